This design comes from an exercise in tuning for small area, a short achievable clock period and few clock cycles per item on the open sky130 flow, not from production work.
At most, simulation tests tie the RTL to the original design; equivalence was not proved.
The runs stand in the order in which they began. Some may have run side by side, so a run need not build on the results above it, and the first need not be the original design.
The series may have gaps, and a smaller design here may also do less where the tests do not look.
Function not checked in runs 2 to 4: the RTL went through the layout flow alone.

--- config.mk ---
export PLATFORM = sky130hd
export DESIGN_NAME = sw_top
export DESIGN_NICKNAME = sw_top
export VERILOG_FILES = /design/flow/design.v
export SDC_FILE = /design/flow/constraint.sdc
export NUM_CORES = 4
export LEC_CHECK = 0
export CAP_MARGIN = 20
export CORE_MARGIN = 2
export CORE_UTILIZATION = 40
export SLEW_MARGIN = 20
--- constraint.sdc ---
create_clock -name core_clock -period 18.0 [get_ports {clk}]
set_input_delay 3.6000 -clock core_clock [delete_from_list [all_inputs] [get_ports {clk}]]
set_output_delay 3.6000 -clock core_clock [all_outputs]
set_load 0.01 [all_outputs]
--- design.v ---
package sw_pkg;
	localparam int PE_NUM = 8;
	localparam int PE_NUM_LOG = 4;
	localparam int MAX_T = 32;
	localparam int MAX_T_LOG = 6;
	localparam int SCORE_W = 12;
	localparam int PARAM_W = 8;
	localparam int DEF_MATCH = 6;
	localparam int DEF_MISMATCH = 1;
	localparam int DEF_OPEN = 2;
	localparam int DEF_EXTEND = 1;
	typedef enum logic [1:0] {
		IDLE  = 2'd0,
		SETT  = 2'd1,
		CALC  = 2'd2,
		DRAIN = 2'd3
	} ctrl_state_t;
endpackage
`timescale 1ns/1ps
module sw_pe (
	input  logic clk,
	input  logic rst_n,
	input  logic i_clear,
	input  logic i_enable,
	input  logic [1:0] i_s_base,
	input  logic [1:0] i_t_base,
	input  logic i_t_valid,
	input  logic signed [sw_pkg::SCORE_W-1:0] i_h_left,
	input  logic signed [sw_pkg::SCORE_W-1:0] i_f_left,
	input  logic signed [sw_pkg::SCORE_W-1:0] i_match,
	input  logic signed [sw_pkg::SCORE_W-1:0] i_mismatch,
	input  logic signed [sw_pkg::SCORE_W-1:0] i_open,
	input  logic signed [sw_pkg::SCORE_W-1:0] i_extend,
	output logic [1:0] o_t_base,
	output logic o_t_valid,
	output logic signed [sw_pkg::SCORE_W-1:0] o_h,
	output logic signed [sw_pkg::SCORE_W-1:0] o_f
);
	logic signed [sw_pkg::SCORE_W-1:0] e_q;
	logic signed [sw_pkg::SCORE_W-1:0] h_diag;
	logic signed [sw_pkg::SCORE_W-1:0] e_from_h;
	logic signed [sw_pkg::SCORE_W-1:0] e_from_e;
	logic signed [sw_pkg::SCORE_W-1:0] f_from_h;
	logic signed [sw_pkg::SCORE_W-1:0] f_from_f;
	logic signed [sw_pkg::SCORE_W-1:0] e_new;
	logic signed [sw_pkg::SCORE_W-1:0] f_new;
	logic signed [sw_pkg::SCORE_W-1:0] diag_score;
	logic signed [sw_pkg::SCORE_W-1:0] h_new;
	always_comb begin
		e_from_h = o_h + i_open;
		e_from_e = e_q + i_extend;
		f_from_h = i_h_left + i_open;
		f_from_f = i_f_left + i_extend;
		e_new = (e_from_h > e_from_e) ? e_from_h : e_from_e;
		f_new = (f_from_h > f_from_f) ? f_from_h : f_from_f;
		diag_score = h_diag + ((i_t_base == i_s_base) ? i_match : i_mismatch);
		h_new = '0;
		if (e_new > h_new)
			h_new = e_new;
		if (f_new > h_new)
			h_new = f_new;
		if (diag_score > h_new)
			h_new = diag_score;
	end
	always_ff @(posedge clk or negedge rst_n) begin
		if (!rst_n) begin
			o_t_valid <= 1'b0;
			o_h <= '0;
			o_f <= '0;
			e_q <= '0;
			h_diag <= '0;
		end else if (i_clear) begin
			o_t_valid <= 1'b0;
			o_h <= '0;
			o_f <= '0;
			e_q <= '0;
			h_diag <= '0;
		end else begin
			o_t_valid <= i_t_valid;
			if (i_t_valid && i_enable) begin
				o_h <= h_new;
				o_f <= f_new;
				e_q <= e_new;
				h_diag <= i_h_left;
			end
		end
	end
	always_ff @(posedge clk) begin
		o_t_base <= i_t_base;
	end
endmodule
`timescale 1ns/1ps
module t_store (
	input  logic clk,
	input  logic rst_n,
	input  logic i_load_start,
	input  logic [sw_pkg::MAX_T_LOG-1:0] i_load_len,
	input  logic [1:0] i_base,
	input  logic i_base_valid,
	input  logic i_play_start,
	output logic o_base_ready,
	output logic o_loading,
	output logic [sw_pkg::MAX_T_LOG-1:0] o_t_len,
	output logic [1:0] o_play_base,
	output logic o_play_valid,
	output logic o_play_last
);
	localparam int MAX_T_LOG = sw_pkg::MAX_T_LOG;
	logic [1:0] mem [0:sw_pkg::MAX_T-1];
	logic [sw_pkg::MAX_T_LOG-1:0] wr_ptr;
	logic [sw_pkg::MAX_T_LOG-1:0] rd_ptr;
	logic [sw_pkg::MAX_T_LOG-1:0] len_clamped;
	logic loading;
	always_comb begin
		if (i_load_len == '0)
			len_clamped = MAX_T_LOG'(1);
		else if (i_load_len > MAX_T_LOG'(sw_pkg::MAX_T))
			len_clamped = MAX_T_LOG'(sw_pkg::MAX_T);
		else
			len_clamped = i_load_len;
	end
	always_ff @(posedge clk or negedge rst_n) begin
		if (!rst_n) begin
			loading <= 1'b0;
			wr_ptr <= '0;
			o_t_len <= '0;
		end else if (i_load_start) begin
			loading <= 1'b1;
			wr_ptr <= '0;
			o_t_len <= len_clamped;
		end else if (loading && i_base_valid) begin
			wr_ptr <= wr_ptr + MAX_T_LOG'(1);
			if (wr_ptr + MAX_T_LOG'(1) == o_t_len)
				loading <= 1'b0;
		end
	end
	always_ff @(posedge clk) begin
		if (loading && i_base_valid)
			mem[wr_ptr[sw_pkg::MAX_T_LOG-2:0]] <= i_base;
	end
	always_ff @(posedge clk or negedge rst_n) begin
		if (!rst_n) begin
			o_play_valid <= 1'b0;
			o_play_last <= 1'b0;
			rd_ptr <= '0;
		end else if (i_play_start) begin
			o_play_valid <= 1'b1;
			o_play_last <= (o_t_len == MAX_T_LOG'(1));
			rd_ptr <= MAX_T_LOG'(1);
		end else if (o_play_valid && !o_play_last) begin
			o_play_last <= (rd_ptr + MAX_T_LOG'(1) == o_t_len);
			rd_ptr <= rd_ptr + MAX_T_LOG'(1);
		end else begin
			o_play_valid <= 1'b0;
			o_play_last <= 1'b0;
		end
	end
	always_ff @(posedge clk) begin
		if (i_play_start)
			o_play_base <= mem[0];
		else if (o_play_valid)
			o_play_base <= mem[rd_ptr[sw_pkg::MAX_T_LOG-2:0]];
	end
	assign o_base_ready = loading;
	assign o_loading = loading;
endmodule
`timescale 1ns/1ps
module pe_array (
	input  logic clk,
	input  logic rst_n,
	input  logic i_start,
	input  logic [sw_pkg::PE_NUM*2-1:0] i_s,
	input  logic [sw_pkg::PE_NUM_LOG-1:0] i_s_len,
	input  logic [1:0] i_t_base,
	input  logic i_t_valid,
	input  logic i_t_last,
	input  logic signed [sw_pkg::SCORE_W-1:0] i_match,
	input  logic signed [sw_pkg::SCORE_W-1:0] i_mismatch,
	input  logic signed [sw_pkg::SCORE_W-1:0] i_open,
	input  logic signed [sw_pkg::SCORE_W-1:0] i_extend,
	output logic signed [sw_pkg::SCORE_W-1:0] o_result,
	output logic o_done
);
	localparam int PE_NUM_LOG = sw_pkg::PE_NUM_LOG;
	logic [1:0] t_chain [0:sw_pkg::PE_NUM];
	logic v_chain [0:sw_pkg::PE_NUM];
	logic signed [sw_pkg::SCORE_W-1:0] h_chain [0:sw_pkg::PE_NUM];
	logic signed [sw_pkg::SCORE_W-1:0] f_chain [0:sw_pkg::PE_NUM];
	logic [sw_pkg::PE_NUM-1:0] last_sr;
	logic signed [sw_pkg::SCORE_W-1:0] max_next;
	assign t_chain[0] = i_t_base;
	assign v_chain[0] = i_t_valid;
	assign h_chain[0] = '0;
	assign f_chain[0] = '0;
	for (genvar k = 0; k < sw_pkg::PE_NUM; k++) begin : g_pe
		sw_pe u_pe (
			.clk        (clk),
			.rst_n      (rst_n),
			.i_clear    (i_start),
			.i_enable   (i_s_len > PE_NUM_LOG'(k)),
			.i_s_base   (i_s[2*k+1:2*k]),
			.i_t_base   (t_chain[k]),
			.i_t_valid  (v_chain[k]),
			.i_h_left   (h_chain[k]),
			.i_f_left   (f_chain[k]),
			.i_match    (i_match),
			.i_mismatch (i_mismatch),
			.i_open     (i_open),
			.i_extend   (i_extend),
			.o_t_base   (t_chain[k+1]),
			.o_t_valid  (v_chain[k+1]),
			.o_h        (h_chain[k+1]),
			.o_f        (f_chain[k+1])
		);
	end
	always_comb begin
		max_next = o_result;
		for (int j = 1; j <= sw_pkg::PE_NUM; j++) begin
			if (h_chain[j] > max_next)
				max_next = h_chain[j];
		end
	end
	always_ff @(posedge clk or negedge rst_n) begin
		if (!rst_n) begin
			o_result <= '0;
			last_sr <= '0;
			o_done <= 1'b0;
		end else if (i_start) begin
			o_result <= '0;
			last_sr <= '0;
			o_done <= 1'b0;
		end else begin
			o_result <= max_next;
			last_sr <= {last_sr[sw_pkg::PE_NUM-2:0], i_t_last & i_t_valid};
			o_done <= last_sr[sw_pkg::PE_NUM-1] & v_chain[sw_pkg::PE_NUM];
		end
	end
endmodule
`timescale 1ns/1ps
module sw_top (
	input  logic clk,
	input  logic rst_n,
	input  logic i_set_t,
	input  logic [sw_pkg::MAX_T_LOG-1:0] i_t_len,
	input  logic [1:0] i_t_base,
	input  logic i_t_valid,
	output logic o_t_ready,
	input  logic i_start_cal,
	input  logic [sw_pkg::PE_NUM*2-1:0] i_s,
	input  logic [sw_pkg::PE_NUM_LOG-1:0] i_s_len,
	input  logic [sw_pkg::PARAM_W-1:0] i_match,
	input  logic [sw_pkg::PARAM_W-1:0] i_mismatch,
	input  logic [sw_pkg::PARAM_W-1:0] i_gap_open,
	input  logic [sw_pkg::PARAM_W-1:0] i_gap_extend,
	input  logic i_param_valid,
	output logic o_busy,
	output logic signed [sw_pkg::SCORE_W-1:0] o_result,
	output logic o_valid
);
	localparam int SCORE_W = sw_pkg::SCORE_W;
	logic set_t_r;
	logic start_r;
	logic param_valid_r;
	logic [sw_pkg::MAX_T_LOG-1:0] t_len_r;
	logic [sw_pkg::PE_NUM*2-1:0] s_r;
	logic [sw_pkg::PE_NUM_LOG-1:0] s_len_r;
	logic [sw_pkg::PARAM_W-1:0] match_r;
	logic [sw_pkg::PARAM_W-1:0] mismatch_r;
	logic [sw_pkg::PARAM_W-1:0] open_r;
	logic [sw_pkg::PARAM_W-1:0] extend_r;
	sw_pkg::ctrl_state_t state;
	sw_pkg::ctrl_state_t n_state;
	logic load_start;
	logic play_start;
	logic [sw_pkg::PE_NUM*2-1:0] s_cal;
	logic [sw_pkg::PE_NUM_LOG-1:0] s_len_cal;
	logic signed [sw_pkg::SCORE_W-1:0] score_match;
	logic signed [sw_pkg::SCORE_W-1:0] score_mismatch;
	logic signed [sw_pkg::SCORE_W-1:0] score_open;
	logic signed [sw_pkg::SCORE_W-1:0] score_extend;
	logic loading;
	logic [sw_pkg::MAX_T_LOG-1:0] t_len;
	logic [1:0] t_base;
	logic t_base_valid;
	logic t_base_last;
	logic signed [sw_pkg::SCORE_W-1:0] array_result;
	logic array_done;
	always_ff @(posedge clk or negedge rst_n) begin
		if (!rst_n) begin
			set_t_r <= 1'b0;
			start_r <= 1'b0;
			param_valid_r <= 1'b0;
		end else begin
			set_t_r <= i_set_t;
			start_r <= i_start_cal;
			param_valid_r <= i_param_valid;
		end
	end
	always_ff @(posedge clk) begin
		t_len_r <= i_t_len;
		s_r <= i_s;
		s_len_r <= i_s_len;
		match_r <= i_match;
		mismatch_r <= i_mismatch;
		open_r <= i_gap_open;
		extend_r <= i_gap_extend;
	end
	always_comb begin
		n_state = state;
		load_start = 1'b0;
		play_start = 1'b0;
		case (state)
			sw_pkg::IDLE: begin
				if (set_t_r) begin
					n_state = sw_pkg::SETT;
					load_start = 1'b1;
				end else if (start_r && (t_len != '0)) begin
					n_state = sw_pkg::CALC;
					play_start = 1'b1;
				end
			end
			sw_pkg::SETT: begin
				if (!loading)
					n_state = sw_pkg::IDLE;
			end
			sw_pkg::CALC: begin
				if (array_done)
					n_state = sw_pkg::DRAIN;
			end
			default: n_state = sw_pkg::IDLE;
		endcase
	end
	always_ff @(posedge clk or negedge rst_n) begin
		if (!rst_n) begin
			state <= sw_pkg::IDLE;
			o_busy <= 1'b0;
			o_valid <= 1'b0;
			o_result <= '0;
		end else begin
			state <= n_state;
			o_busy <= (n_state != sw_pkg::IDLE);
			o_valid <= array_done;
			if (array_done)
				o_result <= array_result;
		end
	end
	always_ff @(posedge clk or negedge rst_n) begin
		if (!rst_n) begin
			score_match <= SCORE_W'(sw_pkg::DEF_MATCH);
			score_mismatch <= -(SCORE_W'(sw_pkg::DEF_MISMATCH));
			score_open <= -(SCORE_W'(sw_pkg::DEF_OPEN));
			score_extend <= -(SCORE_W'(sw_pkg::DEF_EXTEND));
		end else if (param_valid_r && (state != sw_pkg::CALC)) begin
			score_match <= SCORE_W'(match_r);
			score_mismatch <= -(SCORE_W'(mismatch_r));
			score_open <= -(SCORE_W'(open_r));
			score_extend <= -(SCORE_W'(extend_r));
		end
	end
	always_ff @(posedge clk) begin
		if (play_start) begin
			s_cal <= s_r;
			s_len_cal <= s_len_r;
		end
	end
	t_store u_t_store (
		.clk          (clk),
		.rst_n        (rst_n),
		.i_load_start (load_start),
		.i_load_len   (t_len_r),
		.i_base       (i_t_base),
		.i_base_valid (i_t_valid),
		.i_play_start (play_start),
		.o_base_ready (o_t_ready),
		.o_loading    (loading),
		.o_t_len      (t_len),
		.o_play_base  (t_base),
		.o_play_valid (t_base_valid),
		.o_play_last  (t_base_last)
	);
	pe_array u_pe_array (
		.clk        (clk),
		.rst_n      (rst_n),
		.i_start    (play_start),
		.i_s        (s_cal),
		.i_s_len    (s_len_cal),
		.i_t_base   (t_base),
		.i_t_valid  (t_base_valid),
		.i_t_last   (t_base_last),
		.i_match    (score_match),
		.i_mismatch (score_mismatch),
		.i_open     (score_open),
		.i_extend   (score_extend),
		.o_result   (array_result),
		.o_done     (array_done)
	);
endmodule
--- run.sh ---
#!/bin/bash
# synth_recipe.tcl (not shown) runs the flow's synth.tcl, then flattens the netlist and writes it again
# the make line also repeats each setting of config.mk as NAME=value (left out here)
make -C /OpenROAD-flow-scripts/flow DESIGN_CONFIG=/design/flow/config.mk WORK_HOME=/design/flow/orfs CLKGATE_MAP_FILE= SYNTH_SCRIPT=/design/flow/synth_recipe.tcl finish
==> impl_metrics.ini, run 1 <==
[status]
status = timing/DRC/antenna clean

[drt]
wire_per_inst_um = 21.6
vias = 43700
drt_first_pass_iters = 6
vias_per_cell = 5.48
route.detailed.drc = 0
ant_nets = 0
wire_length_after_detailed_routing_mm = 172
drt_initial_violations = 3383

[cts]
clock-root-buffer = sky130_fd_sc_hd__clkbuf_16
count_of_hold_buffers_inserted_by_post_cts_repair = 0
h-tree-depth = 3
cts_tree = built
clock_path_buffers = 3
cts-buffers-inserted = 78
clk-insertion-delay-late_ps = 720
post_cts_clock_slew_at_the_launch_and_capture_registers_of_the_worst_setup_and_hold_paths_ps = 60
clock-sinks = 631

[grt]
globalRouteMet2Util_pct = 39.4
grt_pass1_wl_mm = 260
busiest_layer = met2
global_route.usage.met1_pct = 33.9
grt_remaining_overflow = 0
grt_pass1_vias = 42800
gr-usage-met3_pct = 4.77
number_of_antenna_violations_at_the_first_check_in_global_routing = 9
grt.total_usage_pct = 24.9
maximum_number_of_pins_on_one_net_before_global_route_repair = 138

[sta]
fmax_mhz = 59.8
worst_clock_skew_ps = 69.9
post-route-min-period_ps = 16720
hold_violations = 0
tightestPinTransition_ps = 1250
timing.final.setup_violations = 0
fin_crit_sh_pct = 92.9
maxSlewHeadroom_pct = 16.9
setup_slack_ps = 1280
slew_viol_final = 0

[synth]
synthCells = 6072
yosysWarnings = 12
simple_logic_cell_fraction_of_the_synthesized_area_pct = 13.3
post_synth_instance_area_mm2 = 0.0535
synthMuxAreaShare_pct = 8.10
synth-compound-area-share_pct = 17.0
postSynthRegisterBits = 631
synthFlopType = sky130_fd_sc_hd__dfrtp_1
post_synth_fa_ha_maj_area_fraction_pct = 19.9
synth_top_area_share_pct = 20.4
async_flop_share_pct = 75.0
synth.lib_cells_used.distinct = 80
yosys.area.top_type = sky130_fd_sc_hd__dfrtp_1
synth_enable_flop_cells = 86
synth_comb_area_leader = adder cells
synthesized_area_per_cell_um2 = 8.81
synth.yosys.seq_area_share_pct = 29.7
top_area_cells_in_the_synthesized_netlist = sky130_fd_sc_hd__dfrtp_1 (20%), sky130_fd_sc_hd__ha_1 (19%), sky130_fd_sc_hd__a21oi_1 (5.8%)
xor_xnor_fraction_of_synth_area_pct = 6.48

[setup_path]
worst-setup-path-type = flip-flop to flip-flop
critPathRequiredTime_ps = 18580
cp_slowest_stage_delay_ps = 600
critical_path_peak_fanout = 13
critical_path_sink_type = flip-flop
worst-endpoint-arrival_ps = 17300
cp_slowest_cell = sky130_fd_sc_hd__or4b_2
type_of_element_launching_the_critical_path = flip-flop

[hold_path]
hold_path.class = flip-flop to flip-flop

[floorplanning]
num_io_pins = 81
die_w_um = 370
initial_utilization_pct = 40.2
die_height_um = 370
design.die.area_mm2 = 0.137
num_rows = 134
core_area_mm2 = 0.133

[finish]
finish.net_count = 7026
area_growth_pct = 11.5
drive_gt1_share_pct = 8.87

[placement]
place_ws_ps = 465
hpwl_mm = 129
gpl.final_weighted_congestion = 0.913
numPortBuffers = 80

[run]
maxCapViolations = 0
## sequential cells by signal, summed over array words and instances, names as in the netlist, 14 cells and up
name,flops
u_pe_array.g_pe.u_pe.o_t_base,14
u_pe_array.g_pe.u_pe.o_f,84
u_pe_array.g_pe.u_pe.e_q,96
s_cal,16
u_t_store.mem,64
u_pe_array.g_pe.u_pe.h_diag,84
u_pe_array.g_pe.u_pe.o_h,96
s_r,16
## critical path: cells and delay by family, from the launching register on
family	cells	cell delay (ps)
fa+ha+maj	8	2280
buf+inv	6	720
mux	7	1880
flops	1	470
compound gates	37	6500
simple gates	31	4730
## cell type report
cell class / count / area (um^2)
multi-input cells: 4670 / 34900
flip-flops and latches: 631 / 15900
clock inverters: 38 / 554
inverters: 561 / 2110
diodes: 8 / 20.0
repair buffers: 188 / 1670
fillers: 13100 / 73500
clock buffers: 104 / 2240
well taps: 1768 / 2210
## repair_timing
action	4_1_cts	5_1_grt
setup buffers	0	8
resized for setup	0	49
endpoints found under the hold margin	0	0
setup endpoints to repair	0	12
## final timing paths
| path | startpoint | end | slack [ps] | cells past startpoint |
|---|---|---|---|---|
| max in group asynchronous | rst_n | u_pe_array.g_pe[6].u_pe.e_q[10] | 12910 | 3 |
| worst min register to register | u_pe_array.g_pe[0].u_pe.o_t_base[0] | u_pe_array.g_pe[1].u_pe.o_t_base[0] | 360 | 0 |
| worst min-delay path | u_pe_array.g_pe[0].u_pe.o_t_base[0] | u_pe_array.g_pe[1].u_pe.o_t_base[0] | 360 | 0 |
| min in group asynchronous | rst_n | u_pe_array.g_pe[0].u_pe.e_q[9] | 2920 | 1 |
| worst max-delay path | u_pe_array.g_pe[0].u_pe.o_h[11] | u_pe_array.o_result[0] | 1280 | 89 |
| worst max register to register | u_pe_array.g_pe[0].u_pe.o_h[11] | u_pe_array.o_result[0] | 1280 | 89 |
## metrics by stage
stage / TNS (ps) / hold WS (ps) / std cells / area [um^2] / utilization, %
6_report: 0 / 365 / 7968 / 59700 / 44.8
5_1_grt: -13.5 / 369 / 7960 / 59600 / 44.8
4_1_cts: 0 / 366 / 7951 / 59400 / 44.6
3_5_place_dp: 0 / 358 / 7809 / 56600 / 42.5
2_1_floorplan: 0 / 350 / 6079 / 53500 / -
3_3_place_gp: 0 / 353 / 7808 / 56600 / 42.5
## Yosys cell counts, types with 78 or more instances
cell type,number
sky130_fd_sc_hd__inv_1,560
sky130_fd_sc_hd__nor2_1,501
sky130_fd_sc_hd__clkbuf_1,203
sky130_fd_sc_hd__nor2b_1,112
sky130_fd_sc_hd__o21bai_1,208
sky130_fd_sc_hd__ha_1,800
sky130_fd_sc_hd__nand4_1,79
sky130_fd_sc_hd__nand2_1,516
sky130_fd_sc_hd__mux2i_1,228
sky130_fd_sc_hd__o21a_1,90
sky130_fd_sc_hd__dfrtp_1,436
sky130_fd_sc_hd__o21ai_0,213
sky130_fd_sc_hd__edfxtp_1,86
sky130_fd_sc_hd__xnor2_1,348
sky130_fd_sc_hd__nand2b_1,78
sky130_fd_sc_hd__mux2_2,165
sky130_fd_sc_hd__a21oi_1,616
sky130_fd_sc_hd__a211oi_1,141
## cells by family (layout without fill, tap and decap cells)
group,count (synthesis),after routing
compound gates,1472,1473
other cells,1,16
flops,631,631
simple gates,1558,1558
buf+inv,779,891
xor+xnor,396,396
fa+ha+maj,833,833
mux,402,402
## metal layers
metal  part of all wire (%)  routed length (um)
met1                     46               78600
met4                    3.4                5840
met3                    6.3               10700
met5                      0                   0
met2                     45               76600
## placed cells by master, fill, tap and decap left out, types with 165 or more instances in the layout
cell / instances
sky130_fd_sc_hd__mux2_2: 165
sky130_fd_sc_hd__ha_1: 797
sky130_fd_sc_hd__xnor2_1: 348
sky130_fd_sc_hd__nor2_1: 499
sky130_fd_sc_hd__inv_1: 560
sky130_fd_sc_hd__mux2i_1: 226
sky130_fd_sc_hd__dfrtp_1: 432
sky130_fd_sc_hd__o21bai_1: 207
sky130_fd_sc_hd__o21ai_0: 201
sky130_fd_sc_hd__nand2_1: 516
sky130_fd_sc_hd__a21oi_1: 609
Testbench counts, summed over its fixed seeds: cycles 19,358, items 576.
Power of run 1 is left out: the tool's default activity adds up to more than one toggle a clock period on the data nets, which glitch-free logic cannot reach.
==> run 2, diff against run 1 <==
==> design.v (replaced) <==
package sw_pkg;
	localparam int PE_NUM = 8;
	localparam int PE_NUM_LOG = 4;
	localparam int MAX_T = 32;
	localparam int MAX_T_LOG = 6;
	localparam int SCORE_W = 12;
	localparam int VAL_W = 11;
	localparam int PARAM_W = 8;
	localparam int DEF_MATCH = 6;
	localparam int DEF_MISMATCH = 1;
	localparam int DEF_OPEN = 2;
	localparam int DEF_EXTEND = 1;
endpackage
`timescale 1ns/1ps
module sw_pe #(
	parameter int J = 1,
	parameter int WL = 8,
	parameter int W = 8
) (
	input  logic clk,
	input  logic rst_n,
	input  logic i_en,
	input  logic [1:0] i_s_base,
	input  logic [1:0] i_t_left,
	input  logic i_v_left,
	input  logic [WL-1:0] i_h_left,
	input  logic [WL-1:0] i_f_left,
	input  logic [WL-1:0] i_m_left,
	input  logic i_clear,
	input  logic [sw_pkg::PARAM_W-1:0] i_match,
	input  logic [sw_pkg::PARAM_W:0] i_neg_mismatch,
	input  logic [sw_pkg::PARAM_W-1:0] i_open,
	input  logic [sw_pkg::PARAM_W-1:0] i_extend,
	output logic [1:0] o_t,
	output logic o_v,
	output logic [W-1:0] o_h,
	output logic [W-1:0] o_f,
	output logic [W-1:0] o_m
);
	localparam int PW = sw_pkg::PARAM_W;
	function automatic logic [W-1:0] sat_sub(input logic [W-1:0] a, input logic [PW-1:0] b);
		logic [W:0] d;
		d = {1'b0, a} - (W+1)'(b);
		sat_sub = d[W] ? '0 : d[W-1:0];
	endfunction
	function automatic logic uge(input logic [W-1:0] a, input logic [W-1:0] b);
		logic c;
		c = 1'b1;
		for (int i = 0; i < W; i++)
			c = (a[i] & ~b[i]) | ((a[i] | ~b[i]) & c);
		uge = c;
	endfunction
	function automatic logic [W-1:0] umax(input logic [W-1:0] a, input logic [W-1:0] b);
		umax = uge(b, a) ? b : a;
	endfunction
	logic [W-1:0] e_q;
	logic [W-1:0] ds;
	logic [W-1:0] f_in;
	logic [W-1:0] h;
	logic [W-1:0] ho;
	logic [W-1:0] e_n;
	logic [W-1:0] f_n;
	logic [W-1:0] h_n;
	logic act;
	always_ff @(posedge clk or negedge rst_n) begin
		if (!rst_n)
			o_v <= 1'b0;
		else
			o_v <= i_v_left;
	end
	always_ff @(posedge clk)
		o_t <= i_t_left;
	assign act = o_v & i_en;
	assign f_in = W'(i_f_left);
	if (J == 1) begin : g_first
		assign ds = (o_t == i_s_base) ? W'(i_match) : '0;
		always_comb begin
			if (!uge(e_q, ds)) begin
				h = ds;
				ho = sat_sub(ds, i_open);
			end else begin
				h = e_q;
				ho = sat_sub(e_q, i_open);
			end
		end
	end else begin : g_rest
		logic [W-1:0] ds_q;
		logic [W:0] ds_sum;
		logic sel_d;
		logic sel_e;
		assign ds_sum = (W+1)'(i_h_left) + ((i_t_left == i_s_base) ? (W+1)'(i_match)
			: {{(W-PW){i_neg_mismatch[PW]}}, i_neg_mismatch});
		always_ff @(posedge clk)
			ds_q <= ds_sum[W] ? '0 : ds_sum[W-1:0];
		assign ds = ds_q;
		assign sel_d = uge(ds, e_q) & uge(ds, f_in);
		assign sel_e = uge(e_q, f_in);
		always_comb begin
			if (sel_d)
				h = ds;
			else if (sel_e)
				h = e_q;
			else
				h = f_in;
			ho = sat_sub(h, i_open);
		end
	end
	always_comb begin
		e_n = act ? umax(ho, sat_sub(e_q, i_extend)) : '0;
		if (J == 1)
			f_n = act ? ho : '0;
		else
			f_n = act ? umax(ho, sat_sub(f_in, i_extend)) : '0;
		h_n = act ? h : '0;
	end
	always_ff @(posedge clk)
		e_q <= e_n;
	if (J < sw_pkg::PE_NUM) begin : g_out
		always_ff @(posedge clk) begin
			o_h <= h_n;
			o_f <= f_n;
		end
	end else begin : g_noout
		assign o_h = '0;
		assign o_f = '0;
	end
	if (J == 1) begin : g_m1
		assign o_m = o_h;
	end else if (J < sw_pkg::PE_NUM) begin : g_m
		always_ff @(posedge clk)
			o_m <= umax(W'(i_m_left), h_n);
	end else begin : g_mlast
		always_ff @(posedge clk) begin
			if (i_clear)
				o_m <= '0;
			else
				o_m <= umax(umax(o_m, W'(i_m_left)), h_n);
		end
	end
endmodule
`timescale 1ns/1ps
module t_store (
	input  logic clk,
	input  logic i_we,
	input  logic [sw_pkg::MAX_T_LOG-2:0] i_waddr,
	input  logic [1:0] i_base,
	input  logic [sw_pkg::MAX_T_LOG-2:0] i_raddr,
	output logic [1:0] o_base
);
	logic [1:0] mem [0:sw_pkg::MAX_T-1];
	always_ff @(posedge clk) begin
		if (i_we)
			mem[i_waddr] <= i_base;
	end
	assign o_base = mem[i_raddr];
endmodule
`timescale 1ns/1ps
module pe_array (
	input  logic clk,
	input  logic rst_n,
	input  logic i_clear,
	input  logic [sw_pkg::PE_NUM*2-1:0] i_s,
	input  logic [sw_pkg::PE_NUM_LOG-1:0] i_s_len,
	input  logic [1:0] i_t_base,
	input  logic i_t_valid,
	input  logic [sw_pkg::PARAM_W-1:0] i_match,
	input  logic [sw_pkg::PARAM_W:0] i_neg_mismatch,
	input  logic [sw_pkg::PARAM_W-1:0] i_open,
	input  logic [sw_pkg::PARAM_W-1:0] i_extend,
	output logic [sw_pkg::VAL_W-1:0] o_result
);
	localparam int W = sw_pkg::VAL_W;
	localparam int NL = sw_pkg::PE_NUM_LOG;
	function automatic int wid(input int k);
		wid = (k <= 1) ? 8 : (k == 2) ? 9 : (k <= 4) ? 10 : 11;
	endfunction
	logic [1:0] t_chain [0:sw_pkg::PE_NUM];
	logic v_chain [0:sw_pkg::PE_NUM];
	logic [W-1:0] h_chain [0:sw_pkg::PE_NUM];
	logic [W-1:0] f_chain [0:sw_pkg::PE_NUM];
	logic [W-1:0] m_chain [0:sw_pkg::PE_NUM];
	assign t_chain[0] = i_t_base;
	assign v_chain[0] = i_t_valid;
	assign h_chain[0] = '0;
	assign f_chain[0] = '0;
	assign m_chain[0] = '0;
	for (genvar k = 0; k < sw_pkg::PE_NUM; k++) begin : g_pe
		sw_pe #(.J(k + 1), .WL(wid(k)), .W(wid(k + 1))) u_pe (
			.clk        (clk),
			.rst_n      (rst_n),
			.i_en       (i_s_len > NL'(k)),
			.i_s_base   (i_s[2*k+1:2*k]),
			.i_t_left   (t_chain[k]),
			.i_v_left   (v_chain[k]),
			.i_h_left   (h_chain[k][wid(k)-1:0]),
			.i_f_left   (f_chain[k][wid(k)-1:0]),
			.i_m_left   (m_chain[k][wid(k)-1:0]),
			.i_clear    (i_clear),
			.i_match    (i_match),
			.i_neg_mismatch (i_neg_mismatch),
			.i_open     (i_open),
			.i_extend   (i_extend),
			.o_t        (t_chain[k+1]),
			.o_v        (v_chain[k+1]),
			.o_h        (h_chain[k+1][wid(k+1)-1:0]),
			.o_f        (f_chain[k+1][wid(k+1)-1:0]),
			.o_m        (m_chain[k+1][wid(k+1)-1:0])
		);
		if (wid(k + 1) < W) begin : g_pad
			assign h_chain[k+1][W-1:wid(k+1)] = '0;
			assign f_chain[k+1][W-1:wid(k+1)] = '0;
			assign m_chain[k+1][W-1:wid(k+1)] = '0;
		end
	end
	assign o_result = m_chain[sw_pkg::PE_NUM];
endmodule
`timescale 1ns/1ps
module sw_top (
	input  logic clk,
	input  logic rst_n,
	input  logic i_set_t,
	input  logic [sw_pkg::MAX_T_LOG-1:0] i_t_len,
	input  logic [1:0] i_t_base,
	input  logic i_t_valid,
	output logic o_t_ready,
	input  logic i_start_cal,
	input  logic [sw_pkg::PE_NUM*2-1:0] i_s,
	input  logic [sw_pkg::PE_NUM_LOG-1:0] i_s_len,
	input  logic [sw_pkg::PARAM_W-1:0] i_match,
	input  logic [sw_pkg::PARAM_W-1:0] i_mismatch,
	input  logic [sw_pkg::PARAM_W-1:0] i_gap_open,
	input  logic [sw_pkg::PARAM_W-1:0] i_gap_extend,
	input  logic i_param_valid,
	output logic o_busy,
	output logic signed [sw_pkg::SCORE_W-1:0] o_result,
	output logic o_valid
);
	localparam int TL = sw_pkg::MAX_T_LOG;
	localparam int PW = sw_pkg::PARAM_W;
	logic loading;
	logic loaded;
	logic calc;
	logic [TL-2:0] lenm1;
	logic [TL-2:0] wptr;
	logic [TL-1:0] cnt;
	logic [TL-2:0] lenm1_in;
	logic [sw_pkg::PE_NUM*2-1:0] s_q;
	logic [sw_pkg::PE_NUM_LOG-1:0] s_len_q;
	logic [PW-1:0] match_q;
	logic [PW-1:0] mismatch_q;
	logic [PW-1:0] open_q;
	logic [PW-1:0] extend_q;
	logic start;
	logic accept;
	logic last_accept;
	logic done;
	logic head_valid;
	logic [1:0] head_base;
	logic [sw_pkg::VAL_W-1:0] result;
	always_comb begin
		if (i_t_len == '0)
			lenm1_in = '0;
		else if (i_t_len > TL'(sw_pkg::MAX_T))
			lenm1_in = '1;
		else
			lenm1_in = (TL-1)'(i_t_len - TL'(1));
	end
	assign start = i_start_cal & loaded;
	assign accept = loading & i_t_valid;
	assign last_accept = accept & (wptr == lenm1);
	assign done = calc & (cnt == {1'b0, lenm1} + TL'(8));
	assign head_valid = start | (calc & (cnt <= {1'b0, lenm1}));
	always_ff @(posedge clk or negedge rst_n) begin
		if (!rst_n) begin
			loading <= 1'b0;
			loaded <= 1'b0;
			calc <= 1'b0;
			cnt <= '0;
			o_busy <= 1'b0;
			o_valid <= 1'b0;
		end else begin
			o_valid <= done;
			o_busy <= i_set_t | start | (loading & !last_accept) | calc;
			if (i_set_t) begin
				loading <= 1'b1;
				loaded <= 1'b0;
			end else if (last_accept) begin
				loading <= 1'b0;
				loaded <= 1'b1;
			end
			if (start) begin
				calc <= 1'b1;
				cnt <= TL'(1);
			end else if (done) begin
				calc <= 1'b0;
				cnt <= '0;
			end else if (calc) begin
				cnt <= cnt + TL'(1);
			end
		end
	end
	always_ff @(posedge clk) begin
		if (i_set_t) begin
			lenm1 <= lenm1_in;
			wptr <= '0;
		end else if (accept) begin
			wptr <= wptr + (TL-1)'(1);
		end
		if (i_start_cal) begin
			s_q <= i_s;
			s_len_q <= i_s_len;
		end
	end
	always_ff @(posedge clk or negedge rst_n) begin
		if (!rst_n) begin
			match_q <= PW'(sw_pkg::DEF_MATCH);
			mismatch_q <= PW'(sw_pkg::DEF_MISMATCH);
			open_q <= PW'(sw_pkg::DEF_OPEN);
			extend_q <= PW'(sw_pkg::DEF_EXTEND);
		end else if (i_param_valid) begin
			match_q <= i_match;
			mismatch_q <= i_mismatch;
			open_q <= i_gap_open;
			extend_q <= i_gap_extend;
		end
	end
	assign o_t_ready = loading;
	t_store u_t_store (
		.clk     (clk),
		.i_we    (loading),
		.i_waddr (wptr),
		.i_base  (i_t_base),
		.i_raddr (cnt[TL-2:0]),
		.o_base  (head_base)
	);
	pe_array u_pe_array (
		.clk        (clk),
		.rst_n      (rst_n),
		.i_clear    (start),
		.i_s        (s_q),
		.i_s_len    (s_len_q),
		.i_t_base   (head_base),
		.i_t_valid  (head_valid),
		.i_match    (match_q),
		.i_neg_mismatch (-{1'b0, mismatch_q}),
		.i_open     (open_q),
		.i_extend   (extend_q),
		.o_result   (result)
	);
	assign o_result = {1'b0, result};
endmodule
==> flow/run.sh (new file) <==
#!/bin/bash
# Standard layout, with repair_timing aiming for more setup slack than the 0 ns default.
set -euo pipefail
bash standard.sh SETUP_SLACK_MARGIN=13.4 finish > standard_flow.log 2>&1
==> standard.sh (new file) <==
#!/bin/bash
# synth_recipe.tcl (not shown) runs the flow's synth.tcl, then flattens the netlist and writes it again
# the make line also repeats each setting of config.mk as NAME=value (left out here)
make -C /OpenROAD-flow-scripts/flow DESIGN_CONFIG=/design/flow/config.mk WORK_HOME=/design/flow/orfs CLKGATE_MAP_FILE= SYNTH_SCRIPT=/design/flow/synth_recipe.tcl "${@:-finish}"
--- a/config.mk
+++ b/config.mk
@@ -5,6 +5,7 @@
 export SDC_FILE = /design/flow/constraint.sdc
 export NUM_CORES = 4
 export LEC_CHECK = 0
+export ABC_AREA = 1
 export CAP_MARGIN = 20
 export CORE_MARGIN = 2
 export CORE_UTILIZATION = 40
removed: run.sh
==> run 2 against run 1 <==
Effect of this change:
- cell count is 3.5% lower
- wire length is 23% lower
- die area is 27% lower
- sequential share of layout area is 2.6 points lower
- via count is 8.2% lower
- design area is 18% lower
- non-clock buffer count is 223 higher
- largest cell class unchanged
==> impl_metrics.ini, run 2 <==
[finish]
largest_reg_flops = 81
layout_top_registers = u_pe_array.g_pe.u_pe.e_q x81, u_pe_array.g_pe.u_pe.g_rest.ds_q x73, u_pe_array.g_pe.u_pe.o_m x73
fillerInstances = 9430
top_register = u_pe_array.g_pe.u_pe.e_q
finish.net_count = 6725
final_cell_mix = sky130_fd_sc_hd__nand2_1 (1269), sky130_fd_sc_hd__inv_1 (974), sky130_fd_sc_hd__nor2_1 (670), sky130_fd_sc_hd__dfxtp_1 (332), sky130_fd_sc_hd__o21ai_0 (304)
drive_gt1_share_pct = 19.8
area_growth_pct = 25.8
most_common_library_cell_in_the_layout_ignoring_fill_and_taps = sky130_fd_sc_hd__nand2_1

[synth]
synthFlopType = sky130_fd_sc_hd__dfxtp_1
top_area_cells_in_the_synthesized_netlist = sky130_fd_sc_hd__dfxtp_1 (20%), sky130_fd_sc_hd__nand2_1 (14%), sky130_fd_sc_hd__inv_1 (10%)
synthesized_area_per_cell_um2 = 6.53
synth_top_area_share_pct = 19.8
synthCells = 5963
post_synth_instance_area_mm2 = 0.0390
yosys.area.top_type = sky130_fd_sc_hd__dfxtp_1
async_flop_share_pct = 9.70
synth_enable_flop_cells = 89
yosys.cell_count.top_type = sky130_fd_sc_hd__nand2_1
synth.yosys.seq_area_share_pct = 30.0
yosysWarnings = 21
postSynthRegisterBits = 526
synth.lib_cells_used.distinct = 68
synth_top_cells_by_count = sky130_fd_sc_hd__nand2_1 (1406), sky130_fd_sc_hd__inv_1 (1042), sky130_fd_sc_hd__nor2_1 (719)

[cts]
cts_tree = built
clock-root-buffer = sky130_fd_sc_hd__clkbuf_16
h-tree-depth = 3
clock-sinks = 526
post_cts_clock_slew_at_the_launch_and_capture_registers_of_the_worst_setup_and_hold_paths_ps = 60
cts-buffers-inserted = 67
clock_path_buffers = 3
clk-insertion-delay-late_ps = 640
count_of_hold_buffers_inserted_by_post_cts_repair = 0

[grt]
gr-usage-met3_pct = 3.15
grt.total_usage_pct = 25.8
grt_pass1_wl_mm = 203
busiest_layer = met2
global_route.usage.met1_pct = 34.8
grt_remaining_overflow = 0
globalRouteMet2Util_pct = 42.8
grt_pass1_vias = 37000
maximum_number_of_pins_on_one_net_before_global_route_repair = 62
number_of_antenna_violations_at_the_first_check_in_global_routing = 6

[hold_path]
hold_path.class = flip-flop to flip-flop
hold_path_depth = 0

[floorplanning]
die_w_um = 316
die_height_um = 316
initial_utilization_pct = 40.3
num_rows = 114
core_area_mm2 = 0.0966
design.die.area_mm2 = 0.0999
num_io_pins = 81

[sta]
tns_ps = 0
hold_violations = 0
rsz0062_at_grt = true
maxSlewHeadroom_pct = 14.3
timing.final.setup_violations = 0
setup_slack_ps = 12930
slew_viol_final = 0
final.hold.worst_slack_ps = 359
fmax_mhz = 197
tightestPinTransition_ps = 1280
post-route-min-period_ps = 5070
worst_clock_skew_ps = 39.2
fin_crit_sh_pct = 28.2

[setup_path]
type_of_element_launching_the_critical_path = flip-flop
critical_path_sink_type = flip-flop
critical_path_peak_fanout = 7
critPathRequiredTime_ps = 18550
cp_slowest_cell = sky130_fd_sc_hd__dfxtp_4
worst-endpoint-arrival_ps = 5620
timing.critical_path.mode_cell = sky130_fd_sc_hd__buf_4
worst_reg_to_reg_path_cell_count = 38
cp_slowest_stage_delay_ps = 360
worst-setup-path-type = flip-flop to flip-flop

[placement]
gpl.final_weighted_congestion = 0.900
hpwl_mm = 92.0
place_ws_ps = 11760
numPortBuffers = 79

[drt]
drt_first_pass_iters = 6
wire_per_inst_um = 17.3
drt_initial_violations = 3086
wire_length_after_detailed_routing_mm = 133
route.detailed.drc = 0
vias = 40100
vias_per_cell = 5.22
ant_nets = 0

[run]
maxCapViolations = 0

[status]
status = timing/DRC/antenna clean
==> run 2: critical path, delay by kind of cell, from the launching register on <==
| kind | cells | cell delay, ps |
|---|---|---|
| AOI/OAI and AO/OA | 12 | 1500 |
| and+or+nand+nor | 9 | 940 |
| adders and majority gates | 2 | 340 |
| DFF | 1 | 360 |
| buffers and inverters | 15 | 1850 |
==> run 2: path summary, 6_finish.rpt <==
check / from / to / slack (ps)
setup / recovery: u_pe_array.g_pe[0].u_pe.o_f[1] / u_pe_array.g_pe[1].u_pe.o_f[0] / 12930
hold / removal: u_pe_array.g_pe[1].u_pe.o_t[0] / u_pe_array.g_pe[2].u_pe.o_t[0] / 360
setup reg to reg: u_pe_array.g_pe[0].u_pe.o_f[1] / u_pe_array.g_pe[1].u_pe.o_f[0] / 12930
hold reg to reg: u_pe_array.g_pe[1].u_pe.o_t[0] / u_pe_array.g_pe[2].u_pe.o_t[0] / 360
max in group asynchronous: rst_n / extend_q[1] / 14310
min in group asynchronous: rst_n / loaded / 3100
==> run 2: stage by stage <==
step | instances | instance area [um^2] | utilization, %
after detailed placement | 7223 | 40900 | 42.3
after global placement | 7223 | 40900 | 42.3
final | 7689 | 49000 | 50.7
after global routing | 7689 | 49000 | 50.7
after floorplan | 5963 | 39000 | -
after CTS | 7600 | 47000 | 48.6
==> run 2: cell type report <==
class | count | area, um^2 | area share, %
antenna | 1 | 2.50 | 0.00511
clock buffer | 95 | 1910 | 3.89
clock inverter | 26 | 287 | 0.585
inverter | 1061 | 4030 | 8.23
multi-input combinational | 4293 | 25900 | 52.9
sequential | 526 | 11800 | 24.1
tap | 1276 | 1600 | 3.26
timing repair buffer | 411 | 3450 | 7.05
==> run 2: cells by family after synthesis <==
logic type      count (synthesis)  share of synthesized area [%]
simple gates                 2880                           31.4
buf+inv                      1185                           12.0
compound gates                973                           14.1
flops                         526                           30.0
fa+ha+maj                     302                           10.3
xor+xnor                       93                           2.09
mux                             3                         0.0867
other cells                     1                        0.00963
==> run 2: what timing repair did <==
item                                    CTS  global route
endpoints found under the setup margin  169           207
pin swaps                               150           233
resized for setup                       592           360
cloned                                   37             6
setup buffers                           219            81
==> run 2: layer usage <==
metal / wire [um] / vias to the layer above / share of wire, %
li1: - / 20100 / -
met1: 59700 / 18500 / 45
met2: 60700 / 1246 / 46
met3: 7770 / 260 / 5.8
met4: 4780 / 6 / 3.6
met5: 38 / - / 0.029
Power of run 2 is left out for the same reason.
==> run 3, diff against run 2 <==
==> flow/run.sh (replaced) <==
#!/bin/bash
# Standard layout, with repair_timing aiming for more setup slack than the 0 ns default.
set -euo pipefail
bash standard.sh SETUP_SLACK_MARGIN=12.95 finish > standard_flow.log 2>&1
--- a/config.mk
+++ b/config.mk
@@ -10,3 +10,4 @@
 export CORE_MARGIN = 2
 export CORE_UTILIZATION = 40
 export SLEW_MARGIN = 20
+export TNS_END_PERCENT = 5
==> run 3 against run 2 <==
Effect of this change:
- sequential share of layout area increased by 1.8 points
- area after synthesis unchanged
- first-iteration DRC count is 1.5% lower
- design area decreased by 7.4%
==> impl_metrics.ini, run 3 <==
[status]
status = timing/DRC/antenna clean

[sta]
fmax_mhz = 191
rsz0062_at_grt = true
slew_viol_final = 0
maxSlewHeadroom_pct = 19.6
tightestPinTransition_ps = 1210
hold_violations = 0
final.hold.worst_slack_ps = 361
fin_crit_sh_pct = 29.0
tns_ps = 0
post-route-min-period_ps = 5230
timing.final.setup_violations = 0
worst_clock_skew_ps = 25.7

[finish]
area_growth_pct = 16.5
most_common_library_cell_in_the_layout_ignoring_fill_and_taps = sky130_fd_sc_hd__nand2_1
finish.net_count = 6512
drive_gt1_share_pct = 10.3
final_cell_mix = sky130_fd_sc_hd__nand2_1 (1354), sky130_fd_sc_hd__inv_1 (1019), sky130_fd_sc_hd__nor2_1 (711), sky130_fd_sc_hd__nand3_1 (431), sky130_fd_sc_hd__dfxtp_1 (358)
largest_reg_flops = 81
top_register = u_pe_array.g_pe.u_pe.e_q
layout_top_registers = u_pe_array.g_pe.u_pe.e_q x81, u_pe_array.g_pe.u_pe.g_rest.ds_q x73, u_pe_array.g_pe.u_pe.o_m x73
final_cell_area_mm2 = 0.0454
fillerInstances = 9931

[hold_path]
min_to = u_pe_array.g_pe[3].u_pe.o_t[1]
hold_path.class = flip-flop to flip-flop
holdCritStartpoint = u_pe_array.g_pe[2].u_pe.o_t[1]
hold_path_depth = 0

[drt]
vias_per_cell = 5.14
drt_first_pass_iters = 6
wire_length_after_detailed_routing_mm = 126
vias = 38500
ant_nets = 0
route.detailed.drc = 0
wire_per_inst_um = 16.9
drt_initial_violations = 3039

[floorplanning]
design.die.area_mm2 = 0.0999
initial_utilization_pct = 40.3
num_io_pins = 81
core_area_mm2 = 0.0966
die_w_um = 316
num_rows = 114
die_height_um = 316

[synth]
yosysWarnings = 21
yosys.cell_count.top_type = sky130_fd_sc_hd__nand2_1
simple_logic_cell_fraction_of_the_synthesized_area_pct = 31.4
synth.lib_cells_used.distinct = 68
top_area_cells_in_the_synthesized_netlist = sky130_fd_sc_hd__dfxtp_1 (20%), sky130_fd_sc_hd__nand2_1 (14%), sky130_fd_sc_hd__inv_1 (10%)
synth_top_cells_by_count = sky130_fd_sc_hd__nand2_1 (1406), sky130_fd_sc_hd__inv_1 (1042), sky130_fd_sc_hd__nor2_1 (719)
synth-compound-area-share_pct = 14.1
yosys.area.top_type = sky130_fd_sc_hd__dfxtp_1
xor_xnor_fraction_of_synth_area_pct = 2.09
synth_top_area_share_pct = 19.8
post_synth_instance_area_mm2 = 0.0390
synth_comb_area_leader = simple AND/OR/NAND/NOR gates
synth_enable_flop_cells = 89
postSynthRegisterBits = 526
synthCells = 5963
post_synth_fa_ha_maj_area_fraction_pct = 10.3
synth.yosys.seq_area_share_pct = 30.0
synthMuxAreaShare_pct = 0.0867
async_flop_share_pct = 9.70
synthesized_area_per_cell_um2 = 6.53
synthFlopType = sky130_fd_sc_hd__dfxtp_1

[placement]
place_area_mm2 = 0.0409
gpl.final_weighted_congestion = 0.903
numPortBuffers = 79
hpwl_mm = 92.8

[setup_path]
reg2reg_setup_slack_ps = 12820
cp_num_buf_inv = 1
critical_path.startpoint = loading
worst-endpoint-arrival_ps = 1630
type_of_element_launching_the_critical_path = flip-flop
cp_slowest_stage_delay_ps = 560
r2r_start = u_pe_array.g_pe[0].u_pe.o_f[1]
worstReg2RegEnd = u_pe_array.g_pe[1].u_pe.o_f[1]
cp_slowest_cell = sky130_fd_sc_hd__clkdlybuf4s50_1
worst_reg_to_reg_path_cell_count = 38
path_delay_family = buffers and inverters
critPathRequiredTime_ps = 14400
critical_path_sink_type = primary output
timing.critical_path.cells = clkdlybuf4s50_1
critical_path_peak_fanout = 8
worst-setup-path-type = flip-flop to primary output

[cts]
h-tree-depth = 3
clock-root-buffer = sky130_fd_sc_hd__clkbuf_16
clock_path_buffers = 3
count_of_hold_buffers_inserted_by_post_cts_repair = 0
post_cts_clock_slew_at_the_launch_and_capture_registers_of_the_worst_setup_and_hold_paths_ps = 60
clock-sinks = 526
cts_tree = built
clk-insertion-delay-late_ps = 630
cts-buffers-inserted = 67

[grt]
grt.total_usage_pct = 24.0
grt_remaining_overflow = 0
global_route.usage.met1_pct = 32.6
maximum_number_of_pins_on_one_net_before_global_route_repair = 62
grt_pass1_vias = 34300
globalRouteMet2Util_pct = 39.0
grt_pass1_wl_mm = 188
number_of_antenna_violations_at_the_first_check_in_global_routing = 9
busiest_layer = met2
gr-usage-met3_pct = 3.02

[run]
maxCapViolations = 0
## run 3: cell types whose count changed in the layout (fill, tap and decap cells not counted), sizes merged, moves of 4 or more
cell           before   now
clkdlybuf4s50      60    73
nand2            1456  1451
clkinv             20    26
inv              1057  1061
clkbuf             96    85
nand3             500   496
buf               350   130
## run 3: area by class of cell
cell class	count	area [um^2]	share of cell area, %
Multi-Input combinational cell	4284	24000	52.8
Sequential cell	526	11700	25.9
Inverter	1061	4000	8.81
Timing Repair Buffer	207	1830	4.03
Clock buffer	83	1780	3.91
Tap cell	1276	1600	3.52
Clock inverter	40	468	1.03
Antenna cell	1	2.50	0.00551
## run 3: kinds of logic (layout without fill, tap and decap cells)
kind of cell,after synthesis,in the layout
AO/OA/AOI/OAI,973,973
XOR/XNOR,93,93
adder cells (fa/ha/maj),302,302
buffers and inverters,1185,1391
flip-flops,526,526
multiplexers,3,3
other,1,2
AND/OR/NAND/NOR,2880,2912
## run 3: timing repair
action                                  CTS  global route
resized for setup                        56           264
endpoints found under the setup margin  156           190
setup buffers                            15            82
pin swaps                                16           112
hold endpoints to repair                  0             0
cloned                                    6            28
## run 3: worst max path at each step
stage / cells past startpoint / to / slack (ps)
final: 1 / o_t_ready / 12770
after global routing: 38 / u_pe_array.g_pe[1].u_pe.o_f[1] / 12470
after CTS: 43 / u_pe_array.g_pe[2].u_pe.o_f[0] / 12730
after detailed placement: 6 / cnt[0] / 11800
after global placement: 6 / cnt[0] / 11840
after floorplan: 40 / u_pe_array.g_pe[1].u_pe.o_f[3] / 13370
## run 3: stage by stage
step / setup WS (ps) / utilization, % / instances
detailed placement: 11800 / 42.3 / 7223
global placement: 11840 / 42.3 / 7223
finish: 12770 / 47.0 / 7478
CTS: 12730 / 45.1 / 7367
global route: 12470 / 47.0 / 7478
floorplan: 13370 / - / 5963
## run 3: per-layer routing
| metal | wire [um] | vias to the layer above |
|---|---|---|
| met2 | 56700 | 1036 |
| met5 | 56 | - |
| li1 | - | 19600 |
| met3 | 7100 | 238 |
| met4 | 4610 | 8 |
| met1 | 57600 | 17500 |
Power of run 3 is left out for the same reason.
==> run 4, diff against run 3 <==
--- a/design.v
+++ b/design.v
@@ -27,6 +27,9 @@
 	input  logic [WL-1:0] i_f_left,
 	input  logic [WL-1:0] i_m_left,
 	input  logic i_clear,
+	input  logic i_fast,
+	input  logic i_fast_hit,
+	input  logic [sw_pkg::PARAM_W-1:0] i_match_open,
 	input  logic [sw_pkg::PARAM_W-1:0] i_match,
 	input  logic [sw_pkg::PARAM_W:0] i_neg_mismatch,
 	input  logic [sw_pkg::PARAM_W-1:0] i_open,
@@ -53,6 +56,9 @@
 	function automatic logic [W-1:0] umax(input logic [W-1:0] a, input logic [W-1:0] b);
 		umax = uge(b, a) ? b : a;
 	endfunction
+	logic [1:0] t_q;
+	logic v_q;
+	logic v_cur;
 	logic [W-1:0] e_q;
 	logic [W-1:0] ds;
 	logic [W-1:0] f_in;
@@ -64,24 +70,28 @@
 	logic act;
 	always_ff @(posedge clk or negedge rst_n) begin
 		if (!rst_n)
-			o_v <= 1'b0;
+			v_q <= 1'b0;
 		else
-			o_v <= i_v_left;
+			v_q <= i_v_left;
 	end
 	always_ff @(posedge clk)
-		o_t <= i_t_left;
-	assign act = o_v & i_en;
+		t_q <= i_t_left;
+	assign v_cur = (J == 1) ? (v_q | i_fast) : v_q;
+	assign o_t = t_q;
+	assign o_v = v_cur;
+	assign act = v_cur & i_en;
 	assign f_in = W'(i_f_left);
 	if (J == 1) begin : g_first
-		assign ds = (o_t == i_s_base) ? W'(i_match) : '0;
+		logic [W-1:0] ds_q;
+		always_ff @(posedge clk)
+			ds_q <= (i_t_left == i_s_base) ? W'(i_match) : '0;
+		assign ds = ds_q;
 		always_comb begin
-			if (!uge(e_q, ds)) begin
+			if (!uge(e_q, ds))
 				h = ds;
-				ho = sat_sub(ds, i_open);
-			end else begin
+			else
 				h = e_q;
-				ho = sat_sub(e_q, i_open);
-			end
+			ho = sat_sub(h, i_open);
 		end
 	end else begin : g_rest
 		logic [W-1:0] ds_q;
@@ -90,8 +100,12 @@
 		logic sel_e;
 		assign ds_sum = (W+1)'(i_h_left) + ((i_t_left == i_s_base) ? (W+1)'(i_match)
 			: {{(W-PW){i_neg_mismatch[PW]}}, i_neg_mismatch});
-		always_ff @(posedge clk)
-			ds_q <= ds_sum[W] ? '0 : ds_sum[W-1:0];
+		always_ff @(posedge clk) begin
+			if (J == 2 && i_fast)
+				ds_q <= i_fast_hit ? W'(i_match) : '0;
+			else
+				ds_q <= ds_sum[W] ? '0 : ds_sum[W-1:0];
+		end
 		assign ds = ds_q;
 		assign sel_d = uge(ds, e_q) & uge(ds, f_in);
 		assign sel_e = uge(e_q, f_in);
@@ -112,6 +126,11 @@
 		else
 			f_n = act ? umax(ho, sat_sub(f_in, i_extend)) : '0;
 		h_n = act ? h : '0;
+		if (J == 1 && i_fast) begin
+			e_n = i_fast_hit ? W'(i_match_open) : '0;
+			f_n = e_n;
+			h_n = i_fast_hit ? W'(i_match) : '0;
+		end
 	end
 	always_ff @(posedge clk)
 		e_q <= e_n;
@@ -145,7 +164,9 @@
 	input  logic [sw_pkg::MAX_T_LOG-2:0] i_waddr,
 	input  logic [1:0] i_base,
 	input  logic [sw_pkg::MAX_T_LOG-2:0] i_raddr,
-	output logic [1:0] o_base
+	output logic [1:0] o_base,
+	output logic [1:0] o_base0,
+	output logic [1:0] o_base1
 );
 	logic [1:0] mem [0:sw_pkg::MAX_T-1];
 	always_ff @(posedge clk) begin
@@ -153,6 +174,8 @@
 			mem[i_waddr] <= i_base;
 	end
 	assign o_base = mem[i_raddr];
+	assign o_base0 = mem[0];
+	assign o_base1 = mem[1];
 endmodule
 `timescale 1ns/1ps
 module pe_array (
@@ -163,7 +186,13 @@
 	input  logic [sw_pkg::PE_NUM_LOG-1:0] i_s_len,
 	input  logic [1:0] i_t_base,
 	input  logic i_t_valid,
+	input  logic i_fast,
+	input  logic [3:0] i_fast_s,
+	input  logic i_fast_en,
+	input  logic [sw_pkg::PARAM_W-1:0] i_match_open,
 	input  logic [sw_pkg::PARAM_W-1:0] i_match,
+	input  logic [1:0] i_s1_next,
+	input  logic [sw_pkg::PARAM_W-1:0] i_match_next,
 	input  logic [sw_pkg::PARAM_W:0] i_neg_mismatch,
 	input  logic [sw_pkg::PARAM_W-1:0] i_open,
 	input  logic [sw_pkg::PARAM_W-1:0] i_extend,
@@ -179,6 +208,9 @@
 	logic [W-1:0] h_chain [0:sw_pkg::PE_NUM];
 	logic [W-1:0] f_chain [0:sw_pkg::PE_NUM];
 	logic [W-1:0] m_chain [0:sw_pkg::PE_NUM];
+	logic [1:0] fast_hit;
+	assign fast_hit[0] = (t_chain[1] == i_fast_s[1:0]) & i_fast_en;
+	assign fast_hit[1] = (t_chain[1] == i_fast_s[3:2]);
 	assign t_chain[0] = i_t_base;
 	assign v_chain[0] = i_t_valid;
 	assign h_chain[0] = '0;
@@ -189,14 +221,17 @@
 			.clk        (clk),
 			.rst_n      (rst_n),
 			.i_en       (i_s_len > NL'(k)),
-			.i_s_base   (i_s[2*k+1:2*k]),
+			.i_s_base   (k == 0 ? i_s1_next : i_s[2*k+1:2*k]),
 			.i_t_left   (t_chain[k]),
 			.i_v_left   (v_chain[k]),
 			.i_h_left   (h_chain[k][wid(k)-1:0]),
 			.i_f_left   (f_chain[k][wid(k)-1:0]),
 			.i_m_left   (m_chain[k][wid(k)-1:0]),
 			.i_clear    (i_clear),
-			.i_match    (i_match),
+			.i_fast     (i_fast),
+			.i_fast_hit (fast_hit[k < 2 ? k : 1]),
+			.i_match_open (i_match_open),
+			.i_match    (k == 0 ? i_match_next : i_match),
 			.i_neg_mismatch (i_neg_mismatch),
 			.i_open     (i_open),
 			.i_extend   (i_extend),
@@ -251,6 +286,12 @@
 	logic [PW-1:0] open_q;
 	logic [PW-1:0] extend_q;
 	logic start;
+	logic fast;
+	logic [1:0] mem_base;
+	logic [1:0] mem_base0;
+	logic [1:0] mem_base1;
+	logic playing;
+	logic [PW-1:0] match_open;
 	logic accept;
 	logic last_accept;
 	logic done;
@@ -266,10 +307,23 @@
 			lenm1_in = (TL-1)'(i_t_len - TL'(1));
 	end
 	assign start = i_start_cal & loaded;
+	assign fast = start & !i_param_valid;
 	assign accept = loading & i_t_valid;
 	assign last_accept = accept & (wptr == lenm1);
 	assign done = calc & (cnt == {1'b0, lenm1} + TL'(8));
-	assign head_valid = start | (calc & (cnt <= {1'b0, lenm1}));
+	assign playing = calc & (cnt <= {1'b0, lenm1});
+	assign head_valid = fast ? (lenm1 != '0) : (start | playing);
+	always_comb begin
+		if (loading && wptr == '0)
+			head_base = i_t_base;
+		else if (fast)
+			head_base = mem_base1;
+		else if (playing)
+			head_base = mem_base;
+		else
+			head_base = mem_base0;
+	end
+	assign match_open = (match_q > open_q) ? match_q - open_q : '0;
 	always_ff @(posedge clk or negedge rst_n) begin
 		if (!rst_n) begin
 			loading <= 1'b0;
@@ -290,7 +344,7 @@
 			end
 			if (start) begin
 				calc <= 1'b1;
-				cnt <= TL'(1);
+				cnt <= fast ? TL'(2) : TL'(1);
 			end else if (done) begin
 				calc <= 1'b0;
 				cnt <= '0;
@@ -331,7 +385,9 @@
 		.i_waddr (wptr),
 		.i_base  (i_t_base),
 		.i_raddr (cnt[TL-2:0]),
-		.o_base  (head_base)
+		.o_base  (mem_base),
+		.o_base0 (mem_base0),
+		.o_base1 (mem_base1)
 	);
 	pe_array u_pe_array (
 		.clk        (clk),
@@ -341,7 +397,13 @@
 		.i_s_len    (s_len_q),
 		.i_t_base   (head_base),
 		.i_t_valid  (head_valid),
+		.i_fast     (fast),
+		.i_fast_s   (i_s[3:0]),
+		.i_fast_en  (i_s_len != '0),
+		.i_match_open (match_open),
 		.i_match    (match_q),
+		.i_s1_next  (calc ? s_q[1:0] : i_s[1:0]),
+		.i_match_next (calc ? match_q : (i_param_valid ? i_match : match_q)),
 		.i_neg_mismatch (-{1'b0, mismatch_q}),
 		.i_open     (open_q),
 		.i_extend   (extend_q),
==> flow/run.sh (replaced) <==
#!/bin/bash
# Standard layout, with buf_4 port buffers and repair_timing aiming for more
# setup slack than the 0 ns default.
set -euo pipefail
bash standard.sh SETUP_SLACK_MARGIN=13.2 "BUFFER_PORTS_ARGS=-buffer_cell sky130_fd_sc_hd__buf_4" finish > standard_flow.log 2>&1
--- a/config.mk
+++ b/config.mk
@@ -8,6 +8,5 @@
 export ABC_AREA = 1
 export CAP_MARGIN = 20
 export CORE_MARGIN = 2
-export CORE_UTILIZATION = 40
+export CORE_UTILIZATION = 55
 export SLEW_MARGIN = 20
-export TNS_END_PERCENT = 5
==> run 4 against run 3 <==
Effect of this change:
- critical path type is now flip-flop to flip-flop
- sequential cell count is 8 higher
- clock skew fell by 0.56 ps
- die area down 27%
- worst hold slack improved by 3.3 ps
- area after synthesis grew 0.49%
- critical path depth is 33 higher
- maximum frequency is 3.1% higher
- global-route usage rose by 9.9 points
==> impl_metrics.ini, run 4 <==
[status]
status = timing/DRC/antenna clean

[grt]
grt_remaining_overflow = 0
grt.total_usage_pct = 33.9
number_of_antenna_violations_at_the_first_check_in_global_routing = 2
grt_pass1_wl_mm = 197
maximum_number_of_pins_on_one_net_before_global_route_repair = 63
grt_pass1_vias = 36200

[cts]
clock_path_buffers = 3
clock-root-buffer = sky130_fd_sc_hd__clkbuf_16
post_cts_clock_slew_at_the_launch_and_capture_registers_of_the_worst_setup_and_hold_paths_ps = 60
h-tree-depth = 3
cts_tree = built
cts-buffers-inserted = 66
count_of_hold_buffers_inserted_by_post_cts_repair = 0
clk-insertion-delay-late_ps = 630
clock-sinks = 534

[hold_path]
min_to = u_pe_array.g_pe[4].u_pe.t_q[0]
holdCritStartpoint = u_pe_array.g_pe[3].u_pe.t_q[0]
hold_path_depth = 0
hold_path.class = flip-flop to flip-flop

[placement]
numPortBuffers = 79
hpwl_mm = 91.5
gpl.final_weighted_congestion = 0.959

[finish]
final_cell_mix = sky130_fd_sc_hd__nand2_1 (1304), sky130_fd_sc_hd__inv_1 (954), sky130_fd_sc_hd__nor2_1 (621), sky130_fd_sc_hd__dfxtp_1 (344), sky130_fd_sc_hd__o21ai_0 (322)
finish.net_count = 6647
fillerInstances = 6263
area_of_all_sequential_standard_cells_mm2 = 0.0120
drive_gt1_share_pct = 19.1
top_register = u_pe_array.g_pe.u_pe.e_q
area_growth_pct = 22.2
largest_reg_flops = 81
most_common_library_cell_in_the_layout_ignoring_fill_and_taps = sky130_fd_sc_hd__nand2_1
layout_top_registers = u_pe_array.g_pe.u_pe.e_q x81, u_pe_array.g_pe.u_pe.g_rest.ds_q x73, u_pe_array.g_pe.u_pe.o_m x73
area_of_combinational_cells_with_multiple_inputs_mm2 = 0.0259
n_antenna_cell = 0

[drt]
drt_first_pass_iters = 9
route.detailed.drc = 0
wire_per_inst_um = 18.0
wire_length_after_detailed_routing_mm = 131
drt_initial_violations = 3793
ant_nets = 0
vias_per_cell = 5.58
vias = 40600

[sta]
timing.final.setup_violations = 0
fin_crit_sh_pct = 28.2
fmax_mhz = 197
maxSlewHeadroom_pct = 17.9
rsz0062_at_grt = true
tightestPinTransition_ps = 1230
post-route-min-period_ps = 5070
tns_ps = 0
hold_violations = 0
slew_viol_final = 0
worst_clock_skew_ps = 25.1

[synth]
yosys.area.top_type = sky130_fd_sc_hd__dfxtp_1
async_flop_share_pct = 9.55
synth.lib_cells_used.distinct = 77
top_area_cells_in_the_synthesized_netlist = sky130_fd_sc_hd__dfxtp_1 (20%), sky130_fd_sc_hd__nand2_1 (14%), sky130_fd_sc_hd__inv_1 (9.7%)
synthesized_area_per_cell_um2 = 6.54
postSynthRegisterBits = 534
synthFlopType = sky130_fd_sc_hd__dfxtp_1
synth_top_area_share_pct = 20.2
post_synth_instance_area_mm2 = 0.0391
synth_top_cells_by_count = sky130_fd_sc_hd__nand2_1 (1446), sky130_fd_sc_hd__inv_1 (1009), sky130_fd_sc_hd__nor2_1 (675)
yosys.cell_count.top_type = sky130_fd_sc_hd__nand2_1
yosysWarnings = 21
synthCells = 5982
synth_enable_flop_cells = 89
synth.yosys.seq_area_share_pct = 30.3

[setup_path]
type_of_element_launching_the_critical_path = flip-flop
worst_reg_to_reg_path_cell_count = 34
cp_num_buf_inv = 6
path_depth = 34
path_delay_family = simple AND/OR/NAND/NOR gates
worst-endpoint-arrival_ps = 5610
critPathRequiredTime_ps = 18540
timing.critical_path.mode_cell = sky130_fd_sc_hd__nand2_1
reg2reg_setup_slack_ps = 12930
worst-setup-path-type = flip-flop to flip-flop
cp_slowest_cell = sky130_fd_sc_hd__nor2_1
critical_path_peak_fanout = 8
critical_path_sink_type = flip-flop
worstReg2RegEnd = u_pe_array.g_pe[1].u_pe.e_q[7]
r2r_start = u_pe_array.g_pe[0].u_pe.o_f[1]
cp_slowest_stage_delay_ps = 630

[floorplanning]
core_area_mm2 = 0.0703
design.die.area_mm2 = 0.0733
num_io_pins = 81
die_height_um = 271
die_w_um = 271
initial_utilization_pct = 55.7
num_rows = 97

[run]
maxCapViolations = 0
-- run 4: cell count changes after synthesis, moves of 8 or more --
cell                       change
sky130_fd_sc_hd__nand3_1      +34
sky130_fd_sc_hd__buf_2         -9
sky130_fd_sc_hd__xor2_1        +9
sky130_fd_sc_hd__nand4_1      -15
sky130_fd_sc_hd__nand2_1      +40
sky130_fd_sc_hd__dfxtp_1       +8
sky130_fd_sc_hd__o211ai_1     +11
sky130_fd_sc_hd__nor2_1       -44
sky130_fd_sc_hd__o21ai_0      +31
sky130_fd_sc_hd__a21oi_1      -10
sky130_fd_sc_hd__clkbuf_1      +9
sky130_fd_sc_hd__inv_1        -33
-- run 4: final cells by class --
type	instances	share of cell area (%)
clock inverters	29	0.688
repair buffers	319	5.50
flip-flops and latches	534	25.0
inverters	1030	8.25
well taps	940	2.46
clock buffers	92	4.04
multi-input cells	4331	54.1
-- run 4: cell families after synthesis --
family                   share of synthesized area, %
flip-flops                                       30.3
adder cells (fa/ha/maj)                          10.2
AND/OR/NAND/NOR                                  31.3
buffers and inverters                            11.5
XOR/XNOR                                         2.13
multiplexers                                    0.112
other                                         0.00958
AO/OA/AOI/OAI                                    14.5
-- run 4: repair_timing --
action | in CTS | in global routing
setup buffers | 120 | 90
cloned | 28 | 16
endpoints found under the setup margin | 164 | 186
gates resized for setup | 262 | 577
pin swaps | 93 | 251
-- run 4: worst max path at each step --
| stage | start | end | slack (ps) |
|---|---|---|---|
| 6_report | u_pe_array.g_pe[0].u_pe.o_f[1] | u_pe_array.g_pe[1].u_pe.e_q[7] | 12930 |
| 5_1_grt | u_pe_array.g_pe[0].u_pe.o_f[1] | u_pe_array.g_pe[1].u_pe.e_q[5] | 12620 |
| 4_1_cts | u_pe_array.g_pe[2].u_pe.o_f[1] | u_pe_array.g_pe[3].u_pe.o_f[1] | 13100 |
| 3_5_place_dp | u_pe_array.g_pe[3].u_pe.o_f[1] | u_pe_array.g_pe[4].u_pe.e_q[6] | 12100 |
| 3_3_place_gp | u_pe_array.g_pe[7].u_pe.e_q[1] | u_pe_array.g_pe[7].u_pe.e_q[0] | 12170 |
| 2_1_floorplan | i_param_valid | u_pe_array.g_pe[0].u_pe.g_first.ds_q[7] | 13200 |
-- run 4: per-layer routing --
layer	GRT usage [%]	routed length (um)	vias to the layer above
met1	47.0	57900	18700
met3	4.38	9630	317
met5	0	13	-
met4	11.6	5120	2
li1	-	-	20100
met2	54.2	58500	1574
-- run 4: stage by stage --
step / utilization [%] / instance area (um^2) / cells / setup slack [ps] / hold slack (ps)
2_1_floorplan: - / 39200 / 5982 / 13200 / 347
3_3_place_gp: 57.6 / 40500 / 6900 / 12170 / 355
3_5_place_dp: 57.6 / 40500 / 6900 / 12100 / 359
4_1_cts: 63.9 / 44900 / 7169 / 13100 / 366
5_1_grt: 68.1 / 47800 / 7275 / 12620 / 370
6_report: 68.1 / 47800 / 7275 / 12930 / 364
Power of run 4 is left out for the same reason.
==> run 5, diff against run 4 <==
--- a/design.v
+++ b/design.v
@@ -87,11 +87,13 @@
 			ds_q <= (i_t_left == i_s_base) ? W'(i_match) : '0;
 		assign ds = ds_q;
 		always_comb begin
-			if (!uge(e_q, ds))
+			if (!uge(e_q, ds)) begin
 				h = ds;
-			else
+				ho = sat_sub(ds, i_open);
+			end else begin
 				h = e_q;
-			ho = sat_sub(h, i_open);
+				ho = sat_sub(e_q, i_open);
+			end
 		end
 	end else begin : g_rest
 		logic [W-1:0] ds_q;
@@ -110,13 +112,16 @@
 		assign sel_d = uge(ds, e_q) & uge(ds, f_in);
 		assign sel_e = uge(e_q, f_in);
 		always_comb begin
-			if (sel_d)
+			if (sel_d) begin
 				h = ds;
-			else if (sel_e)
+				ho = sat_sub(ds, i_open);
+			end else if (sel_e) begin
 				h = e_q;
-			else
+				ho = sat_sub(e_q, i_open);
+			end else begin
 				h = f_in;
-			ho = sat_sub(h, i_open);
+				ho = sat_sub(f_in, i_open);
+			end
 		end
 	end
 	always_comb begin
==> run 5 against run 4 <==
Effect of this change:
- still clean
- cell count up 13%
- critical path type is now flip-flop to primary output
- critical path depth shrank 33
- clock skew rose by 7.6 ps
- first-iteration DRC count decreased by 0.69%
- non-clock buffer count shrank 207
- via count grew 14%
- design area increased by 5.1%
- setup slack improved by 280 ps
- register-to-register slack improved by 580 ps
- maximum frequency rose by 5.8%
==> impl_metrics.ini, run 5 <==
[status]
status = timing/DRC/antenna clean

[cts]
h-tree-depth = 3
clock-sinks = 534
clock-root-buffer = sky130_fd_sc_hd__clkbuf_16
post_cts_clock_slew_at_the_launch_and_capture_registers_of_the_worst_setup_and_hold_paths_ps = 60
cts-buffers-inserted = 66
clk-insertion-delay-late_ps = 650
count_of_hold_buffers_inserted_by_post_cts_repair = 0
cts_tree = built
clock_path_buffers = 3

[drt]
ant_nets = 0
wire_per_inst_um = 18.5
route.detailed.drc = 0
vias = 46400
vias_per_cell = 5.63
wire_length_after_detailed_routing_mm = 153
drt_initial_violations = 3767
drt_first_pass_iters = 6

[sta]
timing.final.setup_violations = 0
setup_slack_ps = 13210
fmax_mhz = 209
worst_clock_skew_ps = 32.7
post-route-min-period_ps = 4790
final.hold.worst_slack_ps = 357
slew_viol_final = 0
rsz0062_at_grt = true
hold_violations = 0
tns_ps = 0
fin_crit_sh_pct = 26.6
maxSlewHeadroom_pct = 27.3
tightestPinTransition_ps = 1090

[hold_path]
hold_path.class = flip-flop to flip-flop

[placement]
gpl.final_weighted_congestion = 0.975
numPortBuffers = 79
hpwl_mm = 116
place_area_mm2 = 0.0477
place_ws_ps = 12350

[floorplanning]
initial_utilization_pct = 55.5
core_area_mm2 = 0.0834
die_w_um = 294
die_height_um = 294
num_rows = 106
num_io_pins = 81
design.die.area_mm2 = 0.0865

[setup_path]
worst-endpoint-arrival_ps = 1190
type_of_element_launching_the_critical_path = flip-flop
cp_num_buf_inv = 1
timing.critical_path.cells = buf_6
cp_slowest_stage_delay_ps = 430
worst-setup-path-type = flip-flop to primary output
critPathRequiredTime_ps = 14400
critical_path_sink_type = primary output
path_delay_family = flip-flops
critical_path_peak_fanout = 2
cp_slowest_cell = sky130_fd_sc_hd__dfrtp_2

[finish]
area_growth_pct = 8.60
final_cell_mix = sky130_fd_sc_hd__nand2_1 (1716), sky130_fd_sc_hd__inv_1 (1065), sky130_fd_sc_hd__nor2_1 (623), sky130_fd_sc_hd__nand3_1 (619), sky130_fd_sc_hd__a21oi_1 (429)
largest_reg_flops = 81
layout_top_registers = u_pe_array.g_pe.u_pe.e_q x81, u_pe_array.g_pe.u_pe.g_rest.ds_q x73, u_pe_array.g_pe.u_pe.o_m x73
top_register = u_pe_array.g_pe.u_pe.e_q
final_cell_area_mm2 = 0.0503
most_common_library_cell_in_the_layout_ignoring_fill_and_taps = sky130_fd_sc_hd__nand2_1
finish.net_count = 7609
n_antenna_cell = 0
drive_gt1_share_pct = 7.79

[grt]
grt_pass1_vias = 42100
grt.total_usage_pct = 34.7
grt_remaining_overflow = 0
grt_pass1_wl_mm = 235
busiest_layer = met2
globalRouteMet2Util_pct = 55.6
global_route.usage.met1_pct = 47.3
number_of_antenna_violations_at_the_first_check_in_global_routing = 0
maximum_number_of_pins_on_one_net_before_global_route_repair = 63
gr-usage-met3_pct = 4.14

[synth]
synth_top_cells_by_count = sky130_fd_sc_hd__nand2_1 (1720), sky130_fd_sc_hd__inv_1 (1078), sky130_fd_sc_hd__nand3_1 (627)
yosys.cell_count.top_type = sky130_fd_sc_hd__nand2_1
synth_enable_flop_cells = 89
top_area_cells_in_the_synthesized_netlist = sky130_fd_sc_hd__dfxtp_1 (17%), sky130_fd_sc_hd__nand2_1 (14%), sky130_fd_sc_hd__ha_1 (11%)
synthFlopType = sky130_fd_sc_hd__dfxtp_1
synth.lib_cells_used.distinct = 82
yosys.area.top_type = sky130_fd_sc_hd__dfxtp_1
synth.yosys.seq_area_share_pct = 25.6
postSynthRegisterBits = 534
yosysWarnings = 21
synth_top_area_share_pct = 17.0
synthesized_area_per_cell_um2 = 6.55
synthCells = 7069
post_synth_instance_area_mm2 = 0.0463
async_flop_share_pct = 9.55

[run]
maxCapViolations = 0
==> run 5: cell types whose count changed after synthesis, moves of 43 or more <==
| cell | previous run | this run |
|---|---|---|
| sky130_fd_sc_hd__nand2_1 | 1446 | 1720 |
| sky130_fd_sc_hd__inv_1 | 1009 | 1078 |
| sky130_fd_sc_hd__nand3_1 | 495 | 627 |
| sky130_fd_sc_hd__or2_2 | 70 | 113 |
| sky130_fd_sc_hd__a21oi_1 | 273 | 429 |
| sky130_fd_sc_hd__ha_1 | 269 | 389 |
| sky130_fd_sc_hd__nor2_1 | 675 | 626 |
| sky130_fd_sc_hd__xor2_1 | 61 | 112 |
==> run 5: worst paths after layout <==
kind,from,cells past startpoint,to,slack [ps]
worst max-delay path,loading,1,o_t_ready,13210
worst min-delay path,u_pe_array.g_pe[2].u_pe.t_q[0],0,u_pe_array.g_pe[3].u_pe.t_q[0],360
worst max register to register,open_q[0],28,u_pe_array.g_pe[2].u_pe.e_q[0],13510
worst min register to register,u_pe_array.g_pe[2].u_pe.t_q[0],0,u_pe_array.g_pe[3].u_pe.t_q[0],360
max in group asynchronous,rst_n,1,open_q[0],14310
min in group asynchronous,rst_n,1,o_valid,3020
==> run 5: area by class of cell <==
type / count / area, um^2
clock inverters: 38 / 543
multi-input cells: 5265 / 29600
inverters: 1130 / 4270
well taps: 1080 / 1350
repair buffers: 112 / 902
clock buffers: 81 / 1750
flip-flops and latches: 534 / 11900
fillers: 8210 / 33200
==> run 5: metal layers <==
| layer | vias to the layer above | share of wire, % |
|---|---|---|
| li1 | 23300 | - |
| met1 | 21200 | 45 |
| met2 | 1569 | 44 |
| met3 | 323 | 6.8 |
| met4 | 0 | 4.5 |
| met5 | - | 0 |
==> run 5: what timing repair did <==
item | CTS | global route
gates cloned | 0 | 0
pin swaps | 0 | 0
hold endpoints to repair | 0 | 0
setup buffers | 6 | 0
endpoints found under the setup margin | 111 | 175
gates resized for setup | 25 | 43
==> run 5: stage by stage <==
stage | utilization (%) | instances
4_1_cts | 60.0 | 8240
3_3_place_gp | 57.1 | 8115
6_report | 60.3 | 8240
2_1_floorplan | - | 7069
5_1_grt | 60.3 | 8240
3_5_place_dp | 57.1 | 8115
==> run 5: cell families (layout without fill, tap and decap cells) <==
kind of cell    Yosys count  in the layout  share of synthesized area, %
mux                       4              4                        0.0946
other cells               1              1                       0.00810
flops                   534            534                          25.6
fa+ha+maj               434            434                          12.5
buf+inv                1270           1361                          10.9
compound gates         1260           1260                          15.7
xor+xnor                162            162                          3.07
simple gates           3404           3404                          32.2
Testbench counts for the RTL of run 5, summed over its fixed seeds: cycles 17,102, items 576.
Power of run 5 is not shown: the default activity estimate is doubtful for this run.
==> run 6, diff against run 5 <==
--- a/design.v
+++ b/design.v
@@ -29,6 +29,7 @@
 	input  logic i_clear,
 	input  logic i_fast,
 	input  logic i_fast_hit,
+	input  logic [sw_pkg::PARAM_W-1:0] i_ds1_next,
 	input  logic [sw_pkg::PARAM_W-1:0] i_match_open,
 	input  logic [sw_pkg::PARAM_W-1:0] i_match,
 	input  logic [sw_pkg::PARAM_W:0] i_neg_mismatch,
@@ -84,7 +85,7 @@
 	if (J == 1) begin : g_first
 		logic [W-1:0] ds_q;
 		always_ff @(posedge clk)
-			ds_q <= (i_t_left == i_s_base) ? W'(i_match) : '0;
+			ds_q <= W'(i_ds1_next);
 		assign ds = ds_q;
 		always_comb begin
 			if (!uge(e_q, ds)) begin
@@ -196,8 +197,7 @@
 	input  logic i_fast_en,
 	input  logic [sw_pkg::PARAM_W-1:0] i_match_open,
 	input  logic [sw_pkg::PARAM_W-1:0] i_match,
-	input  logic [1:0] i_s1_next,
-	input  logic [sw_pkg::PARAM_W-1:0] i_match_next,
+	input  logic [sw_pkg::PARAM_W-1:0] i_ds1_next,
 	input  logic [sw_pkg::PARAM_W:0] i_neg_mismatch,
 	input  logic [sw_pkg::PARAM_W-1:0] i_open,
 	input  logic [sw_pkg::PARAM_W-1:0] i_extend,
@@ -226,7 +226,7 @@
 			.clk        (clk),
 			.rst_n      (rst_n),
 			.i_en       (i_s_len > NL'(k)),
-			.i_s_base   (k == 0 ? i_s1_next : i_s[2*k+1:2*k]),
+			.i_s_base   (i_s[2*k+1:2*k]),
 			.i_t_left   (t_chain[k]),
 			.i_v_left   (v_chain[k]),
 			.i_h_left   (h_chain[k][wid(k)-1:0]),
@@ -236,7 +236,8 @@
 			.i_fast     (i_fast),
 			.i_fast_hit (fast_hit[k < 2 ? k : 1]),
 			.i_match_open (i_match_open),
-			.i_match    (k == 0 ? i_match_next : i_match),
+			.i_match    (i_match),
+			.i_ds1_next (i_ds1_next),
 			.i_neg_mismatch (i_neg_mismatch),
 			.i_open     (i_open),
 			.i_extend   (i_extend),
@@ -296,6 +297,7 @@
 	logic [1:0] mem_base0;
 	logic [1:0] mem_base1;
 	logic playing;
+	logic [PW-1:0] ds1_next;
 	logic [PW-1:0] match_open;
 	logic accept;
 	logic last_accept;
@@ -328,6 +330,20 @@
 		else
 			head_base = mem_base0;
 	end
+	logic [PW-1:0] ds1_fast;
+	logic [PW-1:0] ds1_play;
+	logic [PW-1:0] ds1_idle;
+	assign ds1_fast = (mem_base1 == i_s[1:0]) ? match_q : '0;
+	assign ds1_play = (mem_base == s_q[1:0]) ? match_q : '0;
+	assign ds1_idle = (mem_base0 == i_s[1:0]) ? (i_param_valid ? i_match : match_q) : '0;
+	always_comb begin
+		if (fast)
+			ds1_next = ds1_fast;
+		else if (playing)
+			ds1_next = ds1_play;
+		else
+			ds1_next = ds1_idle;
+	end
 	assign match_open = (match_q > open_q) ? match_q - open_q : '0;
 	always_ff @(posedge clk or negedge rst_n) begin
 		if (!rst_n) begin
@@ -407,8 +423,7 @@
 		.i_fast_en  (i_s_len != '0),
 		.i_match_open (match_open),
 		.i_match    (match_q),
-		.i_s1_next  (calc ? s_q[1:0] : i_s[1:0]),
-		.i_match_next (calc ? match_q : (i_param_valid ? i_match : match_q)),
+		.i_ds1_next (ds1_next),
 		.i_neg_mismatch (-{1'b0, mismatch_q}),
 		.i_open     (open_q),
 		.i_extend   (extend_q),
==> run 6 against run 5 <==
Effect of this change:
- area after synthesis barely moved
- global-route usage rose by 0.83 points
- non-clock buffer count rose by 10
- sequential cell count did not move
- register-to-register slack improved by 50 ps
- count of clock-buffer cells in the layout rose by 6
- synthesized cell count rose by 0.78%
- worst hold slack improved by 3.1 ps
- largest cell class unchanged
==> impl_metrics.ini, run 6 <==
[synth]
top_area_cells_in_the_synthesized_netlist = sky130_fd_sc_hd__dfxtp_1 (17%), sky130_fd_sc_hd__nand2_1 (14%), sky130_fd_sc_hd__ha_1 (11%)
synthesized_area_per_cell_um2 = 6.50
postSynthRegisterBits = 534
yosysWarnings = 21
synthCells = 7124
synthFlopType = sky130_fd_sc_hd__dfxtp_1
post_synth_instance_area_mm2 = 0.0463
synth_enable_flop_cells = 89
yosys.area.top_type = sky130_fd_sc_hd__dfxtp_1
yosys.cell_count.top_type = sky130_fd_sc_hd__nand2_1
synth.yosys.seq_area_share_pct = 25.6
async_flop_share_pct = 9.55
synth_top_cells_by_count = sky130_fd_sc_hd__nand2_1 (1741), sky130_fd_sc_hd__inv_1 (1122), sky130_fd_sc_hd__nand3_1 (643)
synth_top_area_share_pct = 17.0
synth.lib_cells_used.distinct = 71

[finish]
top_register = u_pe_array.g_pe.u_pe.e_q
final_cell_mix = sky130_fd_sc_hd__nand2_1 (1739), sky130_fd_sc_hd__inv_1 (1111), sky130_fd_sc_hd__nand3_1 (637), sky130_fd_sc_hd__nor2_1 (626), sky130_fd_sc_hd__a21oi_1 (458)
largest_reg_flops = 81
drive_gt1_share_pct = 6.89
area_growth_pct = 8.94
most_common_library_cell_in_the_layout_ignoring_fill_and_taps = sky130_fd_sc_hd__nand2_1
layout_top_registers = u_pe_array.g_pe.u_pe.e_q x81, u_pe_array.g_pe.u_pe.g_rest.ds_q x73, u_pe_array.g_pe.u_pe.o_m x73
finish.net_count = 7661

[placement]
gpl.final_weighted_congestion = 0.961
numPortBuffers = 79
hpwl_mm = 117

[sta]
worst_clock_skew_ps = 61.8
maxSlewHeadroom_pct = 28.9
timing.final.setup_violations = 0
post-route-min-period_ps = 4800
slew_viol_final = 0
hold_violations = 0
tns_ps = 0
fin_crit_sh_pct = 26.7
rsz0062_at_grt = true
fmax_mhz = 208
tightestPinTransition_ps = 1060

[setup_path]
worst-setup-path-type = flip-flop to primary output
path_delay_family = flip-flops
type_of_element_launching_the_critical_path = flip-flop
timing.critical_path.cells = buf_6
cp_slowest_stage_delay_ps = 430
critical_path_peak_fanout = 2
worst-endpoint-arrival_ps = 1200
cp_num_buf_inv = 1
critical_path_sink_type = primary output
cp_slowest_cell = sky130_fd_sc_hd__dfxtp_4
critPathRequiredTime_ps = 14400
r2r_start = open_q[5]
critical_path.startpoint = u_pe_array.g_pe[7].u_pe.o_m[10]

[drt]
wire_per_inst_um = 18.9
vias = 46900
vias_per_cell = 5.65
route.detailed.drc = 0
drt_initial_violations = 4330
ant_nets = 0
drt_first_pass_iters = 8
wire_length_after_detailed_routing_mm = 157

[floorplanning]
die_height_um = 294
num_rows = 106
die_w_um = 294
initial_utilization_pct = 55.4
num_io_pins = 81
design.die.area_mm2 = 0.0865
core_area_mm2 = 0.0836

[cts]
h-tree-depth = 3
clock_path_buffers = 3
clk-insertion-delay-late_ps = 640
post_cts_clock_slew_at_the_launch_and_capture_registers_of_the_worst_setup_and_hold_paths_ps = 60
cts_tree = built
clock-root-buffer = sky130_fd_sc_hd__clkbuf_16
clock-sinks = 534
count_of_hold_buffers_inserted_by_post_cts_repair = 0
cts-buffers-inserted = 66

[status]
status = timing/DRC/antenna clean

[run]
maxCapViolations = 0

[grt]
grt_remaining_overflow = 0
maximum_number_of_pins_on_one_net_before_global_route_repair = 63
number_of_antenna_violations_at_the_first_check_in_global_routing = 4
grt_pass1_vias = 42400
grt.total_usage_pct = 35.6
grt_pass1_wl_mm = 239

[hold_path]
hold_path.class = flip-flop to flip-flop
holdCritStartpoint = u_pe_array.g_pe[3].u_pe.t_q[1]
==> run 6: cell types whose count changed after synthesis, sizes merged, moves of 17 or more <==
cell	before	now
o21ai	440	394
a21oi	435	459
or2	141	164
inv	1117	1138
o32ai	2	21
o21bai	44	62
o22ai	133	116
==> run 6: metal layers <==
layer	track usage, %	share of wire, %	vias to the layer above
met1	47.5	43	21200
met3	5.20	8.0	367
met5	0	0.0083	-
met4	16.3	4.8	2
met2	56.8	44	1819
li1	-	-	23400
==> run 6: path summary, 6_finish.rpt <==
kind / end / slack (ps) / depth (start not counted)
max in group asynchronous: match_q[7] / 14490 / 1
worst max register to register: u_pe_array.g_pe[6].u_pe.e_q[8] / 13560 / 24
worst min-delay path: u_pe_array.g_pe[4].u_pe.t_q[1] / 360 / 0
worst min register to register: u_pe_array.g_pe[4].u_pe.t_q[1] / 360 / 0
min in group asynchronous: loading / 2990 / 1
worst max-delay path: o_result[10] / 13200 / 1
==> run 6: cell type report <==
class | instances | area, um^2
clock inverter | 32 | 531
timing repair buffer | 122 | 993
multi-input combinational | 5290 | 29500
fill | 8177 | 33100
inverter | 1145 | 4330
clock buffer | 87 | 1830
timing repair inverter | 2 | 10.0
tap | 1080 | 1350
antenna | 2 | 5.00
sequential | 534 | 11900
==> run 6: cell families after synthesis <==
group,Yosys count,synth area share [%]
XOR/XNOR,164,3.10
AO/OA/AOI/OAI,1249,15.6
other,1,0.00810
flip-flops,534,25.6
adder cells (fa/ha/maj),434,12.5
AND/OR/NAND/NOR,3437,32.1
buffers and inverters,1300,11.1
multiplexers,5,0.116
==> run 6: what timing repair did <==
| action | CTS | global route |
|---|---|---|
| setup buffers | 7 | 2 |
| hold endpoints to repair | 0 | 0 |
| resized for setup | 19 | 45 |
| setup endpoints to repair | 143 | 203 |
| pin swaps | 1 | 1 |
| gates cloned | 1 | 1 |
==> run 6: metrics by stage <==
stage	instance area [um^2]	hold slack [ps]	setup WS (ps)	utilization [%]	std cells
6_report	50400	360	13200	60.4	8294
3_3_place_gp	47700	351	11360	57.1	8161
3_5_place_dp	47700	355	11330	57.1	8162
5_1_grt	50400	365	13170	60.4	8293
2_1_floorplan	46300	347	13210	-	7124
4_1_cts	50200	362	13160	60.1	8289
Testbench counts for the RTL of run 6, summed over its fixed seeds: cycles 17,102, items 576.
Power of run 6 is not shown: the default activity estimate is doubtful for this run.
==> run 7, diff against run 6 <==
--- a/config.mk
+++ b/config.mk
@@ -8,5 +8,6 @@
 export ABC_AREA = 1
 export CAP_MARGIN = 20
 export CORE_MARGIN = 2
-export CORE_UTILIZATION = 55
+export CORE_UTILIZATION = 60
+export CTS_BUF_LIST = sky130_fd_sc_hd__clkbuf_8
 export SLEW_MARGIN = 20
==> run 7 against run 6 <==
Effect of this change:
- via count increased by 0.73%
- worst hold slack better by 3.3 ps
- sequential cell count unchanged
- clock skew is 18 ps lower
- sequential share of layout area increased by 0.23 points
- wire length is 3.4% lower
- cell count about the same
- synthesized cell count stayed put
- die area decreased by 8.2%
- highest routed layer unchanged
- critical endpoint is now o_busy
- still clean
- critical path type unchanged
- register-to-register slack lost 40 ps
- global-route usage is 1.8 points higher
==> impl_metrics.ini, run 7 <==
[synth]
yosys.area.top_type = sky130_fd_sc_hd__dfxtp_1
top_area_cells_in_the_synthesized_netlist = sky130_fd_sc_hd__dfxtp_1 (17%), sky130_fd_sc_hd__nand2_1 (14%), sky130_fd_sc_hd__ha_1 (11%)
yosysWarnings = 21
postSynthRegisterBits = 534
synthMuxAreaShare_pct = 0.116
post_synth_instance_area_mm2 = 0.0463
synth_top_cells_by_count = sky130_fd_sc_hd__nand2_1 (1741), sky130_fd_sc_hd__inv_1 (1122), sky130_fd_sc_hd__nand3_1 (643)
synth_enable_flop_cells = 89
synth.lib_cells_used.distinct = 71
synthFlopType = sky130_fd_sc_hd__dfxtp_1
yosys.cell_count.top_type = sky130_fd_sc_hd__nand2_1
synth_top_area_share_pct = 17.0
synth-compound-area-share_pct = 15.6
xor_xnor_fraction_of_synth_area_pct = 3.10
simple_logic_cell_fraction_of_the_synthesized_area_pct = 32.1
async_flop_share_pct = 9.55
synthCells = 7124
synthesized_area_per_cell_um2 = 6.50
synth_comb_area_leader = simple AND/OR/NAND/NOR gates
synth.yosys.seq_area_share_pct = 25.6
post_synth_fa_ha_maj_area_fraction_pct = 12.5

[run]
maxCapViolations = 0

[sta]
hold_violations = 0
tns_ps = 0
worst_clock_skew_ps = 43.8
final.hold.worst_slack_ps = 363
tightestPinTransition_ps = 1210
timing.final.setup_violations = 0
fin_crit_sh_pct = 27.2
slew_viol_final = 0
maxSlewHeadroom_pct = 19.3
fmax_mhz = 204
rsz0062_at_grt = true
post-route-min-period_ps = 4900

[drt]
drt_initial_violations = 4173
vias = 47200
vias_per_cell = 5.69
wire_per_inst_um = 18.3
ant_nets = 0
drt_first_pass_iters = 7
wire_length_after_detailed_routing_mm = 152
route.detailed.drc = 0

[finish]
fin_cells = 8293
drive_gt1_share_pct = 7.45
final_cell_mix = sky130_fd_sc_hd__nand2_1 (1738), sky130_fd_sc_hd__inv_1 (1137), sky130_fd_sc_hd__nand3_1 (636), sky130_fd_sc_hd__nor2_1 (626), sky130_fd_sc_hd__a21oi_1 (458)
fillerInstances = 7257
top_register = u_pe_array.g_pe.u_pe.e_q
finish.net_count = 7684
area_growth_pct = 8.05
layout_top_registers = u_pe_array.g_pe.u_pe.e_q x81, u_pe_array.g_pe.u_pe.g_rest.ds_q x73, u_pe_array.g_pe.u_pe.o_m x73
largest_reg_flops = 81
most_common_library_cell_in_the_layout_ignoring_fill_and_taps = sky130_fd_sc_hd__nand2_1

[grt]
number_of_antenna_violations_at_the_first_check_in_global_routing = 6
grt_remaining_overflow = 0
grt_pass1_vias = 42500
maximum_number_of_pins_on_one_net_before_global_route_repair = 63
grt.total_usage_pct = 37.4
grt_pass1_wl_mm = 232

[floorplanning]
initial_utilization_pct = 60.7
num_io_pins = 81
num_rows = 101
design.die.area_mm2 = 0.0794
die_w_um = 282
die_height_um = 282
core_area_mm2 = 0.0762

[cts]
clock-sinks = 534
clock-root-buffer = sky130_fd_sc_hd__clkbuf_8
clock_path_buffers = 3
cts_tree = built
cts-buffers-inserted = 95
clk-insertion-delay-late_ps = 750
post_cts_clock_slew_at_the_launch_and_capture_registers_of_the_worst_setup_and_hold_paths_ps = 60
h-tree-depth = 3

[hold_path]
hold_path_depth = 0
hold_path.class = flip-flop to flip-flop

[placement]
gpl.final_weighted_congestion = 0.995
hpwl_mm = 115
placedCellCount = 8104
numPortBuffers = 79

[setup_path]
type_of_element_launching_the_critical_path = flip-flop
cp_slowest_stage_delay_ps = 420
worst-setup-path-type = flip-flop to primary output
worst-endpoint-arrival_ps = 1300
critical_path.startpoint = o_busy
reg2reg_setup_slack_ps = 13520
worst_reg_to_reg_path_cell_count = 23
path_delay_family = flip-flops
cp_num_buf_inv = 1
worstReg2RegEnd = u_pe_array.g_pe[1].u_pe.o_f[6]
critPathCapture = o_busy
path_depth = 1
cp_slowest_cell = sky130_fd_sc_hd__dfrtp_1
critPathRequiredTime_ps = 14400
critical_path_sink_type = primary output
r2r_start = open_q[2]
timing.critical_path.cells = buf_6
critical_path_peak_fanout = 1

[status]
status = timing/DRC/antenna clean
[run 7: cell counts after synthesis]
No cell type changed its count.
[run 7: how the worst min path moves through the flow]
stage	from	to
after global routing	u_pe_array.g_pe[3].u_pe.t_q[0]	u_pe_array.g_pe[4].u_pe.t_q[0]
after global placement	u_pe_array.g_pe[3].u_pe.t_q[1]	u_pe_array.g_pe[4].u_pe.t_q[1]
final	u_pe_array.g_pe[3].u_pe.t_q[1]	u_pe_array.g_pe[4].u_pe.t_q[1]
after floorplan	u_pe_array.g_pe[6].u_pe.v_q	u_pe_array.g_pe[7].u_pe.v_q
after CTS	u_pe_array.g_pe[3].u_pe.t_q[1]	u_pe_array.g_pe[4].u_pe.t_q[1]
after detailed placement	u_pe_array.g_pe[3].u_pe.t_q[1]	u_pe_array.g_pe[4].u_pe.t_q[1]
[run 7: what timing repair did]
item                                    CTS  global route
gates cloned                              1             2
hold buffers                              0             0
resized for setup                        35            37
setup buffers                             5             5
endpoints found under the setup margin   75           187
pin swaps                                 0             1
[run 7: layer usage]
metal	wire length (um)	up-vias	global-route usage, %
met5	20	-	0
met4	7060	2	16.8
met3	13600	402	6.69
met2	65900	1935	59.3
met1	64900	21400	49.8
li1	-	23500	-
[run 7: cell type report]
type / instances / area [um^2] / area share, %
repair inverters: 3 / 17.5 / 0.0350
clock buffers: 115 / 1580 / 3.16
repair buffers: 115 / 950 / 1.90
multi-input cells: 5290 / 29500 / 59.0
well taps: 1030 / 1290 / 2.58
clock inverters: 58 / 448 / 0.896
diodes: 3 / 7.51 / 0.0150
inverters: 1145 / 4320 / 8.64
flip-flops and latches: 534 / 11900 / 23.7
[run 7: cells by family after synthesis]
kind of cell               count (synthesis)
and+or+nand+nor                         3437
buffers and inverters                   1300
AOI/OAI and AO/OA                       1249
DFF                                      534
adders and majority gates                434
xor gates and xnor gates                 164
muxes                                      5
other                                      1
[run 7: stage by stage]
| stage | cell area, um^2 | utilization (%) | setup WS (ps) |
|---|---|---|---|
| 2_1_floorplan | 46300 | - | 13210 |
| 3_3_place_gp | 47600 | 62.4 | 11600 |
| 3_5_place_dp | 47600 | 62.4 | 11590 |
| 4_1_cts | 49800 | 65.3 | 13040 |
| 5_1_grt | 50000 | 65.6 | 13070 |
| 6_report | 50000 | 65.6 | 13100 |
Power of run 7 is not shown: the default activity estimate is doubtful for this run.
==> run 8, diff against run 7 <==
--- a/config.mk
+++ b/config.mk
@@ -9,5 +9,5 @@
 export CAP_MARGIN = 20
 export CORE_MARGIN = 2
 export CORE_UTILIZATION = 60
-export CTS_BUF_LIST = sky130_fd_sc_hd__clkbuf_8
+export CTS_BUF_LIST = sky130_fd_sc_hd__clkbuf_4
 export SLEW_MARGIN = 20
==> run 8 against run 7 <==
Effect of this change:
- register-to-register slack improved by 20 ps
- global-route usage rose by 0.30 points
- area after synthesis did not move
- critical path depth did not move
- via count rose by 1.2%
- synthesized cell count did not move
- worst hold slack got worse by 3.3 ps
- wire length rose by 0.34%
- clock skew rose by 57 ps
- sequential share of layout area rose by 0.076 points
==> impl_metrics.ini, run 8 <==
[setup_path]
timing.critical_path.cells = buf_6
critPathRequiredTime_ps = 14400
worst-setup-path-type = flip-flop to primary output
cp_num_buf_inv = 1
critical_path_sink_type = primary output
path_delay_family = flip-flops
cp_slowest_cell = sky130_fd_sc_hd__dfrtp_1
worst-endpoint-arrival_ps = 1650
path_depth = 1
critical_path_peak_fanout = 1
type_of_element_launching_the_critical_path = flip-flop
cp_slowest_stage_delay_ps = 420
worst_reg_to_reg_path_cell_count = 23

[run]
maxCapViolations = 0

[synth]
synth.yosys.seq_area_share_pct = 25.6
synthCells = 7124
synth_top_area_share_pct = 17.0
top_area_cells_in_the_synthesized_netlist = sky130_fd_sc_hd__dfxtp_1 (17%), sky130_fd_sc_hd__nand2_1 (14%), sky130_fd_sc_hd__ha_1 (11%)
synth.lib_cells_used.distinct = 71
postSynthRegisterBits = 534
synth_enable_flop_cells = 89
yosysWarnings = 21
synthesized_area_per_cell_um2 = 6.50
post_synth_instance_area_mm2 = 0.0463
synthFlopType = sky130_fd_sc_hd__dfxtp_1
async_flop_share_pct = 9.55
synth_top_cells_by_count = sky130_fd_sc_hd__nand2_1 (1741), sky130_fd_sc_hd__inv_1 (1122), sky130_fd_sc_hd__nand3_1 (643)
yosys.area.top_type = sky130_fd_sc_hd__dfxtp_1
yosys.cell_count.top_type = sky130_fd_sc_hd__nand2_1

[sta]
setup_slack_ps = 12750
fin_crit_sh_pct = 29.1
tns_ps = 0
timing.final.setup_violations = 0
post-route-min-period_ps = 5250
fmax_mhz = 191
maxSlewHeadroom_pct = 36.0
rsz0062_at_grt = true
worst_clock_skew_ps = 101
hold_violations = 0
tightestPinTransition_ps = 952
slew_viol_final = 0

[cts]
clock-root-buffer = sky130_fd_sc_hd__clkbuf_4
h-tree-depth = 4
clock_path_buffers = 3
count_of_hold_buffers_inserted_by_post_cts_repair = 0
cts-buffers-inserted = 149
cts_tree = built
clock-sinks = 534
clk-insertion-delay-late_ps = 1090
post_cts_clock_slew_at_the_launch_and_capture_registers_of_the_worst_setup_and_hold_paths_ps = 60

[hold_path]
hold_path_depth = 0
hold_path.class = flip-flop to flip-flop

[finish]
layout_top_registers = u_pe_array.g_pe.u_pe.e_q x81, u_pe_array.g_pe.u_pe.g_rest.ds_q x73, u_pe_array.g_pe.u_pe.o_m x73
post-route-util_pct = 65.4
area_growth_pct = 7.74
finish.net_count = 7736
fillerInstances = 7285
top_register = u_pe_array.g_pe.u_pe.e_q
most_common_library_cell_in_the_layout_ignoring_fill_and_taps = sky130_fd_sc_hd__nand2_1
final_cell_mix = sky130_fd_sc_hd__nand2_1 (1738), sky130_fd_sc_hd__inv_1 (1108), sky130_fd_sc_hd__nand3_1 (636), sky130_fd_sc_hd__nor2_1 (626), sky130_fd_sc_hd__a21oi_1 (459)
drive_gt1_share_pct = 8.60
largest_reg_flops = 81

[grt]
grt_pass1_vias = 42900
grt_pass1_wl_mm = 233
global_route.usage.met1_pct = 49.7
busiest_layer = met2
gr-usage-met3_pct = 7.86
globalRouteMet2Util_pct = 58.9
grt_remaining_overflow = 0
number_of_antenna_violations_at_the_first_check_in_global_routing = 7
grt.total_usage_pct = 37.7
maximum_number_of_pins_on_one_net_before_global_route_repair = 63

[placement]
numPortBuffers = 79
gpl.final_weighted_congestion = 0.995
hpwl_mm = 115
place_ws_ps = 11590

[floorplanning]
num_io_pins = 81
die_height_um = 282
die_w_um = 282
core_area_mm2 = 0.0762
num_rows = 101
initial_utilization_pct = 60.7
design.die.area_mm2 = 0.0794

[status]
status = timing/DRC/antenna clean

[drt]
wire_per_inst_um = 18.1
vias_per_cell = 5.70
ant_nets = 0
route.detailed.drc = 0
vias = 47700
drt_first_pass_iters = 6
drt_initial_violations = 4389
wire_length_after_detailed_routing_mm = 152
[run 8: cell type report]
class,count,area [um^2],share of cell area [%]
Timing Repair inverter,2,10.0,0.0201
Antenna cell,4,10.0,0.0201
Timing Repair Buffer,114,952,1.91
Inverter,1145,4330,8.67
Sequential cell,534,11900,23.8
Multi-Input combinational cell,5290,29500,59.2
Tap cell,1030,1290,2.58
Clock inverter,51,312,0.625
Clock buffer,211,1580,3.18
[run 8: cells by family after synthesis]
family / after synthesis / share of synthesized area (%)
compound gates: 1249 / 15.6
buf+inv: 1300 / 11.1
fa+ha+maj: 434 / 12.5
other cells: 1 / 0.00810
mux: 5 / 0.116
xor+xnor: 164 / 3.10
simple gates: 3437 / 32.1
flops: 534 / 25.6
[run 8: path summary, 6_finish.rpt]
path	slack (ps)	to	start
max	12750	o_busy	o_busy
min	360	u_pe_array.g_pe[4].u_pe.t_q[1]	u_pe_array.g_pe[3].u_pe.t_q[1]
max reg2reg	13540	u_pe_array.g_pe[1].u_pe.o_f[6]	open_q[2]
min reg2reg	360	u_pe_array.g_pe[4].u_pe.t_q[1]	u_pe_array.g_pe[3].u_pe.t_q[1]
max in group asynchronous	14810	extend_q[1]	rst_n
min in group asynchronous	2550	loading	rst_n
[run 8: per-layer routing]
layer,vias up,part of all wire [%]
met5,-,0.043
met4,8,4.9
met3,464,9.0
met2,1979,43
met1,21600,43
li1,23700,-
[run 8: through the flow]
step	hold WS, ps	area, um^2	cells
after floorplan	347	46300	7124
after global placement	355	47600	8103
after detailed placement	357	47600	8104
after CTS	361	49600	8371
after global routing	371	49900	8378
final	360	49900	8381
[run 8: what timing repair did]
item                       in CTS  in global routing
gates cloned                    1                  1
pin swaps                       0                  1
setup buffers                   4                  4
setup endpoints to repair      55                187
resized for setup              32                 39
Power of run 8 is not shown: the default activity estimate is doubtful for this run.
==> run 9, diff against run 8 <==
==> flow/run.sh (replaced) <==
#!/bin/bash
# Standard layout, with buf_4 port buffers, larger clock-tree sink clusters
# without dummy loads, and repair_timing aiming for more setup slack than the
# 0 ns default.
set -euo pipefail
bash standard.sh SETUP_SLACK_MARGIN=13.2 \
  "BUFFER_PORTS_ARGS=-buffer_cell sky130_fd_sc_hd__buf_4" \
  "CTS_ARGS=-sink_clustering_enable -repair_clock_nets -sink_clustering_size 22 -sink_clustering_max_diameter 90 -dont_use_dummy_load" \
  finish > standard_flow.log 2>&1
--- a/config.mk
+++ b/config.mk
@@ -8,6 +8,5 @@
 export ABC_AREA = 1
 export CAP_MARGIN = 20
 export CORE_MARGIN = 2
-export CORE_UTILIZATION = 60
-export CTS_BUF_LIST = sky130_fd_sc_hd__clkbuf_4
+export CORE_UTILIZATION = 55
 export SLEW_MARGIN = 20
==> run 9 against run 8 <==
Effect of this change:
- design area down 1.8%
- non-clock buffer count up 8
- first-iteration DRC count fell by 3.4%
- maximum frequency grew 10%
- die area is 9.0% higher
- count of clock-buffer cells in the layout is 174 lower
- via count decreased by 2.6%
- global-route usage down 2.6 points
- register-to-register slack worse by 20 ps
- synthesized cell count is the same
- setup slack improved by 490 ps
- critical endpoint is now o_result[10]
- highest routed layer is now met4
==> impl_metrics.ini, run 9 <==
[status]
status = timing/DRC/antenna clean

[synth]
synth_enable_flop_cells = 89
post_synth_instance_area_mm2 = 0.0463
synth.yosys.seq_area_share_pct = 25.6
synthFlopType = sky130_fd_sc_hd__dfxtp_1
yosys.area.top_type = sky130_fd_sc_hd__dfxtp_1
synth_top_area_share_pct = 17.0
yosysWarnings = 21
synth_top_cells_by_count = sky130_fd_sc_hd__nand2_1 (1741), sky130_fd_sc_hd__inv_1 (1122), sky130_fd_sc_hd__nand3_1 (643)
yosys.cell_count.top_type = sky130_fd_sc_hd__nand2_1
postSynthRegisterBits = 534
synthCells = 7124
synthesized_area_per_cell_um2 = 6.50
top_area_cells_in_the_synthesized_netlist = sky130_fd_sc_hd__dfxtp_1 (17%), sky130_fd_sc_hd__nand2_1 (14%), sky130_fd_sc_hd__ha_1 (11%)
async_flop_share_pct = 9.55
synth.lib_cells_used.distinct = 71

[cts]
post_cts_clock_slew_at_the_launch_and_capture_registers_of_the_worst_setup_and_hold_paths_ps = 90
h-tree-depth = 2
cts-buffers-inserted = 37
cts_tree = built
clock-root-buffer = sky130_fd_sc_hd__clkbuf_16
clock_path_buffers = 3
clk-insertion-delay-late_ps = 590
clock-sinks = 534

[grt]
grt_remaining_overflow = 0
grt_pass1_vias = 41800
grt.total_usage_pct = 35.1
maximum_number_of_pins_on_one_net_before_global_route_repair = 63
number_of_antenna_violations_at_the_first_check_in_global_routing = 4
grt_pass1_wl_mm = 237

[floorplanning]
num_io_pins = 81
num_rows = 106
initial_utilization_pct = 55.4
die_w_um = 294
design.die.area_mm2 = 0.0865
die_height_um = 294
core_area_mm2 = 0.0836

[drt]
drt_initial_violations = 4240
drt_first_pass_iters = 11
wire_length_after_detailed_routing_mm = 155
vias = 46500
wire_per_inst_um = 18.9
vias_per_cell = 5.66
ant_nets = 0
route.detailed.drc = 0

[setup_path]
critical_path_peak_fanout = 2
cp_slowest_cell = sky130_fd_sc_hd__dfxtp_4
cp_num_buf_inv = 1
worst_reg_to_reg_path_cell_count = 25
worst-setup-path-type = flip-flop to primary output
worst-endpoint-arrival_ps = 1160
critical_path_sink_type = primary output
path_depth = 1
type_of_element_launching_the_critical_path = flip-flop
timing.critical_path.cells = buf_4
cp_slowest_stage_delay_ps = 430
critPathRequiredTime_ps = 14400
path_delay_family = flip-flops

[sta]
worst_clock_skew_ps = 50.7
fmax_mhz = 210
hold_violations = 0
slew_viol_final = 0
tns_ps = 0
maxSlewHeadroom_pct = 31.2
timing.final.setup_violations = 0
setup_slack_ps = 13240
fin_crit_sh_pct = 26.4
rsz0062_at_grt = true
tightestPinTransition_ps = 1030
post-route-min-period_ps = 4760

[finish]
final_cell_mix = sky130_fd_sc_hd__nand2_1 (1738), sky130_fd_sc_hd__inv_1 (1111), sky130_fd_sc_hd__nand3_1 (637), sky130_fd_sc_hd__nor2_1 (625), sky130_fd_sc_hd__a21oi_1 (458)
final_cell_area_mm2 = 0.0490
area_growth_pct = 5.82
drive_gt1_share_pct = 6.06
finish.net_count = 7632
largest_reg_flops = 81
most_common_library_cell_in_the_layout_ignoring_fill_and_taps = sky130_fd_sc_hd__nand2_1
top_register = u_pe_array.g_pe.u_pe.e_q
layout_top_registers = u_pe_array.g_pe.u_pe.e_q x81, u_pe_array.g_pe.u_pe.g_rest.ds_q x73, u_pe_array.g_pe.u_pe.o_m x73

[placement]
gpl.final_weighted_congestion = 0.961
hpwl_mm = 117
place_ws_ps = 11330
numPortBuffers = 79
place_area_mm2 = 0.0477

[run]
maxCapViolations = 0

[hold_path]
hold_path.class = flip-flop to flip-flop
hold_path_depth = 0
[run 9: cell count changes in the layout (fill, tap and decap cells not counted), sizes merged]
cell / delta
clkbuf: -174
clkinv: -42
buf: +8
clkinvlp: -5
inv: -4
diode: -3
[run 9: through the flow]
stage / util (%) / instances / hold slack [ps]
6_report: 58.6 / 8211 / 363
5_1_grt: 58.6 / 8210 / 361
4_1_cts: 58.4 / 8208 / 363
3_5_place_dp: 57.1 / 8162 / 355
3_3_place_gp: 57.1 / 8161 / 351
2_1_floorplan: - / 7124 / 347
[run 9: logic make-up (layout without fill, tap and decap cells)]
family                     Yosys count  in the layout  synth area share, %
xor gates and xnor gates           164            164                 3.10
adders and majority gates          434            434                 12.5
other                                1              2              0.00810
AOI/OAI and AO/OA                 1249           1249                 15.6
muxes                                5              5                0.116
and+or+nand+nor                   3437           3437                 32.1
DFF                                534            534                 25.6
buffers and inverters             1300           1306                 11.1
[run 9: cell type report]
class,instances,area (um^2)
repair inverters,2,10.0
repair buffers,122,981
multi-input cells,5290,29500
flip-flops and latches,534,11900
inverters,1145,4330
clock buffers,37,926
well taps,1080,1350
fillers,8333,34600
diodes,1,2.50
[run 9: layer usage]
metal	wire, um	track usage [%]	vias to the layer above
met1	67800	47.5	21100
met5	0	0	-
met2	68500	56.8	1695
met3	12000	4.50	332
li1	-	-	23300
met4	7060	14.1	0
[run 9: worst paths after layout]
| kind | from | to | slack, ps |
|---|---|---|---|
| max reg2reg | open_q[4] | u_pe_array.g_pe[4].u_pe.e_q[5] | 13520 |
| max in group asynchronous | rst_n | open_q[0] | 14420 |
| max | u_pe_array.g_pe[7].u_pe.o_m[10] | o_result[10] | 13240 |
| min | u_pe_array.g_pe[1].u_pe.t_q[1] | u_pe_array.g_pe[2].u_pe.t_q[1] | 360 |
| min in group asynchronous | rst_n | loading | 3060 |
| min reg2reg | u_pe_array.g_pe[1].u_pe.t_q[1] | u_pe_array.g_pe[2].u_pe.t_q[1] | 360 |
[run 9: what timing repair did]
action,in CTS,in global routing
resized for setup,17,46
gates cloned,1,1
hold buffers,0,0
setup buffers,8,1
setup endpoints to repair,137,211
pin swaps,1,1
[run 9: worst register-to-register path: stages, from the launching register on]
cell	delay, ps
sky130_fd_sc_hd__dfrtp_1	400
sky130_fd_sc_hd__inv_4	310
sky130_fd_sc_hd__buf_4	510
sky130_fd_sc_hd__ha_1	350
sky130_fd_sc_hd__a21oi_1	140
sky130_fd_sc_hd__o21ai_0	80
sky130_fd_sc_hd__a21oi_1	220
sky130_fd_sc_hd__o21a_1	210
sky130_fd_sc_hd__nand2_1	120
sky130_fd_sc_hd__inv_1	100
sky130_fd_sc_hd__nor2_1	70
sky130_fd_sc_hd__clkinv_1	130
sky130_fd_sc_hd__nor2_1	50
sky130_fd_sc_hd__o21ai_1	220
sky130_fd_sc_hd__o21a_1	290
sky130_fd_sc_hd__inv_2	90
sky130_fd_sc_hd__nand2_1	70
sky130_fd_sc_hd__nand3_1	80
sky130_fd_sc_hd__nand3_1	70
sky130_fd_sc_hd__nand3_1	70
sky130_fd_sc_hd__nand3_1	70
sky130_fd_sc_hd__nand3_1	80
sky130_fd_sc_hd__nand3_2	290
sky130_fd_sc_hd__nand3_1	130
sky130_fd_sc_hd__nand2_1	90
sky130_fd_sc_hd__nor2_1	70
Power of run 9 is not shown: the default activity estimate is doubtful for this run.
==> run 10, diff against run 9 <==
--- a/design.v
+++ b/design.v
@@ -159,7 +159,7 @@
 			if (i_clear)
 				o_m <= '0;
 			else
-				o_m <= umax(umax(o_m, W'(i_m_left)), h_n);
+				o_m <= umax(umax(o_m, v_cur ? W'(i_m_left) : '0), h_n);
 		end
 	end
 endmodule
==> flow/run.sh (replaced) <==
#!/bin/bash
# Standard layout, with buf_4 port buffers and repair_timing aiming for more
# setup slack than the 0 ns default.
set -euo pipefail
bash standard.sh SETUP_SLACK_MARGIN=13.2 "BUFFER_PORTS_ARGS=-buffer_cell sky130_fd_sc_hd__buf_4" finish > standard_flow.log 2>&1
==> run 10 against run 9 <==
Effect of this change:
- still clean on timing, DRC and antenna
- utilization grew 1.6 points
- worst hold slack lost 2.2 ps
- area after synthesis decreased by 0.35%
- synthesized cell count is 1.6% lower
- critical endpoint is now o_t_ready
- largest cell class unchanged
==> impl_metrics.ini, run 10 <==
[grt]
grt_remaining_overflow = 0
grt.total_usage_pct = 36.1
maximum_number_of_pins_on_one_net_before_global_route_repair = 63
grt_pass1_vias = 42000
grt_pass1_wl_mm = 242
number_of_antenna_violations_at_the_first_check_in_global_routing = 6

[run]
maxCapViolations = 0

[cts]
clk-insertion-delay-late_ps = 650
h-tree-depth = 3
cts-buffers-inserted = 67
clock-root-buffer = sky130_fd_sc_hd__clkbuf_16
clock_path_buffers = 3
cts_tree = built
clock-sinks = 534
count_of_hold_buffers_inserted_by_post_cts_repair = 0
post_cts_clock_slew_at_the_launch_and_capture_registers_of_the_worst_setup_and_hold_paths_ps = 60

[drt]
drt_first_pass_iters = 7
vias_per_cell = 5.68
wire_length_after_detailed_routing_mm = 158
drt_initial_violations = 4123
wire_per_inst_um = 19.4
ant_nets = 0
vias = 46500
route.detailed.drc = 0

[sta]
fin_crit_sh_pct = 26.6
rsz0062_at_grt = true
hold_violations = 0
slew_viol_final = 0
tightestPinTransition_ps = 1010
post-route-min-period_ps = 4780
tns_ps = 0
maxSlewHeadroom_pct = 32.6
timing.final.setup_violations = 0
worst_clock_skew_ps = 49.8
fmax_mhz = 209

[status]
status = timing/DRC/antenna clean

[setup_path]
path_delay_family = flip-flops
reg2reg_setup_slack_ps = 13500
path_depth = 1
cp_slowest_cell = sky130_fd_sc_hd__dfrtp_2
worst-setup-path-type = flip-flop to primary output
worst_reg_to_reg_path_cell_count = 24
critical_path_sink_type = primary output
cp_num_buf_inv = 1
critical_path_peak_fanout = 2
critical_path.startpoint = loading
r2r_start = open_q[3]
critPathCapture = o_t_ready
cp_slowest_stage_delay_ps = 430
timing.critical_path.cells = buf_6
type_of_element_launching_the_critical_path = flip-flop
critPathRequiredTime_ps = 14400
worstReg2RegEnd = u_pe_array.g_pe[5].u_pe.o_f[4]
worst-endpoint-arrival_ps = 1180

[synth]
synth_top_area_share_pct = 17.1
yosysWarnings = 21
synthesized_area_per_cell_um2 = 6.58
postSynthRegisterBits = 534
post_synth_instance_area_mm2 = 0.0461
synth.lib_cells_used.distinct = 84
synth_top_cells_by_count = sky130_fd_sc_hd__nand2_1 (1652), sky130_fd_sc_hd__inv_1 (1048), sky130_fd_sc_hd__nand3_1 (668)
yosys.cell_count.top_type = sky130_fd_sc_hd__nand2_1
top_area_cells_in_the_synthesized_netlist = sky130_fd_sc_hd__dfxtp_1 (17%), sky130_fd_sc_hd__nand2_1 (13%), sky130_fd_sc_hd__ha_1 (11%)
synth_enable_flop_cells = 89
synthFlopType = sky130_fd_sc_hd__dfxtp_1
synth.yosys.seq_area_share_pct = 25.7
synthCells = 7010
yosys.area.top_type = sky130_fd_sc_hd__dfxtp_1
async_flop_share_pct = 9.55

[finish]
top_register = u_pe_array.g_pe.u_pe.e_q
area_growth_pct = 8.79
final_cell_mix = sky130_fd_sc_hd__nand2_1 (1646), sky130_fd_sc_hd__inv_1 (1038), sky130_fd_sc_hd__nand3_1 (663), sky130_fd_sc_hd__nor2_1 (642), sky130_fd_sc_hd__a21oi_1 (428)
largest_reg_flops = 81
most_common_library_cell_in_the_layout_ignoring_fill_and_taps = sky130_fd_sc_hd__nand2_1
drive_gt1_share_pct = 7.58
layout_top_registers = u_pe_array.g_pe.u_pe.e_q x81, u_pe_array.g_pe.u_pe.g_rest.ds_q x73, u_pe_array.g_pe.u_pe.o_m x73
n_antenna_cell = 0
fillerInstances = 8183
finish.net_count = 7547

[floorplanning]
design.die.area_mm2 = 0.0862
die_w_um = 294
die_height_um = 294
initial_utilization_pct = 55.4
core_area_mm2 = 0.0833
num_io_pins = 81
num_rows = 106

[placement]
hpwl_mm = 121
gpl.final_weighted_congestion = 0.960
numPortBuffers = 79

[hold_path]
hold_path.class = flip-flop to flip-flop
[run 10: cell type report]
type	count	area [um^2]	area share, %
clock inverter	39	510	1.02
sequential	534	11900	23.6
tap	1080	1350	2.69
multi-input combinational	5246	29600	58.9
inverter	1087	4110	8.18
clock buffer	83	1840	3.67
timing repair buffer	111	940	1.87
[run 10: worst min-delay path by stage]
stage	depth (start not counted)	start	end	slack (ps)
final	0	u_pe_array.g_pe[5].u_pe.t_q[1]	u_pe_array.g_pe[6].u_pe.t_q[1]	360
after CTS	0	u_pe_array.g_pe[5].u_pe.t_q[1]	u_pe_array.g_pe[6].u_pe.t_q[1]	360
after global placement	0	u_pe_array.g_pe[5].u_pe.t_q[1]	u_pe_array.g_pe[6].u_pe.t_q[1]	350
after detailed placement	0	u_pe_array.g_pe[5].u_pe.t_q[1]	u_pe_array.g_pe[6].u_pe.t_q[1]	360
after global routing	0	u_pe_array.g_pe[5].u_pe.t_q[0]	u_pe_array.g_pe[6].u_pe.t_q[0]	370
after floorplan	0	u_pe_array.g_pe[6].u_pe.v_q	u_pe_array.g_pe[7].u_pe.v_q	350
[run 10: cell families (layout without fill, tap and decap cells)]
group	count (synthesis)	in the layout	share of synthesized area (%)
AO/OA/AOI/OAI	1219	1219	15.3
XOR/XNOR	172	172	3.27
adder cells (fa/ha/maj)	434	434	12.5
buffers and inverters	1231	1320	10.7
flip-flops	534	534	25.7
multiplexers	4	4	0.0949
other	1	1	0.00813
AND/OR/NAND/NOR	3415	3416	32.5
[run 10: per-layer routing]
layer  vias up  share of wire [%]  global-route usage (%)
met5         -              0.021                       0
met1     21200                 45                    51.1
met2      1783                 43                    55.7
li1      23200                  -                       -
met3       295                8.9                    5.98
met4         6                3.8                    12.0
[run 10: per-stage QoR]
stage	hold slack (ps)	setup WS, ps	utilization (%)	cell area [um^2]	instances
floorplan	347	13220	-	46200	7010
global placement	354	11640	57.0	47400	8048
detailed placement	355	11590	57.0	47400	8048
CTS	363	13180	59.9	49900	8174
global route	367	13180	60.3	50200	8180
finish	361	13220	60.3	50200	8180
[run 10: what timing repair did]
item | CTS | global route
setup endpoints to repair | 147 | 183
setup buffers | 4 | 4
cloned | 0 | 2
gates resized for setup | 25 | 57
pin swaps | 0 | 3
Testbench counts for the RTL of run 10, summed over its fixed seeds: cycles 17,102, items 576.
Power of run 10 is not shown: the default activity estimate is doubtful for this run.
==> run 11, diff against run 10 <==
==> flow/run.sh (replaced) <==
#!/bin/bash
# Standard layout, with buf_4 port buffers, larger clock-tree sink clusters
# without dummy loads, and repair_timing aiming for more setup slack than the
# 0 ns default.
set -euo pipefail
bash standard.sh SETUP_SLACK_MARGIN=13.2 \
  "BUFFER_PORTS_ARGS=-buffer_cell sky130_fd_sc_hd__buf_4" \
  "CTS_ARGS=-sink_clustering_enable -repair_clock_nets -sink_clustering_size 22 -sink_clustering_max_diameter 90 -dont_use_dummy_load" \
  finish > standard_flow.log 2>&1
==> run 11 against run 10 <==
Effect of this change:
- via count fell by 0.83%
- still clean on timing, DRC and antenna
- setup slack got worse by 23 ps
- area after synthesis did not move
- die area stayed put
==> impl_metrics.ini, run 11 <==
[status]
status = timing/DRC/antenna clean

[cts]
clock-sinks = 534
clock-root-buffer = sky130_fd_sc_hd__clkbuf_16
cts_tree = built
h-tree-depth = 2
clk-insertion-delay-late_ps = 620
clock_path_buffers = 3
cts-buffers-inserted = 38
post_cts_clock_slew_at_the_launch_and_capture_registers_of_the_worst_setup_and_hold_paths_ps = 90

[hold_path]
hold_path.class = flip-flop to flip-flop

[grt]
grt_pass1_wl_mm = 240
global_route.usage.met1_pct = 50.5
globalRouteMet2Util_pct = 55.5
grt_remaining_overflow = 0
grt_pass1_vias = 41500
maximum_number_of_pins_on_one_net_before_global_route_repair = 63
grt.total_usage_pct = 35.7
number_of_antenna_violations_at_the_first_check_in_global_routing = 2
busiest_layer = met2
gr-usage-met3_pct = 5.98

[setup_path]
critical_path_peak_fanout = 2
path_depth = 1
timing.critical_path.cells = buf_6
path_delay_family = flip-flops
critical_path_sink_type = primary output
r2r_start = open_q[1]
worst_reg_to_reg_path_cell_count = 27
reg2reg_setup_slack_ps = 13530
worst-endpoint-arrival_ps = 1210
type_of_element_launching_the_critical_path = flip-flop
worst-setup-path-type = flip-flop to primary output
critical_path.startpoint = loading
cp_num_buf_inv = 1
cp_slowest_cell = sky130_fd_sc_hd__dfrtp_2
critPathRequiredTime_ps = 14400
critPathCapture = o_t_ready
worstReg2RegEnd = u_pe_array.g_pe[2].u_pe.e_q[6]
cp_slowest_stage_delay_ps = 450

[sta]
worst_clock_skew_ps = 77.1
fmax_mhz = 208
timing.final.setup_violations = 0
fin_crit_sh_pct = 26.7
maxSlewHeadroom_pct = 33.2
tns_ps = 0
rsz0062_at_grt = true
hold_violations = 0
slew_viol_final = 0
post-route-min-period_ps = 4810
tightestPinTransition_ps = 999

[synth]
yosys.area.top_type = sky130_fd_sc_hd__dfxtp_1
async_flop_share_pct = 9.55
synthCells = 7010
postSynthRegisterBits = 534
synth.yosys.seq_area_share_pct = 25.7
yosysWarnings = 21
synth.lib_cells_used.distinct = 84
synthFlopType = sky130_fd_sc_hd__dfxtp_1
synthesized_area_per_cell_um2 = 6.58
post_synth_instance_area_mm2 = 0.0461
top_area_cells_in_the_synthesized_netlist = sky130_fd_sc_hd__dfxtp_1 (17%), sky130_fd_sc_hd__nand2_1 (13%), sky130_fd_sc_hd__ha_1 (11%)
yosys.cell_count.top_type = sky130_fd_sc_hd__nand2_1
synth_top_cells_by_count = sky130_fd_sc_hd__nand2_1 (1652), sky130_fd_sc_hd__inv_1 (1048), sky130_fd_sc_hd__nand3_1 (668)
synth_enable_flop_cells = 89
synth_top_area_share_pct = 17.1

[finish]
most_common_library_cell_in_the_layout_ignoring_fill_and_taps = sky130_fd_sc_hd__nand2_1
final_cell_mix = sky130_fd_sc_hd__nand2_1 (1645), sky130_fd_sc_hd__inv_1 (1038), sky130_fd_sc_hd__nand3_1 (663), sky130_fd_sc_hd__nor2_1 (643), sky130_fd_sc_hd__a21oi_1 (428)
layout_top_registers = u_pe_array.g_pe.u_pe.e_q x81, u_pe_array.g_pe.u_pe.g_rest.ds_q x73, u_pe_array.g_pe.u_pe.o_m x73
finish.net_count = 7519
area_growth_pct = 5.87
largest_reg_flops = 81
top_register = u_pe_array.g_pe.u_pe.e_q
fillerInstances = 8323
n_antenna_cell = 0
drive_gt1_share_pct = 6.71

[floorplanning]
initial_utilization_pct = 55.4
core_area_mm2 = 0.0833
design.die.area_mm2 = 0.0862
num_io_pins = 81
die_height_um = 294
num_rows = 106
die_w_um = 294

[drt]
drt_first_pass_iters = 9
wire_length_after_detailed_routing_mm = 157
route.detailed.drc = 0
wire_per_inst_um = 19.4
vias_per_cell = 5.69
ant_nets = 0
vias = 46100
drt_initial_violations = 3805

[placement]
numPortBuffers = 79
gpl.final_weighted_congestion = 0.960
hpwl_mm = 121

[run]
maxCapViolations = 0
==> run 11: how the worst min path moves through the flow <==
stage | slack, ps | end | depth (start not counted) | from
after floorplan | 350 | u_pe_array.g_pe[7].u_pe.v_q | 0 | u_pe_array.g_pe[6].u_pe.v_q
after global placement | 350 | u_pe_array.g_pe[6].u_pe.t_q[1] | 0 | u_pe_array.g_pe[5].u_pe.t_q[1]
after detailed placement | 360 | u_pe_array.g_pe[6].u_pe.t_q[1] | 0 | u_pe_array.g_pe[5].u_pe.t_q[1]
after CTS | 360 | u_pe_array.g_pe[6].u_pe.t_q[1] | 0 | u_pe_array.g_pe[5].u_pe.t_q[1]
after global routing | 370 | u_pe_array.g_pe[6].u_pe.t_q[0] | 0 | u_pe_array.g_pe[5].u_pe.t_q[0]
final | 350 | u_pe_array.g_pe[6].u_pe.t_q[1] | 0 | u_pe_array.g_pe[5].u_pe.t_q[1]
==> run 11: cell type report <==
cell class                 count  area (um^2)  share of cell area (%)
timing repair buffer         112          946                    1.94
inverter                    1087         4110                    8.41
sequential                   534        11900                    24.3
clock buffer                  38          951                    1.95
multi-input combinational   5246        29600                    60.7
tap                         1080         1350                    2.77
==> run 11: logic make-up after synthesis <==
kind of cell	after synthesis	synth area share, %
XOR/XNOR	172	3.27
AND/OR/NAND/NOR	3415	32.5
multiplexers	4	0.0949
AO/OA/AOI/OAI	1219	15.3
adder cells (fa/ha/maj)	434	12.5
flip-flops	534	25.7
buffers and inverters	1231	10.7
other	1	0.00813
==> run 11: layer usage <==
layer | up-vias | part of all wire [%]
met5 | - | 0.031
met3 | 264 | 8.7
met4 | 4 | 3.2
li1 | 23000 | -
met1 | 21100 | 45
met2 | 1703 | 43
==> run 11: what timing repair did <==
| item | CTS | global route |
|---|---|---|
| gates resized for setup | 26 | 61 |
| pin swaps | 0 | 3 |
| setup buffers | 5 | 4 |
| gates cloned | 0 | 2 |
| hold buffers | 0 | 0 |
| setup endpoints to repair | 149 | 192 |
==> run 11: through the flow <==
stage / area, um^2 / instances / hold slack, ps / utilization, % / setup WS, ps
3_5_place_dp: 47400 / 8048 / 355 / 57.0 / 11590
3_3_place_gp: 47400 / 8048 / 354 / 57.0 / 11640
5_1_grt: 48800 / 8097 / 368 / 58.6 / 13180
4_1_cts: 48500 / 8091 / 356 / 58.3 / 13170
2_1_floorplan: 46200 / 7010 / 347 / - / 13220
6_report: 48800 / 8097 / 350 / 58.6 / 13190
Power of run 11 is not shown: the default activity estimate is doubtful for this run.
==> run 12, diff against run 11 <==
==> flow/run.sh (replaced) <==
#!/bin/bash
# Standard layout, with buf_4 port buffers, larger clock-tree sink clusters
# without dummy loads, and repair_timing aiming for more setup slack than the
# 0 ns default.
set -euo pipefail
bash standard.sh SETUP_SLACK_MARGIN=13.2 \
  "BUFFER_PORTS_ARGS=-buffer_cell sky130_fd_sc_hd__buf_4" \
  "CTS_ARGS=-sink_clustering_enable -repair_clock_nets -sink_clustering_size 28 -sink_clustering_max_diameter 80 -dont_use_dummy_load" \
  finish > standard_flow.log 2>&1
==> run 12 against run 11 <==
Effect of this change:
- setup slack better by 23 ps
- global-route usage down 0.095 points
- utilization up 0.063 points
- die area unchanged
- register-to-register slack worse by 60 ps
- largest cell class unchanged
==> impl_metrics.ini, run 12 <==
[sta]
post-route-min-period_ps = 4780
maxSlewHeadroom_pct = 32.6
worst_clock_skew_ps = 64.8
timing.final.setup_violations = 0
fin_crit_sh_pct = 26.6
fmax_mhz = 209
rsz0062_at_grt = false
tightestPinTransition_ps = 1010
slew_viol_final = 0
tns_ps = 0
hold_violations = 0

[synth]
async_flop_share_pct = 9.55
synth_enable_flop_cells = 89
synthCells = 7010
yosys.cell_count.top_type = sky130_fd_sc_hd__nand2_1
synth.lib_cells_used.distinct = 84
synthFlopType = sky130_fd_sc_hd__dfxtp_1
synth_top_cells_by_count = sky130_fd_sc_hd__nand2_1 (1652), sky130_fd_sc_hd__inv_1 (1048), sky130_fd_sc_hd__nand3_1 (668)
top_area_cells_in_the_synthesized_netlist = sky130_fd_sc_hd__dfxtp_1 (17%), sky130_fd_sc_hd__nand2_1 (13%), sky130_fd_sc_hd__ha_1 (11%)
post_synth_instance_area_mm2 = 0.0461
yosys.area.top_type = sky130_fd_sc_hd__dfxtp_1
synthesized_area_per_cell_um2 = 6.58
postSynthRegisterBits = 534
synth.yosys.seq_area_share_pct = 25.7
synth_top_area_share_pct = 17.1
yosysWarnings = 21

[floorplanning]
die_height_um = 294
design.die.area_mm2 = 0.0862
initial_utilization_pct = 55.4
num_io_pins = 81
die_w_um = 294
num_rows = 106
core_area_mm2 = 0.0833

[cts]
count_of_hold_buffers_inserted_by_post_cts_repair = 0
clk-insertion-delay-late_ps = 630
post_cts_clock_slew_at_the_launch_and_capture_registers_of_the_worst_setup_and_hold_paths_ps = 60
clock_path_buffers = 3
clock-root-buffer = sky130_fd_sc_hd__clkbuf_16
cts_tree = built
cts-buffers-inserted = 40
h-tree-depth = 2
clock-sinks = 534

[grt]
grt_pass1_vias = 41500
number_of_antenna_violations_at_the_first_check_in_global_routing = 4
maximum_number_of_pins_on_one_net_before_global_route_repair = 63
grt.total_usage_pct = 35.6
grt_pass1_wl_mm = 239
grt_remaining_overflow = 0

[run]
maxCapViolations = 0

[finish]
drive_gt1_share_pct = 6.71
final_cell_mix = sky130_fd_sc_hd__nand2_1 (1646), sky130_fd_sc_hd__inv_1 (1038), sky130_fd_sc_hd__nand3_1 (663), sky130_fd_sc_hd__nor2_1 (643), sky130_fd_sc_hd__a21oi_1 (428)
finish.net_count = 7523
largest_reg_flops = 81
area_growth_pct = 5.98
post-route-util_pct = 58.7
most_common_library_cell_in_the_layout_ignoring_fill_and_taps = sky130_fd_sc_hd__nand2_1
fillerInstances = 8323
top_register = u_pe_array.g_pe.u_pe.e_q
layout_top_registers = u_pe_array.g_pe.u_pe.e_q x81, u_pe_array.g_pe.u_pe.g_rest.ds_q x73, u_pe_array.g_pe.u_pe.o_m x73

[drt]
ant_nets = 0
wire_per_inst_um = 19.3
wire_length_after_detailed_routing_mm = 157
drt_first_pass_iters = 6
drt_initial_violations = 3721
route.detailed.drc = 0
vias = 46200
vias_per_cell = 5.70

[placement]
numPortBuffers = 79
hpwl_mm = 121
gpl.final_weighted_congestion = 0.960

[status]
status = timing/DRC/antenna clean

[setup_path]
critical_path_peak_fanout = 4
cp_num_buf_inv = 1
critical_path_sink_type = primary output
type_of_element_launching_the_critical_path = flip-flop
critPathRequiredTime_ps = 14400
worst-endpoint-arrival_ps = 1180
worst-setup-path-type = flip-flop to primary output
path_delay_family = flip-flops
cp_slowest_stage_delay_ps = 450
cp_slowest_cell = sky130_fd_sc_hd__dfxtp_1
timing.critical_path.cells = buf_4

[hold_path]
hold_path.class = flip-flop to flip-flop
[run 12: cell counts after synthesis]
No cell type changed its count.
[run 12: stage by stage]
step | hold slack [ps] | worst slack, ps | area (um^2) | std cells
after CTS | 366 | 13200 | 48600 | 8095
after detailed placement | 355 | 11590 | 47400 | 8048
final | 365 | 13220 | 48900 | 8102
after global placement | 354 | 11640 | 47400 | 8048
after floorplan | 347 | 13220 | 46200 | 7010
after global routing | 368 | 13200 | 48900 | 8101
[run 12: final timing paths]
check / start / cells after the start / to / slack, ps
min in group asynchronous: rst_n / 1 / u_pe_array.g_pe[4].u_pe.v_q / 3050
hold / removal: u_pe_array.g_pe[5].u_pe.t_q[0] / 0 / u_pe_array.g_pe[6].u_pe.t_q[0] / 370
max in group asynchronous: rst_n / 1 / open_q[0] / 14240
setup reg to reg: open_q[6] / 23 / u_pe_array.g_pe[4].u_pe.e_q[9] / 13470
hold reg to reg: u_pe_array.g_pe[5].u_pe.t_q[0] / 0 / u_pe_array.g_pe[6].u_pe.t_q[0] / 370
setup / recovery: u_pe_array.g_pe[7].u_pe.o_m[2] / 1 / o_result[2] / 13220
[run 12: layout make-up]
| class | count | area [um^2] | area share [%] |
|---|---|---|---|
| multi-input combinational | 5246 | 29600 | 60.5 |
| sequential | 534 | 11900 | 24.3 |
| inverter | 1087 | 4110 | 8.40 |
| tap | 1080 | 1350 | 2.76 |
| clock buffer | 40 | 1000 | 2.05 |
| timing repair buffer | 114 | 975 | 1.99 |
| antenna | 1 | 2.50 | 0.00512 |
[run 12: timing repair]
action | 4_1_cts | 5_1_grt
endpoints found under the setup margin | 147 | 183
setup buffers | 7 | 4
gates cloned | 0 | 2
pin swaps | 0 | 3
resized for setup | 25 | 53
[run 12: cells by family after synthesis]
group	after synthesis	synth area share, %
mux	4	0.0949
xor+xnor	172	3.27
compound gates	1219	15.3
flops	534	25.7
fa+ha+maj	434	12.5
other cells	1	0.00813
buf+inv	1231	10.7
simple gates	3415	32.5
[run 12: per-layer routing]
metal / vias to the layer above / GRT usage, % / share of wire (%)
met2: 1720 / 55.2 / 43
met4: 6 / 11.5 / 3.6
li1: 23100 / - / -
met5: - / 0 / 0.021
met1: 21100 / 50.7 / 45
met3: 268 / 5.54 / 8.6
Power of run 12 is not shown: the default activity estimate is doubtful for this run.

[static timing again, ports no longer ideal]
In the flow no input, the clock included, has a driving cell. The finished layouts below were timed again as built, in two steps. Step 1 assumes that a clkbuf_16 drives the clock port and a buf_2 every other input. Step 2 adds t to the input delays and takes it off the output delays; t is the mean of the earliest and latest rising clock arrival at the registers after step 1. Input paths then give back, and output paths get back, about the clock's delay inside the block. Three values: ideal ports, drivers, drivers and shift; two values: the first two.
run	t (ns)	setup WS [ns]	worst hold slack (ns)	worst setup path after step 2	clock arrival spread, ns
run 1	0.759	1.282 / 1.282 / 1.282	0.365 / 0.365 / 0.365	register to register	0.070 / 0.070
run 2	0.684	12.927 / 12.927 / 12.836	0.359 / 0.359 / 0.359	input to register	0.045 / 0.045
run 3	0.682	12.772 / 12.706 / 12.155	0.361 / 0.361 / 0.361	input to register	0.028 / 0.028
run 4	0.681	12.930 / 12.930 / 12.684	0.364 / 0.364 / 0.364	input to register	0.026 / 0.026
run 5	0.703	13.207 / 13.140 / 12.597	0.357 / 0.357 / 0.357	input to register	0.033 / 0.034
run 6	0.688	13.196 / 13.122 / 12.663	0.360 / 0.360 / 0.360	input to register	0.063 / 0.064
run 7	0.794	13.101 / 13.030 / 12.587	0.363 / 0.363 / 0.363	input to register	0.044 / 0.045
run 8	1.110	12.755 / 12.683 / 12.370	0.360 / 0.360 / 0.360	input to register	0.106 / 0.106
run 9	0.639	13.242 / 13.167 / 12.707	0.363 / 0.363 / 0.363	input to register	0.056 / 0.056
run 10	0.695	13.217 / 13.144 / 12.669	0.361 / 0.361 / 0.361	input to register	0.050 / 0.050
run 11	0.663	13.194 / 13.118 / 12.727	0.350 / 0.350 / 0.350	input to register	0.083 / 0.083
run 12	0.678	13.216 / 13.141 / 12.745	0.365 / 0.365 / 0.365	input to register	0.077 / 0.076
After both steps setup and hold are still met in every run listed. The setup slack of run 3, which loses most, moves by -0.066 ns with the drivers and by -0.617 ns with both steps.
